Background: an optimization exercise with open tools, aiming at small area. Do not read the settings as production practice. Where RTL was checked, it was by simulation tests only, not by an equivalence proof against the original. The runs stand in the order in which they began. Some may have run side by side, so a run need not build on the results above it, and the first need not be the original design. The series may have gaps, and a smaller design here may also do less where the tests do not look. Function not checked in runs 2 and 3: the RTL went through the layout flow alone. No activity file was given, so power comes from the tool's default toggle rates.

File: config.mk
export PLATFORM = sky130hd
export DESIGN_NAME = regfile_sb
export DESIGN_NICKNAME = regfile_sb
export VERILOG_FILES = /design/flow/design.v
export SDC_FILE = /design/flow/constraint.sdc
export NUM_CORES = 4
export LEC_CHECK = 0
export CAP_MARGIN = 20
export CELL_PAD_IN_SITES_DETAIL_PLACEMENT = 1
export CELL_PAD_IN_SITES_GLOBAL_PLACEMENT = 2
export CORE_MARGIN = 2
export CORE_UTILIZATION = 30
export PLACE_DENSITY = 0.45
export SLEW_MARGIN = 20
File: constraint.sdc
create_clock -name core_clock -period 10.0 [get_ports {clk}]
set_input_delay 2.0000 -clock core_clock [delete_from_list [all_inputs] [get_ports {clk}]]
set_output_delay 2.0000 -clock core_clock [all_outputs]
set_load 0.01 [all_outputs]
File: design.v
package mips_pkg;
  localparam int RF_DATA_W  = 32;
  localparam int RF_ADDR_W  = 5;
  localparam int RF_SP_REG  = 29;
  localparam int RF_SP_INIT = 1200;
  function automatic logic is_zero_reg(input logic [RF_ADDR_W-1:0] idx);
    is_zero_reg = (idx == '0);
  endfunction
endpackage
module regfile_scoreboard
#(
  parameter int ADDR_W = mips_pkg::RF_ADDR_W
) (
  input  logic                   clk,
  input  logic                   rst,
  input  logic                   set_en,
  input  logic [ADDR_W-1:0]      set_reg,
  input  logic                   clr_en,
  input  logic [ADDR_W-1:0]      clr_reg,
  output logic [(1<<ADDR_W)-1:0] busy,
  output logic [ADDR_W:0]        busy_cnt
);
  localparam int DEPTH = 1 << ADDR_W;
  logic [DEPTH-1:0] busy_q, busy_d;
  logic [ADDR_W:0]  busy_cnt_q, busy_cnt_d;
  always_comb begin
    busy_d = busy_q;
    if (clr_en) busy_d[clr_reg] = 1'b0;
    if (set_en) busy_d[set_reg] = 1'b1;
    busy_d[0] = 1'b0;
    busy_cnt_d = '0;
    for (int i = 0; i < DEPTH; i++) begin
      busy_cnt_d = busy_cnt_d + (ADDR_W+1)'(busy_d[i]);
    end
  end
  always_ff @(posedge clk or posedge rst) begin
    if (rst) begin
      busy_q     <= '0;
      busy_cnt_q <= '0;
    end else begin
      busy_q     <= busy_d;
      busy_cnt_q <= busy_cnt_d;
    end
  end
  assign busy     = busy_q;
  assign busy_cnt = busy_cnt_q;
endmodule
module regfile_sb
#(
  parameter int DATA_W  = mips_pkg::RF_DATA_W,
  parameter int ADDR_W  = mips_pkg::RF_ADDR_W,
  parameter int NUM_RD  = 2,           
  parameter int BYPASS  = 1,           
  parameter int SP_REG  = mips_pkg::RF_SP_REG,
  parameter int SP_INIT = mips_pkg::RF_SP_INIT
) (
  input  logic                     clk,
  input  logic                     rst,
  input  logic [NUM_RD*ADDR_W-1:0] read_addr,
  output logic [NUM_RD*DATA_W-1:0] read_data,
  output logic [NUM_RD-1:0]        read_busy,
  input  logic                     write,
  input  logic [ADDR_W-1:0]        writereg,
  input  logic [DATA_W-1:0]        writedata,
  input  logic                     claim,
  input  logic [ADDR_W-1:0]        claimreg,
  output logic [ADDR_W:0]          busy_cnt
);
  localparam int DEPTH = 1 << ADDR_W;
  logic [DATA_W-1:0] rf_q [DEPTH];
  logic [DATA_W-1:0] rf_d [DEPTH];
  logic              wr_en;
  logic [DEPTH-1:0]  busy;
  assign wr_en = write && !mips_pkg::is_zero_reg(writereg);
  always_comb begin
    for (int i = 0; i < DEPTH; i++) begin
      rf_d[i] = rf_q[i];
    end
    if (wr_en) rf_d[writereg] = writedata;
  end
  always_ff @(posedge clk or posedge rst) begin
    if (rst) begin
      for (int i = 0; i < DEPTH; i++) begin
        rf_q[i] <= (i == SP_REG && i != 0) ? DATA_W'(SP_INIT) : '0;
      end
    end else begin
      for (int i = 0; i < DEPTH; i++) begin
        rf_q[i] <= rf_d[i];
      end
    end
  end
  regfile_scoreboard #(
    .ADDR_W (ADDR_W)
  ) u_scoreboard (
    .clk      (clk),
    .rst      (rst),
    .set_en   (claim),
    .set_reg  (claimreg),
    .clr_en   (write),
    .clr_reg  (writereg),
    .busy     (busy),
    .busy_cnt (busy_cnt)
  );
  for (genvar k = 0; k < NUM_RD; k++) begin : g_rd
    logic [ADDR_W-1:0] addr;
    logic              fwd;
    assign addr = read_addr[k*ADDR_W +: ADDR_W];
    assign fwd  = (BYPASS != 0) && wr_en && !rst && (addr == writereg);
    assign read_data[k*DATA_W +: DATA_W] =
        mips_pkg::is_zero_reg(addr) ? '0 :
        fwd               ? writedata :
                            rf_q[addr];
    assign read_busy[k] = busy[addr] && !fwd;
  end
endmodule
File: run.sh
#!/bin/bash
# synth_recipe.tcl (not shown) runs the flow's synth.tcl, then flattens the netlist and writes it again
# the make line also repeats each setting of config.mk as NAME=value (left out here)
make -C /OpenROAD-flow-scripts/flow DESIGN_CONFIG=/design/flow/config.mk WORK_HOME=/design/flow/orfs CLKGATE_MAP_FILE= SYNTH_SCRIPT=/design/flow/synth_recipe.tcl finish
==> summary.md, run 1 <==
| Metric | Value |
|---|---|
| Outcome | `complete, no violations` |
| Setup Buffers After CTS | `0` |
| Minimum clock period | `8850 ps` |
| Max Cap Viol | `0` |
| Initial antenna violation count | `56` |
| RSZ-0062 raised after global routing | `no` |
| Met1 Use GR | `0.545` |
| Clock latency (worst-skew pair) | `780 ps` |
| DIE WIDTH | `433 microns` |
| CTS Hold Bufs | `0` |
| Multi-input logic area | `28200 sq um` |
| Post-route ant nets | `0` |
| Worst Skew | `4.05 ps` |
| Final instance area | `65600 sq um` |
| Final Setup Violations | `0` |
| Worst-path maximum fanout | `16` |
| Post-DR vias/cell | `6.64` |
| Share of the yosys chip area belonging to registers | `0.466` |
| Crit path cell chain | `buf_2 > buf_4 > nand2b_1 > nor2_4 > buf_4 > a221o_1 > or4_1 > nor4_1 > o21ai_0 > clkdlybuf4s50_1` |
| Post-Syn Instances | `4963` |
| Max Freq | `0.113 GHz` |
| Routed vias | `50600` |
| DRC | `0` |
| GRT met3 Usage | `0.0662` |
| Fillcell total | `19700` |
| Worst path slowest cell | `nand2b_1` |
| Core area | `183000 sq um` |
| Post-CTS resize count | `0` |
| Row cnt | `157` |
| DIE HEIGHT | `433 microns` |
| Synth warnings | `4` |
| Top-count cell post-synth | `dfrtp_1` |
| FF-to-FF path depth | `14` |
| I/O pin total | `128` |
| Reg-to-reg endpoint | `u_scoreboard.busy_cnt_q[4]` |
| EDFF count, synth | `0` |
| Clk root buf | `clkbuf_16` |
| Largest net degree at the start of global routing | `145` |
| Most used routing layer | `met2` |
| Synth cell count leaders | `dfrtp_1, mux2_2, a22oi_1` |
| Total Routing Usage GR | `0.393` |
| Min-Delay Path Class | `register to register` |
| Max stage delay on crit path | `800 ps` |
| WP data arrival | `6850 ps` |
| # port buffers | `127` |
| CTS tree | `built` |
| Detailed Route Iter0 Violations | `6687` |
| Worst setup SP type | `input port` |
| Leading post-synthesis cells by cell area | `dfrtp_1, mux2_2, a22oi_1` |
| Synth async-reset ratio | `1.00` |
| Critical Path RT | `8000 ps` |
| WHS Path Cells | `1` |
| WS Path Type | `input port to primary output` |
| Top cell by count, worst path | `buf_4` |
| GP Congestion | `0.886` |
| Synth Register Bits | `1029` |
| Yosys top cell by area | `dfrtp_1` |
| Starting Density | `0.302` |
| Die ar. | `188000 sq um` |
| CTS Buf Count | `135` |
| Sequential Area | `25800 sq um` |
| Share of layout cells above drive strength 1 | `0.328` |
| Placed Area | `61100 sq um` |
| # clock sinks | `1029` |
| Leak | `27.6 nW` |
| Dpl hpwl | `233000 microns` |
| # placed instances | `7360` |
| Worst Setup End Kind | `primary output` |
| Clock transition at path regs | `60 ps` |
| Final hold vios | `0` |
| Area fraction of the dominant cell type after synthesis | `0.464` |
| CTS max path bufs | `3` |
| Slew Limit Fails | `0` |
| DRT Pass-1 Iters | `7` |
| Mean Syn Cell Area | `11.1 sq um` |
| R2r startpoint | `u_scoreboard.busy_q[21]` |
| Final Cycle Share | `0.885` |
| Timing endpoint of the critical path | `read_data[14]` |
| Setup crit start | `read_addr[1]` |
| Detailed Route WL | `374000 microns` |
| WL/cell | `49.0 microns` |
| Nets | `5131` |
| P per Cell Area | `253 nW/um^2` |
| Most used DFF post-synth | `dfrtp_1` |
| Post-Synthesis Cell Area | `55200 sq um` |
| First-pass GRT wire length | `493000 microns` |
| Finished Layout Cells | `7622` |
| Total grt overflow | `0` |
| Synth-to-layout area growth | `18.8%` |
| GR Util met2 | `0.603` |
| Vias in the first global route | `50000` |
| WHS | `522 ps` |
| Slew headroom | `0.152` |
| Worst-margin pin slew | `1270 ps` |
| Reg2reg setup slack | `4830 ps` |
| Htree depth | `4` |
| Max rail drop VDD | `0.456 mV` |
| Yosys cell types | `72` |
==> per-stage QoR <==
step	util	TNS, ps	setup WS (ps)	power, mW
after floorplan	-	-6343570	-6180	9.38
after CTS	0.358	0	1350	16.6
after detailed placement	0.334	0	938	11.5
after global placement	0.333	0	928	11.5
final	0.359	0	1150	16.6
after global routing	0.358	0	1030	17.4
==> critical path: cells and delay by family <==
family,cells,cell delay (ps)
and+or+nand+nor,4,2220
AOI/OAI and AO/OA,2,590
buffers and inverters,4,1910
==> layer usage <==
layer	vias up	wire length [microns]
li1	19100	-
met1	27800	161000
met2	2879	166000
met3	766	29000
met4	8	18000
met5	-	54
==> cells by family after synthesis <==
group | Yosys count | synth area share
flip-flops | 1029 | 0.466
adder cells (fa/ha/maj) | 41 | 0.0124
XOR/XNOR | 20 | 0.00317
multiplexers | 1032 | 0.216
AND/OR/NAND/NOR | 1203 | 0.121
AO/OA/AOI/OAI | 1078 | 0.142
buffers and inverters | 560 | 0.0390
==> state kept, by name, indices dropped and copies added (netlist names) <==
register                 flops
rf_q                       992
u_scoreboard.busy_cnt_q      6
u_scoreboard.busy_q         31
==> how the worst min path moves through the flow <==
stage | start | endpoint | slack [ps]
floorplan | rf_q[10][21] | rf_q[10][21] | 470
global placement | rf_q[9][12] | rf_q[9][12] | 490
detailed placement | rf_q[11][0] | rf_q[11][0] | 500
CTS | rf_q[11][0] | rf_q[11][0] | 510
global route | rf_q[9][12] | rf_q[9][12] | 530
finish | rf_q[9][12] | rf_q[9][12] | 520
==> cell type report <==
| type | count | area share |
|---|---|---|
| well taps | 2464 | 0.0470 |
| clock buffers | 202 | 0.0621 |
| multi-input cells | 3374 | 0.429 |
| repair buffers | 427 | 0.0577 |
| diodes | 26 | 0.000991 |
| inverters | 67 | 0.00389 |
| flip-flops and latches | 1029 | 0.392 |
| clock inverters | 33 | 0.00661 |
==> cell usage in the layout (no fill, tap or decap), types with 64 or more instances in the layout <==
| master | instances |
|---|---|
| o21ai_0 | 144 |
| a22oi_1 | 572 |
| inv_1 | 66 |
| a2111oi_0 | 117 |
| clkdlybuf4s50_1 | 110 |
| dfrtp_1 | 1025 |
| a21oi_1 | 69 |
| clkbuf_16 | 141 |
| nor2_4 | 64 |
| nand4_1 | 132 |
| mux2_2 | 962 |
| buf_4 | 277 |
| and3_1 | 380 |
| nand3_1 | 117 |
| nand2_1 | 207 |
==> power by group <==
part	total [mW]	internal (mW)	leakage (nW)	switching (mW)
clock network	5.14	3.06	2.22	2.08
registers	6.50	5.38	12.1	1.12
logic	4.96	2.30	13.3	2.66
==> run 2: changes to the inputs <==
==> design.v (replaced) <==
package mips_pkg;
  localparam int RF_DATA_W  = 32;
  localparam int RF_ADDR_W  = 5;
  localparam int RF_SP_REG  = 29;
  localparam int RF_SP_INIT = 1200;
  function automatic logic is_zero_reg(input logic [RF_ADDR_W-1:0] idx);
    is_zero_reg = (idx == '0);
  endfunction
endpackage
module regfile_scoreboard (
  input  logic        clk,
  input  logic        rst,
  input  logic [31:1] set_dec,
  input  logic [31:1] clr_dec,
  input  logic [31:1] clr_hold,
  output logic [31:1] busy,
  output logic [5:0]  busy_cnt
);
  logic [31:1] busy_q, busy_d;
  logic [5:0]  cnt_q;
  logic        set_busy, clr_busy, same, inc, dec;
  assign busy_d = set_dec | (busy_q & clr_hold);
  assign set_busy = |(set_dec & busy_q);
  assign clr_busy = |(clr_dec & busy_q);
  assign same     = |(set_dec & clr_dec);
  assign inc      = |set_dec && !set_busy;
  assign dec      = clr_busy && !same;
  always_ff @(posedge clk or posedge rst) begin
    if (rst) begin
      busy_q <= '0;
      cnt_q  <= '0;
    end else begin
      busy_q <= busy_d;
      if (inc && !dec)      cnt_q <= cnt_q + 6'd1;
      else if (dec && !inc) cnt_q <= cnt_q - 6'd1;
    end
  end
  assign busy     = busy_q;
  assign busy_cnt = cnt_q;
endmodule
module regfile_sb (
  input  logic        clk,
  input  logic        rst,
  input  logic [9:0]  read_addr,
  output logic [63:0] read_data,
  output logic [1:0]  read_busy,
  input  logic        write,
  input  logic [4:0]  writereg,
  input  logic [31:0] writedata,
  input  logic        claim,
  input  logic [4:0]  claimreg,
  output logic [5:0]  busy_cnt
);
  localparam logic [31:0] SP_INIT = 32'(mips_pkg::RF_SP_INIT);
  localparam int          SP_REG  = mips_pkg::RF_SP_REG;
  logic [31:0] rf_q [1:31];
  logic [31:0] rf_n [1:31];
  logic [31:1] valid_q;
  logic [31:1] wdec;        
  logic [31:1] whold;       
  logic [31:1] cdec;        
  logic [31:1] busy;
  logic        wr_en;
  assign wr_en = write && (writereg != 5'd0);
  rf_dec2 u_wdec (.a(writereg), .en(write), .y(wdec), .yn(whold));
  rf_dec  u_cdec (.a(claimreg), .en(claim), .y(cdec));
  for (genvar i = 1; i < 32; i++) begin : g_word
    for (genvar b = 0; b < 32; b++) begin : g_bit
      rf_hold u_hold (
        .q (rf_q[i][b]),
        .h (whold[i]),
        .d (writedata[b]),
        .w (wdec[i]),
        .y (rf_n[i][b])
      );
    end
  end
  always_ff @(posedge clk) begin
    for (int i = 1; i < 32; i++) begin
      rf_q[i] <= rf_n[i];
    end
  end
  always_ff @(posedge clk or posedge rst) begin
    if (rst) valid_q <= '0;
    else     valid_q <= valid_q | wdec;
  end
  regfile_scoreboard u_scoreboard (
    .clk      (clk),
    .rst      (rst),
    .set_dec  (cdec),
    .clr_dec  (wdec),
    .clr_hold (whold),
    .busy     (busy),
    .busy_cnt (busy_cnt)
  );
  for (genvar k = 0; k < 2; k++) begin : g_rd
    logic [4:0]  addr;
    logic        fwd;
    logic [31:1] vsel;      
    logic [32:0] sel;       
    logic        sp0;
    assign addr = read_addr[k*5 +: 5];
    assign fwd  = wr_en && !rst && (addr == writereg);
    rf_rdsel u_sel (.a(addr), .en(!fwd), .v(valid_q), .y(vsel), .sp0(sp0));
    assign sel = {sp0, fwd, vsel};
    for (genvar b = 0; b < 32; b++) begin : g_bit
      logic [31:0] d;
      for (genvar i = 1; i < 32; i++) begin : g_w
        assign d[i-1] = rf_q[i][b];
      end
      assign d[31] = writedata[b];
      rf_rdbit u_bit (
        .s ({sel[32] & SP_INIT[b], sel[31:0]}),
        .d ({1'b1, d}),
        .y (read_data[k*32 + b])
      );
    end
    assign read_busy[k] = busy[addr] && (addr != 5'd0) && !fwd;
  end
endmodule
module rf_dec (
  input  logic [4:0]  a,
  input  logic        en,
  output logic [31:1] y
);
  logic [3:0] lo;
  logic [7:0] hi;
  for (genvar j = 0; j < 4; j++) begin : g_lo
    assign lo[j] = (a[1:0] == 2'(j));
  end
  for (genvar j = 0; j < 8; j++) begin : g_hi
    assign hi[j] = en && (a[4:2] == 3'(j));
  end
  for (genvar i = 1; i < 32; i++) begin : g_y
    assign y[i] = lo[i % 4] & hi[i / 4];
  end
endmodule
module rf_dec2 (
  input  logic [4:0]  a,
  input  logic        en,
  output logic [31:1] y,
  output logic [31:1] yn
);
  logic [3:0] lo;
  logic [7:0] hi;
  for (genvar j = 0; j < 4; j++) begin : g_lo
    assign lo[j] = (a[1:0] == 2'(j));
  end
  for (genvar j = 0; j < 8; j++) begin : g_hi
    assign hi[j] = en && (a[4:2] == 3'(j));
  end
  for (genvar i = 1; i < 32; i++) begin : g_y
    assign y[i]  = lo[i % 4] & hi[i / 4];
    assign yn[i] = !(lo[i % 4] & hi[i / 4]);
  end
endmodule
module rf_rdsel (
  input  logic [4:0]  a,
  input  logic        en,
  input  logic [31:1] v,
  output logic [31:1] y,
  output logic        sp0
);
  localparam int SP_REG = mips_pkg::RF_SP_REG;
  logic [3:0] lo;
  logic [7:0] hi;
  for (genvar j = 0; j < 4; j++) begin : g_lo
    assign lo[j] = (a[1:0] == 2'(j));
  end
  for (genvar j = 0; j < 8; j++) begin : g_hi
    assign hi[j] = en && (a[4:2] == 3'(j));
  end
  for (genvar i = 1; i < 32; i++) begin : g_y
    assign y[i] = lo[i % 4] & hi[i / 4] & v[i];
  end
  assign sp0 = lo[SP_REG % 4] & hi[SP_REG / 4] & !v[SP_REG];
endmodule
module rf_hold (
  input  logic q,
  input  logic h,
  input  logic d,
  input  logic w,
  output logic y
);
  assign y = (q & h) | (d & w);
endmodule
module rf_aoi222 (
  input  logic [2:0] a,
  input  logic [2:0] b,
  output logic       y
);
  assign y = !((a[0] & b[0]) | (a[1] & b[1]) | (a[2] & b[2]));
endmodule
module rf_rdbit (
  input  logic [32:0] s,
  input  logic [32:0] d,
  output logic        y
);
  logic [10:0] n;
  for (genvar j = 0; j < 11; j++) begin : g_t
    rf_aoi222 u_t (.a(s[3*j +: 3]), .b(d[3*j +: 3]), .y(n[j]));
  end
  assign y = !(&n[3:0]) | !(&n[7:4]) | !(&n[10:8]);
endmodule
--- a/config.mk
+++ b/config.mk
@@ -11,4 +11,5 @@
 export CORE_MARGIN = 2
-export CORE_UTILIZATION = 30
-export PLACE_DENSITY = 0.45
+export CORE_UTILIZATION = 35
+export PLACE_DENSITY = 0.5
 export SLEW_MARGIN = 20
+export SYNTH_HIERARCHICAL = 1
==> summary.md, run 2 <==
| Metric | Value |
|---|---|
| First-pass GRT wire length | `348000 microns (-29%)` |
| Max rail drop VDD | `0.145 mV (-68%)` |
| Met1 Use GR | `0.489 (-0.0565)` |
| Max Freq | `0.109 GHz (-3.9%)` |
| Total grt overflow | `0 (unchanged)` |
| Detailed Route Iter0 Violations | `8291 (+24%)` |
| Worst Setup End Kind | `primary output` |
| Area fraction of the dominant cell type after synthesis | `0.470 (+0.00531)` |
| R2r startpoint | `u_scoreboard.busy_q[3]` |
| Dpl hpwl | `144000 microns (-38%)` |
| DIE WIDTH | `352 microns (-19%)` |
| Largest registers | `rf_q: 992 flops, u_scoreboard.busy_q: 31 flops, valid_q: 31 flops` |
| Synth warnings | `11 (+7)` |
| Crit path cell chain | `clkdlybuf4s50_1 > xnor2_1 > nand3_1 > or4_1 > and4b_1 > and3_2 > a222oi_1 > nand4_1 > or3_1 > clkdlybuf4s50_1` |
| Final Cycle Share | `0.921 (+0.0360)` |
| Vias in the first global route | `44400 (-11%)` |
| Clock latency (worst-skew pair) | `750 ps (-30 ps)` |
| Yosys cell types | `58 (-19%)` |
| Worst Skew | `3.39 ps (-0.660 ps)` |
| Multi-input logic area | `21400 sq um (-24%)` |
| Max Cap Viol | `0 (unchanged)` |
| Buf/Inv on CP | `2 (-2)` |
| CTS tree | `built` |
| WL/cell | `44.4 microns (-9.5%)` |
| I/O pin total | `128 (unchanged)` |
| DIE HEIGHT | `352 microns (-19%)` |
| Largest register FFs | `992 (unchanged)` |
| Timing endpoint of the critical path | `read_data[31]` |
| Setup TNS | `0 ps (unchanged)` |
| EDFF count, synth | `0 (unchanged)` |
| Slew headroom | `0.133 (-0.0195)` |
| Routed vias | `44200 (-13%)` |
| Final setup margin | `794 ps (-360 ps)` |
| DRT Pass-1 Iters | `11 (+4)` |
| Post-Syn Instances | `3498 (-30%)` |
| Post-DR vias/cell | `7.73 (+16%)` |
| Post-CTS resize count | `0 (unchanged)` |
| FF-to-FF path depth | `11 (-3)` |
| Top reg by flops | `rf_q` |
| # port buffers | `127 (unchanged)` |
| WP data arrival | `7210 ps (+360 ps)` |
| Worst path slowest cell | `clkdlybuf4s50_1` |
| Worst-margin pin slew | `1300 ps (+29.2 ps)` |
| Most used DFF post-synth | `dfxtp_1` |
| Slew Limit Fails | `0 (unchanged)` |
| Htree depth | `3 (-1)` |
| WS Path Type | `input port to primary output` |
| CTS Hold Bufs | `0 (unchanged)` |
| Share of the yosys chip area belonging to registers | `0.510 (+0.0436)` |
| GRT met3 Usage | `0.108 (+0.0416)` |
| CP top delay family | `simple AND/OR/NAND/NOR gates` |
| Fillcell total | `12700 (-36%)` |
| Row cnt | `127 (-19%)` |
| Place WS | `1080 ps (+138 ps)` |
| Clk root buf | `clkbuf_16` |
| Share of layout cells above drive strength 1 | `0.130 (-0.198)` |
| Yosys top cell by area | `dfxtp_1` |
| Worst-path maximum fanout | `32 (+16)` |
| Top-count cell post-synth | `a22o_1` |
| Mean Syn Cell Area | `12.1 sq um (+8.6%)` |
| Leak | `19.7 nW (-29%)` |
| Fin util | `0.430 (+0.0718)` |
| CTS Buf Count | `121 (-10%)` |
| CTS max path bufs | `3 (unchanged)` |
| Largest net degree at the start of global routing | `38 (-74%)` |
| Setup Buffers After CTS | `0 (unchanged)` |
| Top cell by count, worst path | `clkdlybuf4s50_1` |
| Reg2reg setup slack | `6680 ps (+1850 ps)` |
| Reg-to-reg endpoint | `u_scoreboard.cnt_q[5]` |
| Min-Delay Path Class | `register to register` |
| Initial antenna violation count | `20 (-64%)` |
| P per Cell Area | `239 nW/um^2 (-5.3%)` |
| Clock transition at path regs | `70 ps (about the same)` |
| Starting Density | `0.353 (+0.0507)` |
| Detailed Route WL | `254000 microns (-32%)` |
| Worst setup SP type | `input port` |
| Nets | `4057 (-21%)` |
| Synth Register Bits | `1060 (+3.0%)` |
| Core area | `120000 sq um (-34%)` |
| Post-Synthesis Cell Area | `42300 sq um (-23%)` |
| DRC | `0 (unchanged)` |
| Sequential Area | `21600 sq um (-16%)` |
| Final hold vios | `0 (unchanged)` |
| Synth-to-layout area growth | `22.1%` |
| Total Routing Usage GR | `0.397 (+0.00350)` |
| Setup crit start | `read_addr[4]` |
| GR Util met2 | `0.603 (about the same)` |
| Most used routing layer | `met2` |
| Synth cell count leaders | `a22o_1, dfxtp_1, a222oi_1` |
| Synth async-reset ratio | `0.0642 (-0.936)` |
| Minimum clock period | `9210 ps (+360 ps)` |
| Post-route ant nets | `0 (unchanged)` |
| Final Setup Violations | `0 (unchanged)` |
| WP depth | `10 (unchanged)` |
| Most common cell after layout, fill and taps aside | `a22o_1` |
| Max stage delay on crit path | `890 ps (+90 ps)` |
| Most frequent cells in the layout | `a22o_1, dfxtp_1, a222oi_1` |
| RSZ-0062 raised after global routing | `no` |
| # clock sinks | `1060 (+3.0%)` |
| GP Congestion | `0.894 (+0.95%)` |
| Leading post-synthesis cells by cell area | `dfxtp_1, a22o_1, a222oi_1` |
| Outcome | `complete, no violations` |
| Critical Path RT | `8000 ps (about the same)` |
| Die ar. | `124000 sq um (-34%)` |
[run 2: metrics by stage]
step	hold WS (ps)	std cells	instance area (sq um)	power [mW]
after floorplan	443	3616	42700	6.79
after global placement	456	5478	47400	7.52
after detailed placement	462	5480	47400	7.65
after CTS	481	5709	51600	12.3
after global routing	497	5713	51600	12.8
final	481	5715	51600	12.4
[run 2: power breakdown]
group	internal (mW)	total, mW	switching, mW	leakage [nW]
logic	1.00	1.78	0.781	8.57
clock network	2.77	4.72	1.95	2.05
registers	5.09	5.86	0.771	9.06
[run 2: layout make-up]
type / count / share of cell area
tap: 1612 / 0.0391
inverter: 11 / 0.000800
clock inverter: 54 / 0.0125
sequential: 1060 / 0.418
timing repair buffer: 271 / 0.0459
multi-input combinational: 2526 / 0.415
clock buffer: 175 / 0.0688
antenna: 6 / 0.000291
[run 2: logic make-up after synthesis]
logic type | after synthesis | synth area share
adders and majority gates | 10 | 0.00314
buffers and inverters | 30 | 0.00322
AOI/OAI and AO/OA | 1797 | 0.390
and+or+nand+nor | 554 | 0.0778
xor gates and xnor gates | 21 | 0.00453
DFF | 1060 | 0.510
other | 2 | 0.000178
muxes | 24 | 0.0109
[run 2: worst min path at each step]
stage / from / end / slack (ps) / depth (start not counted)
final: valid_q[22] / valid_q[22] / 480 / 1
after global routing: valid_q[5] / valid_q[5] / 500 / 1
after CTS: valid_q[5] / valid_q[5] / 480 / 1
after detailed placement: valid_q[5] / valid_q[5] / 460 / 1
after global placement: valid_q[4] / valid_q[4] / 460 / 1
after floorplan: valid_q[10] / valid_q[10] / 440 / 1
[run 2: modules after synthesis, one instance, submodules excluded]
module | times used | flip-flops and latches | area (sq um) | cells inside
rf_dec2 | 1 | 0 | 488 | 96
rf_aoi222 | 704 | 0 | 10.0 | 1
rf_hold | 992 | 0 | 8.76 | 1
rf_dec | 1 | 0 | 230 | 46
rf_rdbit | 64 | 0 | 23.8 | 4
regfile_sb | 1 | 1023 | 21700 | 1140
rf_rdsel | 2 | 0 | 320 | 44
regfile_scoreboard | 1 | 37 | 1960 | 176
[run 2: routing by layer]
layer / vias up / wire, microns
met3: 902 / 27400
li1: 17200 / -
met4: 20 / 19400
met2: 3247 / 110000
met1: 22800 / 96700
met5: - / 324
==> run 3: changes to the inputs <==
==> flow/run.sh (new file) <==
#!/bin/bash
# Standard layout, with small port buffers and no CTS dummy loads.
set -euo pipefail
bash standard.sh \
  "BUFFER_PORTS_ARGS=-buffer_cell sky130_fd_sc_hd__buf_1" \
  "CTS_ARGS=-sink_clustering_enable -repair_clock_nets -dont_use_dummy_load" \
  finish > standard.log 2>&1
==> standard.sh (new file) <==
#!/bin/bash
# synth_recipe.tcl (not shown) runs the flow's synth.tcl, then flattens the netlist and writes it again
# the make line also repeats each setting of config.mk as NAME=value (left out here)
make -C /OpenROAD-flow-scripts/flow DESIGN_CONFIG=/design/flow/config.mk WORK_HOME=/design/flow/orfs CLKGATE_MAP_FILE= SYNTH_SCRIPT=/design/flow/synth_recipe.tcl "${@:-finish}"
removed: run.sh
==> summary.md, run 3 <==
| Metric | Value |
|---|---|
| Worst Skew | `42.0 ps (+38.6 ps)` |
| Worst Setup End Kind | `primary output` |
| Total grt overflow | `0 (unchanged)` |
| Setup Buffers After CTS | `0 (unchanged)` |
| Worst-margin pin slew | `1310 ps (+9.62 ps)` |
| Nets | `4028 (-0.71%)` |
| Mean Syn Cell Area | `12.1 sq um (unchanged)` |
| Post-synthesis compound-gate area fraction | `0.390 (unchanged)` |
| # clock sinks | `1060 (unchanged)` |
| Most used DFF post-synth | `dfxtp_1` |
| Slew headroom | `0.127 (-0.00642)` |
| Pint | `8.08 mW (-8.8%)` |
| Worst-path maximum fanout | `32 (unchanged)` |
| First-pass GRT wire length | `337000 microns (-3.2%)` |
| Max rail drop VDD | `0.152 mV (+4.5%)` |
| Critical Path RT | `8000 ps (about the same)` |
| DRT Pass-1 Iters | `12 (+1)` |
| Reg2reg setup slack | `6710 ps (+30 ps)` |
| Core area | `120000 sq um (unchanged)` |
| Final hold vios | `0 (unchanged)` |
| Min-Delay Path Class | `register to register` |
| Detailed Route WL | `246000 microns (-3.1%)` |
| CTS max path bufs | `3 (unchanged)` |
| Post-DR vias/cell | `7.80 (+0.90%)` |
| Detailed Route Iter0 Violations | `7547 (-9.0%)` |
| Share of the yosys chip area belonging to registers | `0.510 (unchanged)` |
| R2r startpoint | `u_scoreboard.busy_q[20]` |
| Setup TNS | `0 ps (unchanged)` |
| FF-to-FF path depth | `11 (unchanged)` |
| Worst setup SP type | `input port` |
| Clk root buf | `clkbuf_16` |
| Max Cap Viol | `0 (unchanged)` |
| Outcome | `complete, no violations` |
| WP data arrival | `6560 ps (-650 ps)` |
| Slew Limit Fails | `0 (unchanged)` |
| Yosys top cell by area | `dfxtp_1` |
| Place WS | `1670 ps (+590 ps)` |
| Largest register FFs | `992 (unchanged)` |
| Sw Ratio | `0.287 (+0.00412)` |
| Starting Density | `0.353 (unchanged)` |
| Most frequent cells in the layout | `a22o_1, dfxtp_1, a222oi_1` |
| Yosys cell types | `58 (unchanged)` |
| Post-Syn Instances | `3498 (unchanged)` |
| Die ar. | `124000 sq um (unchanged)` |
| Most common cell after layout, fill and taps aside | `a22o_1` |
| Top-count cell post-synth | `a22o_1` |
| DRC | `0 (unchanged)` |
| CTS Hold Bufs | `0 (unchanged)` |
| Post-route ant nets | `0 (unchanged)` |
| CTS tree | `built` |
| EDFF count, synth | `0 (unchanged)` |
| Final Cycle Share | `0.856 (-0.0647)` |
| RSZ-0062 raised after global routing | `no` |
| Post-synthesis simple-gate area fraction | `0.0778 (unchanged)` |
| WL/cell | `44.0 microns (-0.82%)` |
| Leak | `18.7 nW (-4.8%)` |
| Sequential Power Share | `0.517 (+0.043)` |
| Net load switching power | `3.26 mW (-7.0%)` |
| Largest net degree at the start of global routing | `38 (unchanged)` |
| Largest registers | `rf_q: 992 flops, u_scoreboard.busy_q: 31 flops, valid_q: 31 flops` |
| Leading post-synthesis cells by cell area | `dfxtp_1, a22o_1, a222oi_1` |
| Share of layout cells above drive strength 1 | `0.112 (-0.0175)` |
| Max Freq | `0.117 GHz (+7.6%)` |
| Combinational Power Share | `0.148 (+0.004)` |
| CTS Buf Count | `120 (-0.83%)` |
| Clock transition at path regs | `60 ps (about the same)` |
| XOR/XNOR Fraction of Synth Area | `0.00453 (unchanged)` |
| Area fraction of the dominant cell type after synthesis | `0.470 (unchanged)` |
| Clock latency (worst-skew pair) | `730 ps (-20 ps)` |
| Dpl hpwl | `138000 microns (-3.6%)` |
| I/O pin total | `128 (unchanged)` |
| Post-CTS resize count | `0 (unchanged)` |
| Initial antenna violation count | `16 (-20%)` |
| Synth warnings | `11 (unchanged)` |
| Final setup margin | `1440 ps (+647 ps)` |
| Multiplexer share of the synthesized area | `0.0109 (unchanged)` |
| Clk pwr share | `0.335 (-0.047)` |
| Main combinational cell family by area after synthesis | `compound AO/OA/AOI/OAI gates` |
| Synth Register Bits | `1060 (unchanged)` |
| End of the worst hold path | `valid_q[10]` |
| Vias in the first global route | `44000 (-0.97%)` |
| DIE HEIGHT | `352 microns (unchanged)` |
| Final Setup Violations | `0 (unchanged)` |
| Reg-to-reg endpoint | `u_scoreboard.cnt_q[5]` |
| P per Cell Area | `229 nW/um^2 (-4.4%)` |
| Top reg by flops | `rf_q` |
| Synth cell count leaders | `a22o_1, dfxtp_1, a222oi_1` |
| Synth async-reset ratio | `0.0642 (unchanged)` |
| DIE WIDTH | `352 microns (unchanged)` |
| Synthesized-area fraction occupied by adder cells | `0.00314 (unchanged)` |
| WHS Path Cells | `1 (unchanged)` |
| Minimum clock period | `8560 ps (-647 ps)` |
| Htree depth | `3 (unchanged)` |
| Synth-to-layout area growth | `17.1%` |
| Routed vias | `43600 (-1.4%)` |
| Total Routing Usage GR | `0.384 (-0.0130)` |
| Post-Synthesis Cell Area | `42300 sq um (unchanged)` |
| Hold Startpoint | `valid_q[10]` |
| Row cnt | `127 (unchanged)` |
| GP Congestion | `0.895 (about the same)` |
| # port buffers | `127 (unchanged)` |
| WS Path Type | `input port to primary output` |
-- run 3: cell counts after synthesis --
No cell type changed its count.
-- run 3: final cells by class --
cell class              instances  area, sq um
multi-input cells            2526        21400
well taps                    1612         2020
clock buffers                 120         3000
inverters                      11         41.3
repair buffers                243         1430
fillers                     12800        70400
flip-flops and latches       1060        21600
diodes                         12         30.0
-- run 3: cell families after synthesis --
logic type	Yosys count
AOI/OAI and AO/OA	1797
xor gates and xnor gates	21
adders and majority gates	10
buffers and inverters	30
DFF	1060
muxes	24
other	2
and+or+nand+nor	554
-- run 3: power by group through the flow --
stage               Sequential (mW)  Combinational [mW]  Clock [mW]
detailed placement             5.89                1.66           0
global route                   5.95                1.79        3.99
finish                         5.86                1.68        3.79
global placement               5.83                1.58           0
CTS                            5.82                1.66        3.83
floorplan                      5.65                1.14           0
-- run 3: Yosys stat by module, one instance, submodules excluded --
module / flops+latches / cells inside
regfile_sb: 1023 / 1140
regfile_scoreboard: 37 / 176
rf_dec2: 0 / 96
rf_rdsel: 0 / 44
rf_dec: 0 / 46
rf_rdbit: 0 / 4
rf_aoi222: 0 / 1
rf_hold: 0 / 1
-- run 3: worst max-delay path, stage by stage --
cell and delay (ps):
buf_1 660, xnor2_1 200, nand3_1 110, or4_1 690
and4b_1 290, and3_2 610, a222oi_1 550, nand4_1 670
or3_1 600, buf_1 140
-- run 3: layer usage --
metal,wire [microns],global-route usage,vias up,share of wire
met3,28500,0.116,835,0.12
met4,18200,0.255,13,0.074
li1,-,-,17000,-
met5,101,0.00235,-,0.00041
met2,105000,0.577,3351,0.43
met1,94500,0.473,22300,0.38
-- run 3: worst max path at each step --
stage / startpoint / end
4_1_cts: read_addr[2] / read_data[13]
2_1_floorplan: rst / read_data[32]
5_1_grt: read_addr[2] / read_data[13]
6_report: read_addr[2] / read_data[13]
3_5_place_dp: read_addr[2] / read_data[13]
3_3_place_gp: read_addr[2] / read_data[3]
-- run 3: per-stage QoR --
step           hold slack, ps  area, sq um  std cells  utilization  power (mW)
2_1_floorplan             443        42700       3616            -        6.79
5_1_grt                   492        49500       5580        0.413        11.7
3_5_place_dp              464        46400       5450        0.387        7.55
3_3_place_gp              455        46400       5448        0.387        7.42
4_1_cts                   481        49400       5570        0.412        11.3
6_report                  487        49500       5584        0.413        11.3
==> run 4: changes to the inputs <==
--- a/design.v
+++ b/design.v
@@ -15,2 +15,4 @@
   input  logic [31:1] clr_hold,
+  input  logic        set_any,    
+  input  logic        same,       
   output logic [31:1] busy,
@@ -20,8 +22,7 @@
   logic [5:0]  cnt_q;
-  logic        set_busy, clr_busy, same, inc, dec;
+  logic        set_busy, clr_busy, inc, dec;
   assign busy_d = set_dec | (busy_q & clr_hold);
-  assign set_busy = |(set_dec & busy_q);
-  assign clr_busy = |(clr_dec & busy_q);
-  assign same     = |(set_dec & clr_dec);
-  assign inc      = |set_dec && !set_busy;
+  rf_or31 u_set_busy (.s(set_dec), .d(busy_q), .y(set_busy));
+  rf_or31 u_clr_busy (.s(clr_dec), .d(busy_q), .y(clr_busy));
+  assign inc      = set_any && !set_busy;
   assign dec      = clr_busy && !same;
@@ -39,2 +40,14 @@
   assign busy_cnt = cnt_q;
+endmodule
+module rf_or31 (
+  input  logic [31:1] s,
+  input  logic [31:1] d,
+  output logic        y
+);
+  logic [10:0] n;
+  for (genvar j = 0; j < 10; j++) begin : g_t
+    rf_aoi222 u_t (.a(s[3*j+1 +: 3]), .b(d[3*j+1 +: 3]), .y(n[j]));
+  end
+  assign n[10] = !(s[31] & d[31]);
+  assign y = !(&n[3:0]) | !(&n[7:4]) | !(&n[10:8]);
 endmodule
@@ -92,2 +105,4 @@
     .clr_hold (whold),
+    .set_any  (claim && (claimreg != 5'd0)),
+    .same     (claim && write && (claimreg == writereg) && wr_en),
     .busy     (busy),
==> run.sh (new file) <==
#!/bin/bash
# synth_recipe.tcl (not shown) runs the flow's synth.tcl, then flattens the netlist and writes it again
# the make line also repeats each setting of config.mk as NAME=value (left out here)
make -C /OpenROAD-flow-scripts/flow DESIGN_CONFIG=/design/flow/config.mk WORK_HOME=/design/flow/orfs CLKGATE_MAP_FILE= SYNTH_SCRIPT=/design/flow/synth_recipe.tcl finish
removed: flow/run.sh
removed: standard.sh
==> summary.md, run 4 <==
| Metric | Value |
|---|---|
| Outcome | `complete, no violations` |
| Synth Register Bits | `1060 (unchanged)` |
| Final Setup Violations | `0 (unchanged)` |
| Post-Syn Instances | `3467 (-0.89%)` |
| Most used DFF post-synth | `dfxtp_1` |
| Share of the yosys chip area belonging to registers | `0.512 (+0.00221)` |
| Share of layout cells above drive strength 1 | `0.134 (+0.0217)` |
| Minimum clock period | `9460 ps (+903 ps)` |
| Top reg by flops | `rf_q` |
| Met3 wire len | `26800 microns (-6.0%)` |
| I/O pin total | `128 (unchanged)` |
| Max rail drop VDD | `0.156 mV (+2.8%)` |
| First-pass GRT wire length | `339000 microns (+0.43%)` |
| Pint | `8.93 mW (+10%)` |
| Worst-margin pin slew | `1200 ps (-105 ps)` |
| DIE WIDTH | `351 microns (-0.21%)` |
| # port buffers | `127 (unchanged)` |
| Leading post-synthesis cells by cell area | `dfxtp_1, a22o_1, a222oi_1` |
| Yosys top cell by area | `dfxtp_1` |
| # clock sinks | `1060 (unchanged)` |
| Final Cycle Share | `0.946 (+0.0903)` |
| Post-CTS resize count | `0 (unchanged)` |
| Synth cell count leaders | `a22o_1, dfxtp_1, a222oi_1` |
| Routed vias | `43700 (+0.28%)` |
| Largest net degree at the start of global routing | `35 (-7.9%)` |
| Slew Limit Fails | `0 (unchanged)` |
| Top Metal Used | `met5` |
| Final hold vios | `0 (unchanged)` |
| Post-route ant nets | `0 (unchanged)` |
| EDFF count, synth | `0 (unchanged)` |
| DRT Pass-1 Iters | `11 (-1)` |
| CTS tree | `built` |
| Synth warnings | `11 (unchanged)` |
| WP data arrival | `7460 ps (+900 ps)` |
| Setup Buffers After CTS | `0 (unchanged)` |
| Yosys cell types | `67 (+16%)` |
| CTS Hold Bufs | `0 (unchanged)` |
| Sw Ratio | `0.281 (-0.00655)` |
| RSZ-0062 raised after global routing | `no` |
| Worst Skew | `4.16 ps (-37.8 ps)` |
| Dpl hpwl | `146000 microns (+5.2%)` |
| Leak | `19.7 nW (+5.0%)` |
| Setup TNS | `0 ps (unchanged)` |
| CTS max path bufs | `3 (unchanged)` |
| Area fraction of the dominant cell type after synthesis | `0.472 (+0.00204)` |
| Row cnt | `127 (unchanged)` |
| Total Routing Usage GR | `0.386 (+0.00232)` |
| Die ar. | `123000 sq um (-0.43%)` |
| Min-Delay Path Class | `register to register` |
| Metal2 WL | `106000 microns (+1.7%)` |
| Slew headroom | `0.197 (+0.0703)` |
| Largest register FFs | `992 (unchanged)` |
| GP Congestion | `0.891 (-0.42%)` |
| Sequential Power Share | `0.471 (-0.046)` |
| Combinational Power Share | `0.144 (-0.004)` |
| Worst setup SP type | `input port` |
| Final instance area | `51500 sq um (+4.0%)` |
| Placed Area | `47200 sq um (+1.6%)` |
| P per Cell Area | `241 nW/um^2 (+5.2%)` |
| Detailed Route Iter0 Violations | `8028 (+6.4%)` |
| Synth async-reset ratio | `0.0642 (unchanged)` |
| CTS Buf Count | `121 (+0.83%)` |
| Worst Setup End Kind | `primary output` |
| Mean Syn Cell Area | `12.1 sq um (+0.46%)` |
| Synth-to-layout area growth | `22.4%` |
| Largest registers | `rf_q: 992 flops, u_scoreboard.busy_q: 31 flops, valid_q: 31 flops` |
| Total grt overflow | `0 (unchanged)` |
| Vias in the first global route | `43100 (-2.0%)` |
| Critical Path RT | `8000 ps (about the same)` |
| Post-Synthesis Cell Area | `42100 sq um (-0.43%)` |
| Starting Density | `0.352 (-0.000590)` |
| Max Freq | `0.106 GHz (-9.5%)` |
| Worst-path maximum fanout | `32 (unchanged)` |
| DIE HEIGHT | `351 microns (-0.21%)` |
| Post-DR vias/cell | `7.67 (-1.6%)` |
| Clock transition at path regs | `60 ps (about the same)` |
| Htree depth | `3 (unchanged)` |
| DRC | `0 (unchanged)` |
| Detailed Route WL | `247000 microns (+0.42%)` |
| Clk pwr share | `0.385 (+0.050)` |
| Net load switching power | `3.48 mW (+7.0%)` |
| Metal-1 WL | `96600 microns (+2.2%)` |
| WL/cell | `43.4 microns (-1.5%)` |
| Clock latency (worst-skew pair) | `760 ps (+30 ps)` |
| Fillcell total | `12600 (-1.0%)` |
| Most frequent cells in the layout | `a22o_1, dfxtp_1, a222oi_1` |
| Core area | `120000 sq um (-0.26%)` |
| Initial antenna violation count | `26 (+10)` |
| Max Cap Viol | `0 (unchanged)` |
| Nets | `4027 (-0.025%)` |
| Clk root buf | `clkbuf_16` |
| WS Path Type | `input port to primary output` |
-- run 4: worst max-delay path: stages --
cell and delay, ps:
clkdlybuf4s50_1 920, o21ai_0 340, or4_1 800, and4bb_1 370
and3_2 580, a222oi_1 680, nand4_1 590, or3_1 610
clkdlybuf4s50_1 540
-- run 4: power by group through the flow --
stage	registers (mW)	logic (mW)	clock network, mW
6_report	5.85	1.79	4.78
5_1_grt	5.94	1.89	4.98
4_1_cts	5.81	1.76	4.81
3_5_place_dp	5.89	1.75	0
3_3_place_gp	5.82	1.69	0
2_1_floorplan	5.65	1.14	0
-- run 4: Yosys stat by module, one instance, submodules excluded, a selection --
module / cell area [sq um] / cells inside
rf_or31: 27.5 / 4
rf_hold: 8.76 / 1
rf_dec2: 488 / 96
regfile_sb: 21800 / 1150
regfile_scoreboard: 1470 / 107
rf_rdsel: 320 / 44
rf_aoi222: 10.0 / 1
rf_dec: 230 / 46
-- run 4: final timing paths --
path / start / endpoint / slack, ps / cells after the start
setup / recovery: writereg[4] / read_data[7] / 540 / 9
hold reg to reg: valid_q[10] / valid_q[10] / 480 / 1
hold / removal: valid_q[10] / valid_q[10] / 480 / 1
setup reg to reg: u_scoreboard.busy_q[13] / u_scoreboard.cnt_q[5] / 6610 / 11
max in group asynchronous: rst / u_scoreboard.busy_q[1] / 7480 / 3
min in group asynchronous: rst / u_scoreboard.cnt_q[1] / 1800 / 2
-- run 4: final cells by class --
class | count | area (sq um) | share of cell area
Antenna cell | 16 | 40.0 | 0.000777
Clock buffer | 183 | 3680 | 0.0715
Clock inverter | 43 | 574 | 0.0111
Inverter | 9 | 33.8 | 0.000656
Multi-Input combinational cell | 2498 | 21300 | 0.413
Sequential cell | 1060 | 21600 | 0.418
Tap cell | 1612 | 2020 | 0.0391
Timing Repair Buffer | 271 | 2350 | 0.0456
-- run 4: logic make-up after synthesis --
group / count (synthesis) / share of synthesized area
DFF: 1060 / 0.512
muxes: 20 / 0.00984
xor gates and xnor gates: 25 / 0.00538
other: 2 / 0.000178
adders and majority gates: 10 / 0.00315
and+or+nand+nor: 547 / 0.0772
buffers and inverters: 27 / 0.00306
AOI/OAI and AO/OA: 1776 / 0.389
-- run 4: routing by layer --
layer  up-vias  global-route usage
li1      17000                   -
met1     22700               0.490
met2      3144               0.577
met3       750               0.103
met4        10               0.250
met5         -                   0
-- run 4: stage by stage --
stage          utilization  std cells  total power, mW  hold slack [ps]  setup WS (ps)
2_1_floorplan            -       3585             6.79              443           3520
3_3_place_gp         0.394       5447             7.51              457            828
3_5_place_dp         0.394       5449             7.64              463            723
4_1_cts              0.430       5675             12.4              480            724
5_1_grt              0.430       5681             12.8              512            502
6_report             0.431       5692             12.4              482            537
==> run 5: changes to the inputs <==
==> flow/run.sh (new file) <==
#!/bin/bash
# Standard layout, with small port buffers, small clock buffers and no CTS
# dummy loads.
set -euo pipefail
bash standard.sh \
  "BUFFER_PORTS_ARGS=-buffer_cell sky130_fd_sc_hd__buf_1" \
  "CTS_ARGS=-sink_clustering_enable -repair_clock_nets -dont_use_dummy_load -buf_list {sky130_fd_sc_hd__clkbuf_4 sky130_fd_sc_hd__clkbuf_8}" \
  finish > standard.log 2>&1
==> standard.sh (new file) <==
#!/bin/bash
# synth_recipe.tcl (not shown) runs the flow's synth.tcl, then flattens the netlist and writes it again
# the make line also repeats each setting of config.mk as NAME=value (left out here)
make -C /OpenROAD-flow-scripts/flow DESIGN_CONFIG=/design/flow/config.mk WORK_HOME=/design/flow/orfs CLKGATE_MAP_FILE= SYNTH_SCRIPT=/design/flow/synth_recipe.tcl "${@:-finish}"
removed: run.sh
==> summary.md, run 5 <==
| Metric | Value |
|---|---|
| Worst Skew | `12.1 ps (+7.93 ps)` |
| P per Cell Area | `223 nW/um^2 (-7.6%)` |
| CTS tree | `built` |
| Post-Synthesis Cell Area | `42100 sq um (unchanged)` |
| Critical Path RT | `8000 ps (about the same)` |
| Synthesized-area fraction occupied by adder cells | `0.00315 (unchanged)` |
| Clock latency (worst-skew pair) | `880 ps (+120 ps)` |
| Routed vias | `43700 (+0.0092%)` |
| WS Path Type | `input port to primary output` |
| EDFF count, synth | `0 (unchanged)` |
| Total grt overflow | `0 (unchanged)` |
| Row cnt | `127 (unchanged)` |
| Top reg by flops | `rf_q` |
| Final hold vios | `0 (unchanged)` |
| Clock transition at path regs | `50 ps (about the same)` |
| Hold Startpoint | `valid_q[26]` |
| # clock sinks | `1060 (unchanged)` |
| XOR/XNOR Fraction of Synth Area | `0.00538 (unchanged)` |
| Largest registers | `rf_q: 992 flops, u_scoreboard.busy_q: 31 flops, valid_q: 31 flops` |
| Htree depth | `4 (+1)` |
| Main combinational cell family by area after synthesis | `compound AO/OA/AOI/OAI gates` |
| Synth warnings | `11 (unchanged)` |
| Mean Syn Cell Area | `12.1 sq um (unchanged)` |
| Most used DFF post-synth | `dfxtp_1` |
| Die ar. | `123000 sq um (unchanged)` |
| Min-Delay Path Class | `register to register` |
| Multiplexer share of the synthesized area | `0.00984 (unchanged)` |
| Yosys top cell by area | `dfxtp_1` |
| RSZ-0062 raised after global routing | `no` |
| Max Freq | `0.114 GHz (+7.7%)` |
| Leak | `18.6 nW (-5.5%)` |
| CTS max path bufs | `3 (unchanged)` |
| Area fraction of the dominant cell type after synthesis | `0.472 (unchanged)` |
| Share of layout cells above drive strength 1 | `0.135 (+0.000856)` |
| Post-route ant nets | `0 (unchanged)` |
| Yosys cell types | `67 (unchanged)` |
| Post-DR vias/cell | `7.74 (+0.82%)` |
| Post-synthesis compound-gate area fraction | `0.389 (unchanged)` |
| R2r startpoint | `u_scoreboard.busy_q[10]` |
| CTS Buf Count | `189 (+56%)` |
| Post-synthesis simple-gate area fraction | `0.0772 (unchanged)` |
| Synth Register Bits | `1060 (unchanged)` |
| WHS Path Cells | `1 (unchanged)` |
| Outcome | `complete, no violations` |
| Nets | `4084 (+1.4%)` |
| Final Cycle Share | `0.879 (-0.0673)` |
| Slew Limit Fails | `0 (unchanged)` |
| End of the worst hold path | `valid_q[26]` |
| Post-CTS resize count | `0 (unchanged)` |
| Max Cap Viol | `0 (unchanged)` |
| Max rail drop VDD | `0.149 mV (-4.5%)` |
| # port buffers | `127 (unchanged)` |
| Worst-margin pin slew | `1250 ps (+47.5 ps)` |
| Reg-to-reg endpoint | `u_scoreboard.cnt_q[5]` |
| CTS Hold Bufs | `0 (unchanged)` |
| Place WS | `1440 ps (+714 ps)` |
| Synth cell count leaders | `a22o_1, dfxtp_1, a222oi_1` |
| Reg2reg setup slack | `6690 ps (+80 ps)` |
| Worst Setup End Kind | `primary output` |
| Dpl hpwl | `144000 microns (-1.3%)` |
| Fin util | `0.410 (-0.0205)` |
| Clk root buf | `clkbuf_8` |
| Share of the yosys chip area belonging to registers | `0.512 (unchanged)` |
| Slew headroom | `0.165 (-0.0317)` |
| GP Congestion | `0.889 (-0.25%)` |
| Minimum clock period | `8790 ps (-673 ps)` |
| Core area | `120000 sq um (unchanged)` |
| Largest net degree at the start of global routing | `35 (unchanged)` |
| FF-to-FF path depth | `11 (unchanged)` |
| Worst setup SP type | `input port` |
| Synth async-reset ratio | `0.0642 (unchanged)` |
| Total Routing Usage GR | `0.388 (+0.00181)` |
| Final Setup Violations | `0 (unchanged)` |
| Setup TNS | `0 ps (unchanged)` |
| Setup Buffers After CTS | `0 (unchanged)` |
| DIE HEIGHT | `351 microns (unchanged)` |
| Initial antenna violation count | `26 (unchanged)` |
| I/O pin total | `128 (unchanged)` |
| DIE WIDTH | `351 microns (unchanged)` |
| Most frequent cells in the layout | `a22o_1, dfxtp_1, a222oi_1` |
| WL/cell | `43.9 microns (+1.1%)` |
| Detailed Route WL | `248000 microns (+0.33%)` |
| Leading post-synthesis cells by cell area | `dfxtp_1, a22o_1, a222oi_1` |
| WP data arrival | `6790 ps (-670 ps)` |
| Starting Density | `0.352 (unchanged)` |
| First-pass GRT wire length | `339000 microns (+0.23%)` |
| Worst-path maximum fanout | `32 (unchanged)` |
| Largest register FFs | `992 (unchanged)` |
| Synth-to-layout area growth | `16.5%` |
| Vias in the first global route | `43800 (+1.7%)` |
| Final setup margin | `1210 ps (+673 ps)` |
| DRT Pass-1 Iters | `10 (-1)` |
| Detailed Route Iter0 Violations | `8302 (+3.4%)` |
| Post-Syn Instances | `3467 (unchanged)` |
| DRC | `0 (unchanged)` |
==> run 5: changes by cell type in the layout (fill, tap and decap cells not counted), sizes merged <==
cell	before	now
diode	16	18
buf	152	232
clkbuf	183	217
clkinv	32	2
inv	8	7
clkdlybuf4s50	119	0
bufinv	12	0
==> run 5: layout make-up <==
type | instances | area (sq um)
clock buffers | 189 | 2600
repair buffers | 260 | 1560
inverters | 9 | 36.3
diodes | 18 | 45.0
well taps | 1612 | 2020
fillers | 12900 | 70600
flip-flops and latches | 1060 | 21600
multi-input cells | 2498 | 21300
==> run 5: layer usage <==
| metal | wire (microns) | track usage |
|---|---|---|
| met5 | 92 | 0 |
| met4 | 15800 | 0.236 |
| met3 | 28100 | 0.101 |
| met2 | 106000 | 0.581 |
| met1 | 97700 | 0.498 |
==> run 5: per-stage QoR <==
| step | hold slack [ps] | std cells | cell area, sq um | power, mW |
|---|---|---|---|---|
| detailed placement | 461 | 5439 | 46400 | 7.55 |
| global route | 498 | 5638 | 49100 | 11.3 |
| finish | 482 | 5646 | 49100 | 10.9 |
| floorplan | 443 | 3585 | 42600 | 6.79 |
| CTS | 478 | 5628 | 49000 | 10.9 |
| global placement | 457 | 5436 | 46300 | 7.41 |
==> run 5: power breakdown <==
part           internal (mW)  switching (mW)
clock network           1.65            1.72
logic                  0.913           0.786
registers               5.10           0.749
total                   7.66            3.26
==> run 5: critical path, cell delays in order <==
cell and delay (ps):
buf_1 590, o21ai_0 340, or4_1 790, and4b_1 360
and3_2 620, a222oi_1 570, nand4_1 620, or3_1 650
buf_1 170
==> run 5: cells by family (layout without fill, tap and decap cells) <==
group	after synthesis	in the layout
other	2	138
multiplexers	20	20
adder cells (fa/ha/maj)	10	10
buffers and inverters	27	458
flip-flops	1060	1060
AO/OA/AOI/OAI	1776	1776
AND/OR/NAND/NOR	547	547
XOR/XNOR	25	25
==> run 5: worst max path at each step <==
stage / start / slack [ps] / cells past startpoint / endpoint
2_1_floorplan: read_addr[5] / 3520 / 9 / read_data[32]
4_1_cts: writereg[4] / 1450 / 9 / read_data[23]
5_1_grt: writereg[2] / 1250 / 10 / read_data[52]
6_report: writereg[4] / 1210 / 9 / read_data[52]
3_5_place_dp: writereg[2] / 1440 / 10 / read_data[23]
3_3_place_gp: writereg[2] / 1520 / 10 / read_data[23]
==> run 5: per-module statistics from Yosys (local to each module, per instance) <==
module | times used | cells inside
rf_or31 | 2 | 4
rf_rdsel | 2 | 44
rf_hold | 992 | 1
regfile_scoreboard | 1 | 107
rf_rdbit | 64 | 4
rf_dec2 | 1 | 96
regfile_sb | 1 | 1150
rf_dec | 1 | 46
rf_aoi222 | 724 | 1
==> run 6: changes to the inputs <==
--- a/design.v
+++ b/design.v
@@ -126,7 +126,16 @@
       assign d[31] = writedata[b];
-      rf_rdbit u_bit (
-        .s ({sel[32] & SP_INIT[b], sel[31:0]}),
-        .d ({1'b1, d}),
-        .y (read_data[k*32 + b])
-      );
+      if (SP_INIT[b]) begin : g_sp
+        rf_rdbit_c u_bit (
+          .s (sel[31:0]),
+          .d (d),
+          .c (sel[32]),
+          .y (read_data[k*32 + b])
+        );
+      end else begin : g_nsp
+        rf_rdbit u_bit (
+          .s (sel[31:0]),
+          .d (d),
+          .y (read_data[k*32 + b])
+        );
+      end
     end
@@ -208,12 +217,48 @@
 endmodule
+module rf_nand2 (
+  input  logic a,
+  input  logic b,
+  output logic y
+);
+  assign y = !(a & b);
+endmodule
+module rf_ornot12 (
+  input  logic [11:0] n,
+  output logic        y
+);
+  assign y = !(&n[3:0]) | !(&n[7:4]) | !(&n[11:8]);
+endmodule
+module rf_ornot12_c (
+  input  logic [11:0] n,
+  input  logic        c,
+  output logic        y
+);
+  assign y = !(&n[3:0]) | !(&n[7:4]) | !(&n[11:8]) | c;
+endmodule
 module rf_rdbit (
-  input  logic [32:0] s,
-  input  logic [32:0] d,
-  output logic        y
-);
-  logic [10:0] n;
-  for (genvar j = 0; j < 11; j++) begin : g_t
+  input  logic [31:0] s,
+  input  logic [31:0] d,
+  output logic        y
+);
+  logic [11:0] n;
+  for (genvar j = 0; j < 10; j++) begin : g_t
     rf_aoi222 u_t (.a(s[3*j +: 3]), .b(d[3*j +: 3]), .y(n[j]));
   end
-  assign y = !(&n[3:0]) | !(&n[7:4]) | !(&n[10:8]);
-endmodule
+  rf_nand2 u_t10 (.a(s[30]), .b(d[30]), .y(n[10]));
+  rf_nand2 u_t11 (.a(s[31]), .b(d[31]), .y(n[11]));
+  rf_ornot12 u_or (.n(n), .y(y));
+endmodule
+module rf_rdbit_c (
+  input  logic [31:0] s,
+  input  logic [31:0] d,
+  input  logic        c,
+  output logic        y
+);
+  logic [11:0] n;
+  for (genvar j = 0; j < 10; j++) begin : g_t
+    rf_aoi222 u_t (.a(s[3*j +: 3]), .b(d[3*j +: 3]), .y(n[j]));
+  end
+  rf_nand2 u_t10 (.a(s[30]), .b(d[30]), .y(n[10]));
+  rf_nand2 u_t11 (.a(s[31]), .b(d[31]), .y(n[11]));
+  rf_ornot12_c u_or (.n(n), .c(c), .y(y));
+endmodule
==> flow/run.sh (replaced) <==
#!/bin/bash
# Standard layout (bash standard.sh), with three changes: port buffers are
# buf_1, the clock tree uses clkbuf_8 with sink clusters of at most 16 sinks
# within 50 um, and CTS inserts no dummy loads.
set -euo pipefail
bash standard.sh \
  "BUFFER_PORTS_ARGS=-buffer_cell sky130_fd_sc_hd__buf_1" \
  "CTS_ARGS=-sink_clustering_enable -repair_clock_nets -dont_use_dummy_load -buf_list sky130_fd_sc_hd__clkbuf_8 -sink_clustering_size 16 -sink_clustering_max_diameter 50" \
  finish > standard.log 2>&1
==> summary.md, run 6 <==
| Metric | Value |
|---|---|
| Setup TNS | `0 ps (unchanged)` |
| Min-Delay Path Class | `register to register` |
| DRC | `0 (unchanged)` |
| Minimum clock period | `8760 ps (-29.2 ps)` |
| Max Freq | `0.114 GHz (+0.33%)` |
| Detailed Route WL | `242000 microns (-2.4%)` |
| Post-CTS resize count | `0 (unchanged)` |
| Buf/Inv on CP | `2 (unchanged)` |
| Largest registers | `rf_q: 992 flops, u_scoreboard.busy_q: 31 flops, valid_q: 31 flops` |
| CP top delay family | `simple AND/OR/NAND/NOR gates` |
| Clk root buf | `clkbuf_8` |
| Max stage delay on crit path | `790 ps (about the same)` |
| Synth-to-layout area growth | `14.0%` |
| DRT Pass-1 Iters | `13 (+3)` |
| GP Congestion | `0.915 (+2.9%)` |
| Worst Skew | `51.1 ps (+39.0 ps)` |
| Share of layout cells above drive strength 1 | `0.121 (-0.0136)` |
| Initial antenna violation count | `25 (-3.8%)` |
| Nets | `3973 (-2.7%)` |
| WS Path Type | `input port to primary output` |
| Reg-to-reg endpoint | `u_scoreboard.cnt_q[5]` |
| Die ar. | `123000 sq um (about the same)` |
| Share of the yosys chip area belonging to registers | `0.512 (about the same)` |
| Slew headroom | `0.155 (-0.00970)` |
| First-pass GRT wire length | `334000 microns (-1.6%)` |
| Slew Limit Fails | `0 (unchanged)` |
| Post-route ant nets | `0 (unchanged)` |
| Leak | `18.0 nW (-3.3%)` |
| Crit path cell chain | `buf_1 > or4_1 > o21ai_0 > or4_1 > and4b_1 > and3_2 > a222oi_1 > nand4_1 > or3_1 > buf_1` |
| Synth warnings | `11 (unchanged)` |
| DIE HEIGHT | `351 microns (about the same)` |
| Synth Register Bits | `1060 (unchanged)` |
| Htree depth | `4 (unchanged)` |
| Top reg by flops | `rf_q` |
| I/O pin total | `128 (unchanged)` |
| Synth cell count leaders | `a22o_1, dfxtp_1, a222oi_1` |
| Area fraction of the dominant cell type after synthesis | `0.472 (about the same)` |
| # clock sinks | `1060 (unchanged)` |
| Final hold vios | `0 (unchanged)` |
| Row cnt | `127 (unchanged)` |
| Sequential Area | `21600 sq um (unchanged)` |
| CTS tree | `built` |
| Max Cap Viol | `0 (unchanged)` |
| Largest register FFs | `992 (unchanged)` |
| Largest net degree at the start of global routing | `35 (unchanged)` |
| Core area | `120000 sq um (unchanged)` |
| Vias in the first global route | `43400 (-0.92%)` |
| Starting Density | `0.352 (about the same)` |
| Place WS | `1500 ps (+63.3 ps)` |
| Mean Syn Cell Area | `11.9 sq um (-2.1%)` |
| Synth async-reset ratio | `0.0642 (unchanged)` |
| Detailed Route Iter0 Violations | `7586 (-8.6%)` |
| WL/cell | `43.7 microns (-0.48%)` |
| Leading post-synthesis cells by cell area | `dfxtp_1, a22o_1, a222oi_1` |
| Post-Synthesis Cell Area | `42100 sq um (about the same)` |
| Max rail drop VDD | `0.143 mV (-3.9%)` |
| Outcome | `complete, no violations` |
| RSZ-0062 raised after global routing | `no` |
| WP depth | `10 (+1)` |
| FF-to-FF path depth | `11 (unchanged)` |
| Yosys top cell by area | `dfxtp_1` |
| Most frequent cells in the layout | `a22o_1, dfxtp_1, a222oi_1` |
| Fillcell total | `12800 (-0.62%)` |
| Dpl hpwl | `140000 microns (-2.5%)` |
| Setup crit start | `writereg[2]` |
| WP data arrival | `6760 ps (-30 ps)` |
| Worst setup SP type | `input port` |
| Clock transition at path regs | `70 ps (+20 ps)` |
| P per Cell Area | `216 nW/um^2 (-3.0%)` |
| Worst-path maximum fanout | `32 (unchanged)` |
| Timing endpoint of the critical path | `read_data[61]` |
| Final Setup Violations | `0 (unchanged)` |
| Multi-input logic area | `20800 sq um (-1.9%)` |
| Most used DFF post-synth | `dfxtp_1` |
| Total Routing Usage GR | `0.380 (-0.00759)` |
| Reg2reg setup slack | `6060 ps (-630 ps)` |
| Clock latency (worst-skew pair) | `890 ps (about the same)` |
| R2r startpoint | `u_scoreboard.busy_q[1]` |
| Yosys cell types | `67 (unchanged)` |
| # port buffers | `127 (unchanged)` |
| Critical Path RT | `8000 ps (about the same)` |
| DIE WIDTH | `351 microns (about the same)` |
| CTS Hold Bufs | `0 (unchanged)` |
| CTS max path bufs | `3 (unchanged)` |
| Hold Startpoint | `valid_q[16]` |
| Total grt overflow | `0 (unchanged)` |
| Setup Buffers After CTS | `0 (unchanged)` |
| Worst path slowest cell | `or4_1` |
| Routed vias | `42700 (-2.4%)` |
| Post-Syn Instances | `3537 (+2.0%)` |
| EDFF count, synth | `0 (unchanged)` |
| Worst Setup End Kind | `primary output` |
| CTS Buf Count | `139 (-26%)` |
| Final setup margin | `1240 ps (+29.3 ps)` |
| Post-DR vias/cell | `7.70 (-0.42%)` |
| Final Cycle Share | `0.876 (-0.00292)` |
| Worst-margin pin slew | `1270 ps (+14.5 ps)` |
==> run 6: cell type report <==
type	instances	area share
timing repair buffer	247	0.0324
multi-input combinational	2450	0.434
tap	1612	0.0420
clock buffer	139	0.0399
sequential	1060	0.449
inverter	9	0.000704
antenna	19	0.000991
==> run 6: worst register-to-register path, delay by kind of cell, from the launching register on <==
kind                     cells  cell delay, ps
AO/OA/AOI/OAI                4            1880
AND/OR/NAND/NOR              4             660
adder cells (fa/ha/maj)      2             600
flip-flops                   1             490
buffers and inverters        1             160
==> run 6: worst min path at each step <==
stage | to | slack (ps) | cells after the start
after floorplan | valid_q[10] | 440 | 1
after global placement | valid_q[3] | 460 | 1
after detailed placement | valid_q[4] | 460 | 1
after CTS | valid_q[3] | 480 | 1
after global routing | valid_q[7] | 490 | 1
final | valid_q[16] | 480 | 1
==> run 6: logic make-up after synthesis <==
logic type / after synthesis / synth area share
simple gates: 683 / 0.0918
xor+xnor: 25 / 0.00538
compound gates: 1712 / 0.374
flops: 1060 / 0.512
mux: 20 / 0.00984
fa+ha+maj: 10 / 0.00315
buf+inv: 27 / 0.00306
==> run 6: layer usage <==
metal,track usage,routed length (microns)
met3,0.107,26000
met2,0.577,104000
met5,0.00549,133
met4,0.266,18700
met1,0.464,92500
==> run 6: through the flow <==
stage / hold slack (ps) / total power, mW / cell area, sq um / std cells / utilization
global route: 491 / 10.8 / 48000 / 5531 / 0.401
CTS: 481 / 10.3 / 47800 / 5512 / 0.399
detailed placement: 462 / 7.53 / 45900 / 5373 / 0.383
finish: 483 / 10.4 / 48000 / 5536 / 0.401
global placement: 455 / 7.38 / 45700 / 5369 / 0.382
floorplan: 443 / 6.78 / 42100 / 3537 / -
==> run 6: Yosys stat by module, one instance, submodules excluded, excerpt <==
module	cells inside	flops+latches	cell area, sq um
rf_ornot12	4	0	25.0
rf_rdsel	44	0	320
rf_ornot12_c	5	0	31.3
regfile_sb	1148	1023	21800
rf_dec2	96	0	488
rf_nand2	1	0	3.75
rf_aoi222	1	0	10.0
rf_hold	1	0	8.76
==> run 6: power by group <==
part / switching [mW] / total, mW / internal, mW
combinational: 0.751 / 1.66 / 0.909
clock: 1.61 / 2.84 / 1.23
sequential: 0.762 / 5.85 / 5.09
==> run 7: changes to the inputs <==
==> flow/run.sh (replaced) <==
#!/bin/bash
# Standard layout (bash standard.sh), with three changes: port buffers are
# buf_1, the clock tree uses clkbuf_4 with sink clusters of at most 10 sinks
# within 40 um, and CTS inserts no dummy loads.
set -euo pipefail
bash standard.sh \
  "BUFFER_PORTS_ARGS=-buffer_cell sky130_fd_sc_hd__buf_1" \
  "CTS_ARGS=-sink_clustering_enable -repair_clock_nets -dont_use_dummy_load -buf_list sky130_fd_sc_hd__clkbuf_4 -sink_clustering_size 10 -sink_clustering_max_diameter 40" \
  finish > standard.log 2>&1
==> summary.md, run 7 <==
| Metric | Value |
|---|---|
| Outcome | `complete, no violations` |
| RSZ-0062 raised after global routing | `no` |
| Max stage delay on crit path | `800 ps (about the same)` |
| R2r startpoint | `u_scoreboard.busy_q[1]` |
| Initial antenna violation count | `23 (-8.0%)` |
| P per Cell Area | `208 nW/um^2 (-3.5%)` |
| EDFF count, synth | `0 (unchanged)` |
| Setup crit start | `writereg[2]` |
| Clk root buf | `clkbuf_4` |
| Worst setup SP type | `input port` |
| Critical Path RT | `8000 ps (about the same)` |
| WHS | `487 ps (+3.32 ps)` |
| Fillcell total | `12900 (+0.91%)` |
| DIE WIDTH | `351 microns (unchanged)` |
| Starting Density | `0.352 (unchanged)` |
| Final hold vios | `0 (unchanged)` |
| Timing endpoint of the critical path | `read_data[61]` |
| Synth Register Bits | `1060 (unchanged)` |
| Setup TNS | `0 ps (unchanged)` |
| Final instance area | `47400 sq um (-1.1%)` |
| Worst path slowest cell | `or4_1` |
| Total grt overflow | `0 (unchanged)` |
| WL/cell | `43.3 microns (-0.75%)` |
| Detailed Route Iter0 Violations | `7688 (+1.3%)` |
| Final Cycle Share | `0.868 (-0.00841)` |
| Placed Area | `45900 sq um (unchanged)` |
| Mean Syn Cell Area | `11.9 sq um (unchanged)` |
| Die ar. | `123000 sq um (unchanged)` |
| Slew headroom | `0.144 (-0.0115)` |
| FF-to-FF path depth | `11 (unchanged)` |
| GP Congestion | `0.915 (unchanged)` |
| DRC | `0 (unchanged)` |
| Sequential Area | `21600 sq um (unchanged)` |
| CTS Buf Count | `176 (+27%)` |
| Row cnt | `127 (unchanged)` |
| I/O pin total | `128 (unchanged)` |
| First-pass GRT wire length | `334000 microns (about the same)` |
| Synth cell count leaders | `a22o_1, dfxtp_1, a222oi_1` |
| CTS tree | `built` |
| Minimum clock period | `8680 ps (-84.1 ps)` |
| # clock sinks | `1060 (unchanged)` |
| Worst Skew | `37.4 ps (-13.7 ps)` |
| CTS Hold Bufs | `0 (unchanged)` |
| # port buffers | `127 (unchanged)` |
| Leak | `17.8 nW (-0.91%)` |
| Area fraction of the dominant cell type after synthesis | `0.472 (unchanged)` |
| WP depth | `10 (unchanged)` |
| Yosys cell types | `67 (unchanged)` |
| Post-route ant nets | `0 (unchanged)` |
| Largest registers | `rf_q: 992 flops, u_scoreboard.busy_q: 31 flops, valid_q: 31 flops` |
| Post-Syn Instances | `3537 (unchanged)` |
| Vias in the first global route | `43800 (+0.86%)` |
| Routed vias | `43000 (+0.88%)` |
| Reg-to-reg endpoint | `u_scoreboard.cnt_q[5]` |
| Htree depth | `4 (unchanged)` |
| Post-Synthesis Cell Area | `42100 sq um (unchanged)` |
| WS Path Type | `input port to primary output` |
| Finished Layout Cells | `5582 (+0.83%)` |
| Post-DR vias/cell | `7.71 (about the same)` |
| Dpl hpwl | `140000 microns (unchanged)` |
| Slew Limit Fails | `0 (unchanged)` |
| Share of the yosys chip area belonging to registers | `0.512 (unchanged)` |
| Post-CTS resize count | `0 (unchanged)` |
| Detailed Route WL | `242000 microns (about the same)` |
| Design Power | `9.88 mW (-4.6%)` |
| Max Freq | `0.115 GHz (+0.97%)` |
| Largest net degree at the start of global routing | `35 (unchanged)` |
| Max rail drop VDD | `0.125 mV (-13%)` |
| Most frequent cells in the layout | `a22o_1, dfxtp_1, a222oi_1` |
| Clock latency (worst-skew pair) | `1150 ps (+260 ps)` |
| Min-Delay Path Class | `register to register` |
| Worst-margin pin slew | `1280 ps (+17.2 ps)` |
| Worst Setup End Kind | `primary output` |
| Crit path cell chain | `buf_1 > or4_1 > o21ai_0 > or4_1 > and4b_1 > and3_2 > a222oi_1 > nand4_1 > or3_1 > buf_1` |
| Worst-path maximum fanout | `32 (unchanged)` |
| Yosys top cell by area | `dfxtp_1` |
| Share of layout cells above drive strength 1 | `0.130 (+0.00869)` |
| Nets | `4012 (+0.98%)` |
| # placed instances | `5373 (unchanged)` |
| WP data arrival | `6680 ps (-80 ps)` |
| Total Routing Usage GR | `0.380 (-0.000399)` |
| Top reg by flops | `rf_q` |
| Multi-input logic area | `20800 sq um (about the same)` |
| Most used DFF post-synth | `dfxtp_1` |
| Core area | `120000 sq um (unchanged)` |
| Setup Buffers After CTS | `0 (unchanged)` |
| Synth-to-layout area growth | `12.8%` |
| Max Cap Viol | `0 (unchanged)` |
| Clock transition at path regs | `50 ps (-20 ps)` |
| Synth warnings | `11 (unchanged)` |
| Largest register FFs | `992 (unchanged)` |
| Place WS | `1500 ps (unchanged)` |
| CP top delay family | `simple AND/OR/NAND/NOR gates` |
| Leading post-synthesis cells by cell area | `dfxtp_1, a22o_1, a222oi_1` |
| Buf/Inv on CP | `2 (unchanged)` |
| Reg2reg setup slack | `6080 ps (+20 ps)` |
| Fin util | `0.396 (-0.00445)` |
| DRT Pass-1 Iters | `11 (-2)` |
| CTS max path bufs | `3 (unchanged)` |
| Final Setup Violations | `0 (unchanged)` |
| DIE HEIGHT | `351 microns (unchanged)` |
| Final setup margin | `1320 ps (+84.1 ps)` |
| Synth async-reset ratio | `0.0642 (unchanged)` |
[run 7: how the worst min path moves through the flow]
stage                start     endpoint  cells past startpoint
2_1_floorplan  valid_q[10]  valid_q[10]                      1
3_3_place_gp    valid_q[3]   valid_q[3]                      1
3_5_place_dp    valid_q[4]   valid_q[4]                      1
4_1_cts         valid_q[4]   valid_q[4]                      1
5_1_grt         valid_q[7]   valid_q[7]                      1
6_report        valid_q[9]   valid_q[9]                      1
[run 7: per-layer routing]
layer / share of wire / vias up / global-route usage
li1: - / 16900 / -
met1: 0.38 / 22200 / 0.464
met2: 0.44 / 3140 / 0.577
met3: 0.11 / 746 / 0.105
met4: 0.075 / 6 / 0.269
met5: 0.00017 / - / 0
[run 7: logic make-up after synthesis]
family / Yosys count / synth area share
adders and majority gates: 10 / 0.00315
DFF: 1060 / 0.512
xor gates and xnor gates: 25 / 0.00538
buffers and inverters: 27 / 0.00306
AOI/OAI and AO/OA: 1712 / 0.374
and+or+nand+nor: 683 / 0.0918
muxes: 20 / 0.00984
[run 7: power breakdown]
group,internal [mW],switching [mW],total (mW)
logic,0.910,0.751,1.66
registers,5.08,0.761,5.84
clock network,0.801,1.57,2.37
total,6.80,3.08,9.88
[run 7: area by class of cell]
type | count | area share
sequential | 1060 | 0.454
multi-input combinational | 2450 | 0.439
tap | 1612 | 0.0425
timing repair buffer | 249 | 0.0337
clock buffer | 176 | 0.0279
antenna | 26 | 0.00137
inverter | 9 | 0.000712
[run 7: modules after synthesis (local to each module, per instance), excerpt]
| module | cell area, sq um | copies in the design | cells inside |
|---|---|---|---|
| regfile_sb | 21800 | 1 | 1148 |
| regfile_scoreboard | 1470 | 1 | 107 |
| rf_nand2 | 3.75 | 128 | 1 |
| rf_dec2 | 488 | 1 | 96 |
| rf_or31 | 27.5 | 2 | 4 |
| rf_ornot12 | 25.0 | 56 | 4 |
| rf_hold | 8.76 | 992 | 1 |
| rf_dec | 230 | 1 | 46 |
==> run 8: changes to the inputs <==
--- a/config.mk
+++ b/config.mk
@@ -12,3 +12,3 @@
 export CORE_UTILIZATION = 35
-export PLACE_DENSITY = 0.5
+export PLACE_DENSITY = 0.6
 export SLEW_MARGIN = 20
==> summary.md, run 8 <==
| Metric | Value |
|---|---|
| Clock latency (worst-skew pair) | `1180 ps (+30 ps)` |
| WL/cell | `43.0 microns (-0.75%)` |
| # port buffers | `127 (unchanged)` |
| Sequential Area | `21600 sq um (unchanged)` |
| Max Freq | `0.114 GHz (-0.94%)` |
| Minimum clock period | `8760 ps (+82.2 ps)` |
| Slew Limit Fails | `0 (unchanged)` |
| Most frequent cells in the layout | `a22o_1, dfxtp_1, a222oi_1` |
| WHS Path Cells | `1 (unchanged)` |
| Multi-input logic area | `20800 sq um (-0.20%)` |
| Vias in the first global route | `43700 (-0.21%)` |
| WP depth | `9 (-1)` |
| P per Cell Area | `209 nW/um^2 (+0.37%)` |
| Synth Register Bits | `1060 (unchanged)` |
| Critical Path RT | `8000 ps (about the same)` |
| Yosys cell types | `67 (unchanged)` |
| Synth async-reset ratio | `0.0642 (unchanged)` |
| Htree depth | `4 (unchanged)` |
| CTS Buf Count | `173 (-1.7%)` |
| Share of the yosys chip area belonging to registers | `0.512 (unchanged)` |
| Leak | `17.6 nW (-1.3%)` |
| Post-CTS resize count | `0 (unchanged)` |
| Detailed Route WL | `240000 microns (-0.98%)` |
| Leading post-synthesis cells by cell area | `dfxtp_1, a22o_1, a222oi_1` |
| DIE WIDTH | `351 microns (unchanged)` |
| Max Cap Viol | `0 (unchanged)` |
| Worst-margin pin slew | `1270 ps (-15.1 ps)` |
| Nets | `3984 (-0.70%)` |
| Worst Setup End Kind | `primary output` |
| Clk root buf | `clkbuf_4` |
| First-pass GRT wire length | `332000 microns (-0.73%)` |
| Post-Synthesis Cell Area | `42100 sq um (unchanged)` |
| Largest register FFs | `992 (unchanged)` |
| Synth cell count leaders | `a22o_1, dfxtp_1, a222oi_1` |
| R2r startpoint | `u_scoreboard.busy_q[7]` |
| Top cell by count, worst path | `buf_1` |
| Crit path cell chain | `buf_1 > o21ai_0 > or4_1 > and4b_1 > and3_2 > a222oi_1 > nand4_1 > or3_1 > buf_1` |
| Worst path slowest cell | `or4_1` |
| Dpl hpwl | `138000 microns (-1.1%)` |
| RSZ-0062 raised after global routing | `no` |
| Worst-path maximum fanout | `32 (unchanged)` |
| End of the worst hold path | `valid_q[1]` |
| Hold Startpoint | `valid_q[1]` |
| Finished Layout Cells | `5569 (-0.23%)` |
| I/O pin total | `128 (unchanged)` |
| Core area | `120000 sq um (unchanged)` |
| Synth-to-layout area growth | `12.1%` |
| Reg2reg setup slack | `6350 ps (+270 ps)` |
| Worst setup SP type | `input port` |
| Area fraction of the dominant cell type after synthesis | `0.472 (unchanged)` |
| Max rail drop VDD | `0.113 mV (-9.2%)` |
| CTS Hold Bufs | `0 (unchanged)` |
| CTS tree | `built` |
| Top reg by flops | `rf_q` |
| Final hold vios | `0 (unchanged)` |
| Die ar. | `123000 sq um (unchanged)` |
| WP data arrival | `6760 ps (+80 ps)` |
| Fillcell total | `12800 (-0.43%)` |
| Routed vias | `42900 (-0.35%)` |
| DRC | `0 (unchanged)` |
| Outcome | `complete, no violations` |
| Setup TNS | `0 ps (unchanged)` |
| Synth warnings | `11 (unchanged)` |
| Slew headroom | `0.154 (+0.0101)` |
| GP Congestion | `0.922 (+0.84%)` |
| Post-Syn Instances | `3537 (unchanged)` |
| Yosys top cell by area | `dfxtp_1` |
| Starting Density | `0.352 (unchanged)` |
| Initial antenna violation count | `20 (-13%)` |
| Share of layout cells above drive strength 1 | `0.125 (-0.00545)` |
| Detailed Route Iter0 Violations | `7701 (+0.17%)` |
| Largest registers | `rf_q: 992 flops, u_scoreboard.busy_q: 31 flops, valid_q: 31 flops` |
| Min-Delay Path Class | `register to register` |
| Final Cycle Share | `0.876 (+0.00822)` |
| WS Path Type | `input port to primary output` |
| Final Setup Violations | `0 (unchanged)` |
| Total Routing Usage GR | `0.376 (-0.00370)` |
| Total grt overflow | `0 (unchanged)` |
| Buf/Inv on CP | `2 (unchanged)` |
| # placed instances | `5353 (-0.37%)` |
| Row cnt | `127 (unchanged)` |
| FF-to-FF path depth | `11 (unchanged)` |
| DIE HEIGHT | `351 microns (unchanged)` |
| Clock transition at path regs | `50 ps (about the same)` |
| Worst Skew | `62.3 ps (+24.9 ps)` |
| CTS max path bufs | `3 (unchanged)` |
| Post-DR vias/cell | `7.70 (-0.11%)` |
| Setup Buffers After CTS | `0 (unchanged)` |
| Mean Syn Cell Area | `11.9 sq um (unchanged)` |
| # clock sinks | `1060 (unchanged)` |
| Max stage delay on crit path | `810 ps (about the same)` |
| CP top delay family | `simple AND/OR/NAND/NOR gates` |
| Post-route ant nets | `0 (unchanged)` |
| EDFF count, synth | `0 (unchanged)` |
| DRT Pass-1 Iters | `12 (+1)` |
| Largest net degree at the start of global routing | `38 (+8.6%)` |
| Most used DFF post-synth | `dfxtp_1` |
| Reg-to-reg endpoint | `u_scoreboard.cnt_q[5]` |
[run 8: cell type report]
cell class,instances,area share
clock buffer,173,0.0275
multi-input combinational,2450,0.441
antenna,41,0.00218
sequential,1060,0.457
tap,1612,0.0428
timing repair buffer,224,0.0282
inverter,9,0.000717
[run 8: where the power goes]
part | internal, mW | leakage (nW) | switching [mW]
combinational | 0.906 | 7.73 | 0.752
sequential | 5.08 | 9.06 | 0.761
clock | 0.787 | 0.796 | 1.56
[run 8: worst max-delay path by stage]
stage | from | endpoint | slack [ps]
2_1_floorplan | read_addr[5] | read_data[36] | 3370
3_3_place_gp | writereg[2] | read_data[15] | 1600
3_5_place_dp | writereg[2] | read_data[15] | 1460
4_1_cts | writereg[2] | read_data[3] | 1450
5_1_grt | writereg[2] | read_data[25] | 1190
6_report | writereg[4] | read_data[20] | 1240
[run 8: Yosys stat by module, one instance, submodules excluded, excerpt]
module / flip-flops and latches / area (sq um)
rf_dec2: 0 / 488
rf_rdsel: 0 / 320
rf_ornot12: 0 / 25.0
rf_hold: 0 / 8.76
rf_dec: 0 / 230
rf_ornot12_c: 0 / 31.3
rf_or31: 0 / 27.5
regfile_scoreboard: 37 / 1470
rf_aoi222: 0 / 10.0
rf_nand2: 0 / 3.75
regfile_sb: 1023 / 21800
[run 8: worst register-to-register path: stages (launching register included)]
cell and delay, ps:
dfrtp_1 440, a222oi_1 810, nand2_1 120, a2111o_1 410
nor2b_1 130, ha_1 250, inv_1 150, ha_1 340
a211oi_2 320, or3b_1 180, nand4_1 110, a221o_1 270
[run 8: cells by family after synthesis]
family                     count (synthesis)  synth area share
AOI/OAI and AO/OA                       1712             0.374
DFF                                     1060             0.512
and+or+nand+nor                          683            0.0918
buffers and inverters                     27           0.00306
xor gates and xnor gates                  25           0.00538
muxes                                     20           0.00984
adders and majority gates                 10           0.00315
[run 8: layer usage]
layer / vias to the layer above / track usage / wire (microns)
met5: - / 0 / 14
met4: 4 / 0.266 / 17200
met3: 696 / 0.0997 / 25800
met2: 3039 / 0.561 / 104000
met1: 22200 / 0.471 / 93100
li1: 16900 / - / -
[run 8: through the flow]
step	cell area, sq um	util	total power, mW	hold slack, ps	worst slack (ps)
detailed placement	45700	0.382	7.53	467	1460
global route	47100	0.394	10.3	494	1190
CTS	47000	0.393	9.84	483	1450
floorplan	42100	-	6.78	443	3370
global placement	45600	0.381	7.38	457	1600
finish	47100	0.394	9.85	489	1240
==> run 9: changes to the inputs <==
--- a/config.mk
+++ b/config.mk
@@ -12,3 +12,3 @@
 export CORE_UTILIZATION = 35
-export PLACE_DENSITY = 0.6
+export PLACE_DENSITY = 0.7
 export SLEW_MARGIN = 20
==> summary.md, run 9 <==
| Metric | Value |
|---|---|
| Synth cell count leaders | `a22o_1, dfxtp_1, a222oi_1` |
| Largest net degree at the start of global routing | `38 (unchanged)` |
| Worst Skew | `88.2 ps (+25.9 ps)` |
| Final Cycle Share | `0.866 (-0.0102)` |
| Detailed Route WL | `221000 microns (-7.7%)` |
| Fin util | `0.393 (-0.000847)` |
| Yosys top cell by area | `dfxtp_1` |
| Final hold vios | `0 (unchanged)` |
| Clock transition at path regs | `70 ps (+20 ps)` |
| DIE HEIGHT | `351 microns (unchanged)` |
| Max stage delay on crit path | `800 ps (about the same)` |
| WS Path Type | `input port to primary output` |
| Post-Syn Instances | `3537 (unchanged)` |
| Hold Startpoint | `valid_q[18]` |
| Pint | `6.72 mW (-0.84%)` |
| First-pass GRT wire length | `308000 microns (-7.1%)` |
| Top reg by flops | `rf_q` |
| Max Cap Viol | `0 (unchanged)` |
| DIE WIDTH | `351 microns (unchanged)` |
| Max Freq | `0.116 GHz (+1.2%)` |
| Net load switching power | `2.98 mW (-3.1%)` |
| Final instance area | `47000 sq um (-0.22%)` |
| Setup TNS | `0 ps (unchanged)` |
| Most frequent cells in the layout | `a22o_1, dfxtp_1, a222oi_1` |
| Htree depth | `4 (unchanged)` |
| Slew Limit Fails | `0 (unchanged)` |
| Synth Register Bits | `1060 (unchanged)` |
| # port buffers | `127 (unchanged)` |
| Synth-to-layout area growth | `11.8%` |
| Worst setup SP type | `input port` |
| Starting Density | `0.352 (unchanged)` |
| Buf/Inv on CP | `2 (unchanged)` |
| Row cnt | `127 (unchanged)` |
| Worst-margin pin slew | `1250 ps (-22.4 ps)` |
| Yosys cell types | `67 (unchanged)` |
| Routed vias | `42000 (-1.9%)` |
| Most used DFF post-synth | `dfxtp_1` |
| Final Setup Violations | `0 (unchanged)` |
| Post-CTS resize count | `0 (unchanged)` |
| Nets | `3971 (-0.33%)` |
| CTS Hold Bufs | `0 (unchanged)` |
| R2r startpoint | `u_scoreboard.busy_q[1]` |
| Clk root buf | `clkbuf_4` |
| FF-to-FF path depth | `11 (unchanged)` |
| Critical Path RT | `8000 ps (about the same)` |
| GP Congestion | `0.885 (-4.1%)` |
| Largest register FFs | `992 (unchanged)` |
| Multi-input logic area | `20800 sq um (+0.11%)` |
| Clock latency (worst-skew pair) | `1180 ps (about the same)` |
| Max rail drop VDD | `0.109 mV (-3.7%)` |
| Dpl hpwl | `125000 microns (-9.4%)` |
| Worst Setup End Kind | `primary output` |
| Synth async-reset ratio | `0.0642 (unchanged)` |
| Post-DR vias/cell | `7.60 (-1.3%)` |
| CTS Buf Count | `160 (-7.5%)` |
| Vias in the first global route | `41000 (-6.2%)` |
| Combinational Power Share | `0.168 (about the same)` |
| P per Cell Area | `206 nW/um^2 (-1.3%)` |
| Worst path slowest cell | `or4_1` |
| Area fraction of the dominant cell type after synthesis | `0.472 (unchanged)` |
| Slew headroom | `0.169 (+0.0149)` |
| RSZ-0062 raised after global routing | `no` |
| Leak | `17.6 nW (+0.25%)` |
| DRC | `0 (unchanged)` |
| Leading post-synthesis cells by cell area | `dfxtp_1, a22o_1, a222oi_1` |
| DRT Pass-1 Iters | `13 (+1)` |
| Reg2reg setup slack | `6220 ps (-130 ps)` |
| Minimum clock period | `8660 ps (-102 ps)` |
| Placed Area | `45600 sq um (about the same)` |
| CTS tree | `built` |
| Min-Delay Path Class | `register to register` |
| Detailed Route Iter0 Violations | `7574 (-1.6%)` |
| Synth warnings | `11 (unchanged)` |
| GR Util met2 | `0.507 (-0.0541)` |
| Outcome | `complete, no violations` |
| Most used routing layer | `met2` |
| Fillcell total | `13000 (+1.4%)` |
| CP top delay family | `simple AND/OR/NAND/NOR gates` |
| WL/cell | `40.0 microns (-7.0%)` |
| Clk pwr share | `0.232 (-0.007)` |
| Setup Buffers After CTS | `0 (unchanged)` |
| Share of layout cells above drive strength 1 | `0.120 (-0.00471)` |
| WP data arrival | `6660 ps (-100 ps)` |
| Largest registers | `rf_q: 992 flops, u_scoreboard.busy_q: 31 flops, valid_q: 31 flops` |
| Mean Syn Cell Area | `11.9 sq um (unchanged)` |
| Total Routing Usage GR | `0.347 (-0.0293)` |
| Share of the yosys chip area belonging to registers | `0.512 (unchanged)` |
| Total grt overflow | `0 (unchanged)` |
| GRT met3 Usage | `0.101 (+0.00127)` |
| End of the worst hold path | `valid_q[18]` |
| WHS Path Cells | `1 (unchanged)` |
| Sequential Area | `21600 sq um (unchanged)` |
| Worst-path maximum fanout | `32 (unchanged)` |
| Core area | `120000 sq um (unchanged)` |
| Finished Layout Cells | `5532 (-0.66%)` |
| I/O pin total | `128 (unchanged)` |
| Met1 Use GR | `0.456 (-0.0142)` |
| CTS max path bufs | `3 (unchanged)` |
| Die ar. | `123000 sq um (unchanged)` |
| Sequential Power Share | `0.600 (+0.007)` |
| Crit path cell chain | `buf_1 > or4_1 > o21ai_0 > or4_1 > and4b_1 > and3_2 > a222oi_1 > nand4_1 > or3_1 > buf_1` |
| Sw Ratio | `0.307 (-0.00485)` |
| Reg-to-reg endpoint | `u_scoreboard.cnt_q[5]` |
| Post-route ant nets | `0 (unchanged)` |
| EDFF count, synth | `0 (unchanged)` |
| # placed instances | `5350 (-0.056%)` |
| # clock sinks | `1060 (unchanged)` |
| Post-Synthesis Cell Area | `42100 sq um (unchanged)` |
| Initial antenna violation count | `14 (-30%)` |
-- run 9: cell counts after synthesis --
No cell type changed its count.
-- run 9: how the worst max path moves through the flow --
stage,startpoint,to,slack [ps],cells past startpoint
5_1_grt,writereg[2],read_data[1],1120,10
6_report,writereg[2],read_data[1],1340,10
3_5_place_dp,writereg[3],read_data[24],1650,10
4_1_cts,writereg[2],read_data[24],1650,10
3_3_place_gp,writereg[2],read_data[24],1670,10
2_1_floorplan,read_addr[5],read_data[36],3370,9
-- run 9: routing by layer --
metal	share of wire	wire [microns]
met1	0.40	88900
met2	0.42	93700
met3	0.12	26700
met4	0.053	11800
met5	0.00030	67
-- run 9: area by class of cell --
class                   count  area share
clock buffers             160      0.0255
inverters                   9    0.000718
diodes                     17    0.000904
multi-input cells        2450       0.443
flip-flops and latches   1060       0.458
repair buffers            224      0.0290
well taps                1612      0.0429
-- run 9: worst register-to-register path: cells and delay by family (launching register included) --
| family | cells | cell delay, ps |
|---|---|---|
| flip-flops | 1 | 510 |
| AND/OR/NAND/NOR | 4 | 650 |
| adder cells (fa/ha/maj) | 2 | 610 |
| buffers and inverters | 1 | 160 |
| AO/OA/AOI/OAI | 4 | 1700 |
-- run 9: per-stage QoR --
stage          worst slack, ps  total power [mW]  hold slack (ps)
2_1_floorplan             3370              6.78              443
3_3_place_gp              1670              7.41              457
3_5_place_dp              1650              7.48              465
4_1_cts                   1650              9.69              485
5_1_grt                   1120              10.1              505
6_report                  1340              9.70              488
-- run 9: kinds of logic (layout without fill, tap and decap cells) --
kind of cell    after synthesis  in the layout  share of synthesized area
fa+ha+maj                    10             10                    0.00315
buf+inv                      27            393                    0.00306
simple gates                683            683                     0.0918
other cells                   0             17                          0
mux                          20             20                    0.00984
compound gates             1712           1712                      0.374
xor+xnor                     25             25                    0.00538
flops                      1060           1060                      0.512
-- run 9: power by group through the flow --
stage	Combinational (mW)	Sequential, mW	Clock [mW]
4_1_cts	1.61	5.79	2.30
3_5_place_dp	1.61	5.87	0
2_1_floorplan	1.13	5.65	0
5_1_grt	1.73	5.92	2.46
3_3_place_gp	1.55	5.85	0
6_report	1.63	5.82	2.25
-- run 9: Yosys stat by module (local to each module, per instance), excerpt --
module | flops+latches | copies in the design | cells inside
rf_rdsel | 0 | 2 | 44
rf_nand2 | 0 | 128 | 1
rf_aoi222 | 0 | 660 | 1
rf_dec | 0 | 1 | 46
regfile_sb | 1023 | 1 | 1148
regfile_scoreboard | 37 | 1 | 107
rf_ornot12 | 0 | 56 | 4
rf_ornot12_c | 0 | 8 | 5
rf_dec2 | 0 | 1 | 96
rf_hold | 0 | 992 | 1
rf_or31 | 0 | 2 | 4
==> run 10: changes to the inputs <==
--- a/config.mk
+++ b/config.mk
@@ -12,3 +12,3 @@
 export CORE_UTILIZATION = 35
-export PLACE_DENSITY = 0.7
+export PLACE_DENSITY = 0.8
 export SLEW_MARGIN = 20
==> summary.md, run 10 <==
| Metric | Value |
|---|---|
| Area fraction of the dominant cell type after synthesis | `0.472 (unchanged)` |
| GP Congestion | `0.900 (+1.7%)` |
| CTS Buf Count | `148 (-7.5%)` |
| Synth-to-layout area growth | `11.2%` |
| Largest registers | `rf_q: 992 flops, u_scoreboard.busy_q: 31 flops, valid_q: 31 flops` |
| Starting Density | `0.352 (unchanged)` |
| Worst-path maximum fanout | `32 (unchanged)` |
| End of the worst hold path | `valid_q[10]` |
| Clock transition at path regs | `80 ps (about the same)` |
| WL/cell | `38.2 microns (-4.6%)` |
| Slew headroom | `0.179 (+0.0104)` |
| R2r startpoint | `u_scoreboard.busy_q[13]` |
| Reg-to-reg endpoint | `u_scoreboard.cnt_q[5]` |
| Setup Buffers After CTS | `0 (unchanged)` |
| # port buffers | `127 (unchanged)` |
| Final Setup Violations | `0 (unchanged)` |
| Hold Startpoint | `valid_q[10]` |
| Share of the yosys chip area belonging to registers | `0.512 (unchanged)` |
| Synth cell count leaders | `a22o_1, dfxtp_1, a222oi_1` |
| Final hold vios | `0 (unchanged)` |
| Critical Path RT | `8000 ps (about the same)` |
| Post-Synthesis Cell Area | `42100 sq um (unchanged)` |
| Die ar. | `123000 sq um (unchanged)` |
| Minimum clock period | `8860 ps (+199 ps)` |
| Worst-margin pin slew | `1230 ps (-20.0 ps)` |
| Most frequent cells in the layout | `a22o_1, dfxtp_1, a222oi_1` |
| Total Routing Usage GR | `0.329 (-0.0180)` |
| WP data arrival | `6860 ps (+200 ps)` |
| Initial antenna violation count | `15 (+1)` |
| I/O pin total | `128 (unchanged)` |
| Synth warnings | `11 (unchanged)` |
| Sequential Power Share | `0.607 (+0.007)` |
| CTS tree | `built` |
| Routed vias | `42400 (+0.79%)` |
| Total grt overflow | `0 (unchanged)` |
| WS Path Type | `input port to primary output` |
| Largest net degree at the start of global routing | `38 (unchanged)` |
| Max Freq | `0.113 GHz (-2.2%)` |
| Setup TNS | `0 ps (unchanged)` |
| Post-DR vias/cell | `7.69 (+1.1%)` |
| Largest register FFs | `992 (unchanged)` |
| DIE WIDTH | `351 microns (unchanged)` |
| Reg2reg setup slack | `6520 ps (+300 ps)` |
| Final Cycle Share | `0.886 (+0.0199)` |
| EDFF count, synth | `0 (unchanged)` |
| Max rail drop VDD | `0.128 mV (+18%)` |
| Top reg by flops | `rf_q` |
| Clk pwr share | `0.224 (-0.008)` |
| Yosys top cell by area | `dfxtp_1` |
| Post-route ant nets | `0 (unchanged)` |
| DRC | `0 (unchanged)` |
| Worst Setup End Kind | `primary output` |
| Combinational Power Share | `0.168 (about the same)` |
| Dpl hpwl | `119000 microns (-4.9%)` |
| CTS Hold Bufs | `0 (unchanged)` |
| Fillcell total | `13000 (+0.26%)` |
| Final instance area | `46800 sq um (-0.52%)` |
| WHS Path Cells | `1 (unchanged)` |
| Net load switching power | `2.94 mW (-1.3%)` |
| Detailed Route Iter0 Violations | `7974 (+5.3%)` |
| Max stage delay on crit path | `830 ps (+30 ps)` |
| DRT Pass-1 Iters | `15 (+2)` |
| # clock sinks | `1060 (unchanged)` |
| Clock latency (worst-skew pair) | `1170 ps (about the same)` |
| Most used DFF post-synth | `dfxtp_1` |
| Row cnt | `127 (unchanged)` |
| Min-Delay Path Class | `register to register` |
| Clk root buf | `clkbuf_4` |
| Post-Syn Instances | `3537 (unchanged)` |
| First-pass GRT wire length | `298000 microns (-3.5%)` |
| Worst path slowest cell | `nand4_1` |
| Yosys cell types | `67 (unchanged)` |
| Sw Ratio | `0.306 (-0.00111)` |
| Vias in the first global route | `41300 (+0.78%)` |
| Htree depth | `4 (unchanged)` |
| Place WS | `1730 ps (+80.9 ps)` |
| P per Cell Area | `205 nW/um^2 (-0.46%)` |
| Pint | `6.67 mW (-0.81%)` |
| Nets | `3950 (-0.53%)` |
| Synth async-reset ratio | `0.0642 (unchanged)` |
| RSZ-0062 raised after global routing | `no` |
| Leak | `17.5 nW (-0.92%)` |
| Synth Register Bits | `1060 (unchanged)` |
| Leading post-synthesis cells by cell area | `dfxtp_1, a22o_1, a222oi_1` |
| CTS max path bufs | `3 (unchanged)` |
| Worst Skew | `123 ps (+35.1 ps)` |
| FF-to-FF path depth | `11 (unchanged)` |
| Mean Syn Cell Area | `11.9 sq um (unchanged)` |
| Core area | `120000 sq um (unchanged)` |
| Crit path cell chain | `buf_1 > or4_1 > o21ai_0 > or4_1 > and4_1 > and3_2 > a222oi_1 > nand4_1 > or3_1 > buf_1` |
| Outcome | `complete, no violations` |
| Share of layout cells above drive strength 1 | `0.114 (-0.00553)` |
| Post-CTS resize count | `0 (unchanged)` |
| Max Cap Viol | `0 (unchanged)` |
| Worst setup SP type | `input port` |
| DIE HEIGHT | `351 microns (unchanged)` |
| Detailed Route WL | `210000 microns (-4.9%)` |
| Slew Limit Fails | `0 (unchanged)` |
| Final setup margin | `1140 ps (-199 ps)` |
| Placed Area | `45600 sq um (about the same)` |
==> run 10: cell count changes in the layout (fill, tap and decap cells not counted), moves of 3 or more <==
cell and change:
clkbuf_4 -12, nand2_2 +3, buf_4 -5, nand2_4 -3
==> run 10: kinds of logic after synthesis <==
group                    Yosys count  synth area share
AO/OA/AOI/OAI                   1712             0.374
XOR/XNOR                          25           0.00538
adder cells (fa/ha/maj)           10           0.00315
buffers and inverters             27           0.00306
flip-flops                      1060             0.512
multiplexers                      20           0.00984
AND/OR/NAND/NOR                  683            0.0918
==> run 10: modules after synthesis (local to each module, per instance), excerpt <==
module | cell area, sq um | cells inside | times used
rf_aoi222 | 10.0 | 1 | 660
rf_ornot12 | 25.0 | 4 | 56
rf_dec | 230 | 46 | 1
regfile_sb | 21800 | 1148 | 1
rf_hold | 8.76 | 1 | 992
rf_or31 | 27.5 | 4 | 2
rf_rdsel | 320 | 44 | 2
rf_nand2 | 3.75 | 1 | 128
rf_dec2 | 488 | 96 | 1
rf_ornot12_c | 31.3 | 5 | 8
regfile_scoreboard | 1470 | 107 | 1
==> run 10: how the worst max path moves through the flow <==
stage,start,to
6_report,writereg[3],read_data[27]
3_3_place_gp,writereg[3],read_data[29]
3_5_place_dp,writereg[3],read_data[27]
2_1_floorplan,read_addr[5],read_data[36]
4_1_cts,writereg[3],read_data[61]
5_1_grt,writereg[3],read_data[61]
==> run 10: routing by layer <==
layer | part of all wire | vias to the layer above | GRT usage | routed length, microns
met2 | 0.42 | 3283 | 0.484 | 88200
li1 | - | 16800 | - | -
met1 | 0.38 | 21500 | 0.415 | 80300
met5 | 0.00022 | - | 0 | 46
met4 | 0.067 | 8 | 0.208 | 14000
met3 | 0.13 | 727 | 0.104 | 27800
==> run 10: cell type report <==
class | instances | area (sq um) | share of cell area
Antenna cell | 19 | 47.5 | 0.00102
Multi-Input combinational cell | 2450 | 20800 | 0.444
Inverter | 9 | 33.8 | 0.000722
Timing Repair Buffer | 215 | 1230 | 0.0263
Clock buffer | 148 | 1110 | 0.0237
Sequential cell | 1060 | 21600 | 0.461
Tap cell | 1612 | 2020 | 0.0431
==> run 10: worst max-delay path, delay by kind of cell <==
family	cells	cell delay, ps
simple gates	6	3480
buf+inv	2	730
compound gates	2	630
==> run 10: metrics by stage <==
| step | hold slack (ps) | util | power [mW] | instances |
|---|---|---|---|---|
| finish | 495 | 0.391 | 9.61 | 5513 |
| global route | 506 | 0.391 | 9.98 | 5503 |
| CTS | 486 | 0.390 | 9.54 | 5493 |
| detailed placement | 463 | 0.381 | 7.47 | 5345 |
| global placement | 460 | 0.380 | 7.36 | 5342 |
| floorplan | 443 | - | 6.78 | 3537 |
==> run 10: power by group through the flow <==
stage          combinational, mW  clock [mW]  sequential, mW
2_1_floorplan               1.13           0            5.65
3_3_place_gp                1.53           0            5.84
3_5_place_dp                1.59           0            5.88
4_1_cts                     1.59        2.17            5.79
5_1_grt                     1.72        2.34            5.93
6_report                    1.62        2.16            5.84

## what the ideal ports hide
The flow's constraints put no driver on any port. The routed layouts listed below were extracted and timed again, unchanged, in two steps.
Step 1 (the two cells are an assumption about what drives the block):
set clk [get_ports {clk}]
set_driving_cell -lib_cell sky130_fd_sc_hd__clkbuf_16 $clk
set_driving_cell -lib_cell sky130_fd_sc_hd__buf_2 [delete_from_list [all_inputs] $clk]
Step 2 adds t to the input delays and takes it off the output delays; t is the mean of the earliest and latest rising clock arrival at the registers after step 1. Input paths then give back, and output paths get back, about the clock's delay inside the block.
a / b / c = ideal ports / drivers / drivers and shift; a / b = the first two.
| run | shift t [ns] | setup slack, ns | latest minus earliest clock arrival (ns) | worst slew at a driven data input, ns |
|---|---|---|---|---|
| run 1 | 0.898 | 1.154 / 1.127 / 0.951 | 0.038 / 0.038 | 0.10 |
| run 2 | 0.823 | 0.794 / 0.724 / 0.724 | 0.024 / 0.024 | 0.07 |
| run 3 | 0.811 | 1.440 / 1.411 / 1.411 | 0.097 / 0.098 | 0.07 |
| run 4 | 0.836 | 0.537 / 0.513 / 0.513 | 0.029 / 0.028 | 0.10 |
| run 5 | 0.961 | 1.210 / 1.181 / 1.181 | 0.069 / 0.070 | 0.09 |
| run 6 | 0.932 | 1.239 / 1.209 / 1.209 | 0.106 / 0.106 | 0.09 |
| run 7 | 1.242 | 1.323 / 1.293 / 1.293 | 0.141 / 0.141 | 0.09 |
| run 8 | 1.243 | 1.241 / 1.215 / 1.215 | 0.134 / 0.134 | 0.09 |
| run 9 | 1.202 | 1.343 / 1.316 / 1.316 | 0.136 / 0.137 | 0.09 |
| run 10 | 1.192 | 1.144 / 1.119 / 1.119 | 0.136 / 0.136 | 0.08 |
After both steps setup and hold are still met in every run listed. For run 1, which loses most, drivers alone change the setup slack by -0.027 ns; drivers and shift together by -0.203 ns.
